Context: an optimization exercise on an open-source flow, tuned for small area, a short achievable clock period and few clock cycles per item. The choices shown serve that exercise and are no tape-out recipe.
The RTL was checked by simulation tests, not by an equivalence proof against the original design.
Order is by start time. A run may have started before the one above it ended, and the first run may already hold edits.
Not every run is shown, and edits may drop behaviour that the tests do not exercise.

==> flow/design.v <==
package ppq_pkg;
   localparam int QUEUE_DEPTH = 16;
   localparam int IDX_W = $clog2(QUEUE_DEPTH);
   localparam int CNT_W = $clog2(QUEUE_DEPTH + 1);
   localparam int COUNT_FIELD_W = 5;
   typedef enum logic [1:0] {
      ACT_ENQUEUE = 2'd0,
      ACT_PICK    = 2'd1,
      ACT_STEAL   = 2'd2,
      ACT_NOP     = 2'd3
   } action_type;
   typedef enum logic [1:0] {
      STAT_DONE    = 2'd0,
      STAT_IGNORED = 2'd1,
      STAT_FULL    = 2'd2,
      STAT_EMPTY   = 2'd3
   } status_type;
   typedef enum logic {
      ST_IDLE = 1'b0,
      ST_EXEC = 1'b1
   } state_type;
   typedef struct packed {
      logic load;    
      logic exec;    
   } cmd_type;
   typedef struct packed {
      logic [7:0]               task_id;
      logic [7:0]               task_prio;
      logic                     runnable;
      logic                     task_is_idle;
   } req_fields_type;
   typedef struct packed {
      status_type               status;
      logic [7:0]               out_task_id;
      logic [7:0]               out_task_prio;
      logic                     resched_req;
      logic [COUNT_FIELD_W-1:0] queue_count;
   } rsp_fields_type;
endpackage
module ppq_datapath (
   input  logic        clock,
   input  logic        reset,
   input  logic        exec,
   input  logic [1:0]  act,
   input  logic [7:0]  r_id,
   input  logic [7:0]  r_prio,
   input  logic        r_runnable,
   input  logic        r_idle,
   input  logic        preempt_en,
   output logic [1:0]  rsp_status,
   output logic [7:0]  rsp_id,
   output logic [7:0]  rsp_prio,
   output logic        rsp_resched,
   output logic [4:0]  rsp_count
);
   localparam int N = 16;
   logic [7:0] task_ff [N];
   logic [7:0] prio_ff [N];
   logic [4:0] count_ff;
   logic [7:0] run_task_ff, run_prio_ff;
   logic       run_valid_ff, front_mark_ff, resched_ff;
   logic [1:0] status_ff;
   logic       out_pick_ff, out_steal_ff;
   logic [N-1:0] occ, stay;
   logic         hit, full, empty, front;
   logic         ins, pick_ok, steal_ok, set_resched;
   logic [1:0]   status_in;
   always_comb begin
      front = run_valid_ff && front_mark_ff && (r_id == run_task_ff);
      hit   = 1'b0;
      for (int i = 0; i < N; i++) begin
         occ[i]  = (5'(i) < count_ff);
         stay[i] = occ[i] && (front ? (prio_ff[i] < r_prio) : (prio_ff[i] <= r_prio));
         if (occ[i] && task_ff[i] == r_id) hit = 1'b1;
      end
   end
   assign full  = count_ff[4];
   assign empty = (count_ff == 5'd0);
   assign ins      = (act == 2'd0) && !r_idle && !hit && !full;
   assign pick_ok  = (act == 2'd1) && !empty;
   assign steal_ok = (act == 2'd2) && !empty;
   assign set_resched = !r_runnable && preempt_en && run_valid_ff && (r_prio < run_prio_ff);
   always_comb begin
      status_in = 2'd0;
      case (act)
         2'd0: status_in = (r_idle || hit) ? 2'd1 : full ? 2'd2 : 2'd0;
         2'd1, 2'd2: status_in = empty ? 2'd3 : 2'd0;
         default: status_in = 2'd0;
      endcase
   end
   always_ff @(posedge clock) begin
      if (exec) begin
         for (int i = 0; i < N; i++) begin
            if (ins && !stay[i]) begin
               if (i == 0 || stay[(i == 0) ? 0 : i - 1]) begin
                  task_ff[i] <= r_id;
                  prio_ff[i] <= r_prio;
               end else begin
                  task_ff[i] <= task_ff[(i == 0) ? 0 : i - 1];
                  prio_ff[i] <= prio_ff[(i == 0) ? 0 : i - 1];
               end
            end else if (pick_ok && i < N - 1) begin
               task_ff[i] <= task_ff[(i < N - 1) ? i + 1 : i];
               prio_ff[i] <= prio_ff[(i < N - 1) ? i + 1 : i];
            end
         end
         status_ff    <= status_in;
         out_pick_ff  <= pick_ok;
         out_steal_ff <= steal_ok;
      end
   end
   always_ff @(posedge clock) begin
      if (reset) begin
         count_ff      <= '0;
         run_task_ff   <= '0;
         run_prio_ff   <= '0;
         run_valid_ff  <= 1'b0;
         front_mark_ff <= 1'b0;
         resched_ff    <= 1'b0;
      end else if (exec) begin
         if (ins) begin
            count_ff <= count_ff + 5'd1;
            if (set_resched) begin
               resched_ff    <= 1'b1;
               front_mark_ff <= 1'b1;
            end else if (front) begin
               front_mark_ff <= 1'b0;
            end
         end
         if (pick_ok || steal_ok) count_ff <= count_ff - 5'd1;
         if (act == 2'd1) resched_ff <= 1'b0;
         if (pick_ok) begin
            run_task_ff   <= task_ff[0];
            run_prio_ff   <= prio_ff[0];
            run_valid_ff  <= 1'b1;
            front_mark_ff <= 1'b0;
         end
      end
   end
   assign rsp_status  = status_ff;
   assign rsp_id      = out_pick_ff ? run_task_ff : out_steal_ff ? task_ff[count_ff[3:0]] : 8'd0;
   assign rsp_prio    = out_pick_ff ? run_prio_ff : out_steal_ff ? prio_ff[count_ff[3:0]] : 8'd0;
   assign rsp_resched = resched_ff;
   assign rsp_count   = count_ff;
endmodule
module preemptive_priority_ready_queue (
   input  logic        clock,
   input  logic        reset,
   input  logic        req_tvalid,
   output logic        req_tready,
   input  logic [23:0] req_tdata,   
   input  logic [1:0]  req_tuser,   
   output logic        rsp_tvalid,
   input  logic        rsp_tready,
   output logic [23:0] rsp_tdata,   
   output logic [1:0]  rsp_tuser,   
   input  logic        csr_psel,
   input  logic        csr_penable,
   input  logic        csr_pwrite,
   input  logic [2:0]  csr_paddr,
   input  logic [31:0] csr_pwdata,
   output logic [31:0] csr_prdata,
   output logic        csr_pready
);
   logic        preempt_en_ff;
   logic        r_valid_ff, rsp_valid_ff;
   logic [1:0]  r_act_ff;
   logic [17:0] r_fld_ff;
   logic        exec;
   logic [1:0]  rsp_status;
   logic [7:0]  rsp_id, rsp_prio;
   logic        rsp_resched;
   logic [4:0]  rsp_count;
   assign csr_pready = 1'b1;
   assign csr_prdata = {31'b0, preempt_en_ff && !csr_paddr[2]};
   always_ff @(posedge clock) begin
      if (reset) begin
         preempt_en_ff <= 1'b0;
      end else if (csr_psel && csr_penable && csr_pwrite && !csr_paddr[2]) begin
         preempt_en_ff <= csr_pwdata[0];
      end
   end
   assign exec       = r_valid_ff && (!rsp_valid_ff || rsp_tready);
   assign req_tready = !r_valid_ff || exec;
   assign rsp_tvalid = rsp_valid_ff;
   always_ff @(posedge clock) begin
      if (reset) begin
         r_valid_ff   <= 1'b0;
         rsp_valid_ff <= 1'b0;
      end else begin
         if (req_tready) r_valid_ff <= req_tvalid;
         if (exec) rsp_valid_ff <= 1'b1;
         else if (rsp_tready) rsp_valid_ff <= 1'b0;
      end
   end
   always_ff @(posedge clock) begin
      if (req_tready) begin
         r_act_ff <= req_tuser;
         r_fld_ff <= req_tdata[17:0];
      end
   end
   ppq_datapath u_datapath (
      .clock       (clock),
      .reset       (reset),
      .exec        (exec),
      .act         (r_act_ff),
      .r_id        (r_fld_ff[7:0]),
      .r_prio      (r_fld_ff[15:8]),
      .r_runnable  (r_fld_ff[16]),
      .r_idle      (r_fld_ff[17]),
      .preempt_en  (preempt_en_ff),
      .rsp_status  (rsp_status),
      .rsp_id      (rsp_id),
      .rsp_prio    (rsp_prio),
      .rsp_resched (rsp_resched),
      .rsp_count   (rsp_count)
   );
   assign rsp_tuser = rsp_status;
   assign rsp_tdata = {2'b00, rsp_count, rsp_resched, rsp_prio, rsp_id};
endmodule
==> flow/run.sh <==
#!/bin/bash
# synth_recipe.tcl (not shown) runs the flow's synth.tcl, then flattens the netlist and writes it again
# the make line also repeats each setting of config.mk as NAME=value (left out here)
make -C /OpenROAD-flow-scripts/flow DESIGN_CONFIG=/design/flow/config.mk WORK_HOME=/design/flow/orfs CLKGATE_MAP_FILE= SYNTH_SCRIPT=/design/flow/synth_recipe.tcl finish
==> flow/config.mk <==
export PLATFORM = sky130hd
export DESIGN_NAME = preemptive_priority_ready_queue
export DESIGN_NICKNAME = preemptive_priority_ready_queue
export VERILOG_FILES = /design/flow/design.v
export SDC_FILE = /design/flow/constraint.sdc
export NUM_CORES = 4
export LEC_CHECK = 0
export CAP_MARGIN = 20
export CORE_MARGIN = 2
export CORE_UTILIZATION = 40
export SLEW_MARGIN = 20
==> flow/constraint.sdc <==
create_clock -name core_clock -period 5.5 [get_ports {clock}]
set_input_delay 1.1000 -clock core_clock [delete_from_list [all_inputs] [get_ports {clock}]]
set_output_delay 1.1000 -clock core_clock [all_outputs]
set_load 0.01 [all_outputs]
==> results of run 1 <==
-- logic make-up after synthesis --
group	after synthesis	share of synthesized area
xor gates and xnor gates	136	0.0529
AOI/OAI and AO/OA	458	0.131
and+or+nand+nor	323	0.0774
other	2	0.000333
buffers and inverters	237	0.0541
muxes	417	0.212
DFF	307	0.397
adders and majority gates	136	0.0755
-- synth_stat cells (29+ instances only) --
cell,instances
edfxtp_1,280
a22oi_1,53
nand2_1,80
buf_4,41
xnor2_1,111
inv_1,40
ha_1,136
mux2_4,49
a22o_1,30
nor2_1,33
a21oi_1,147
mux2_2,273
buf_2,50
nand4_1,74
mux2i_1,86
o21ai_0,67
clkbuf_1,89
a31oi_1,51
a221oi_1,29
-- routing by layer --
| layer | vias up | part of all wire |
|---|---|---|
| li1 | 7742 | - |
| met3 | 158 | 0.091 |
| met1 | 8903 | 0.42 |
| met2 | 941 | 0.45 |
| met5 | - | 0 |
| met4 | 0 | 0.033 |
-- tightest hold or removal path, delay by kind of cell (launching register included) --
kind	cells	cell delay [ns]
AOI/OAI and AO/OA	1	0.05
DFF	1	0.32
and+or+nand+nor	1	0.05
-- path summary, 6_finish.rpt --
kind              slack [ns]                                   start                                endpoint  depth (start not counted)
setup / recovery        0.24     u_datapath.count_ff[0]$_SDFFE_PP0P_                            rsp_tdata[7]                          9
hold / removal          0.48  u_datapath.run_prio_ff[7]$_SDFFE_PP0P_  u_datapath.run_prio_ff[7]$_SDFFE_PP0P_                          2
setup reg to reg        0.78     u_datapath.count_ff[0]$_SDFFE_PP0P_      u_datapath.prio_ff[8][2]$_DFFE_PP_                          9
hold reg to reg         0.48  u_datapath.run_prio_ff[7]$_SDFFE_PP0P_  u_datapath.run_prio_ff[7]$_SDFFE_PP0P_                          2
-- through the flow --
step | instance area, um2 | cells
6_report | 25300 | 2835
5_1_grt | 25300 | 2834
4_1_cts | 25300 | 2834
3_5_place_dp | 24000 | 2764
3_3_place_gp | 24000 | 2764
2_1_floorplan | 22600 | 2048
-- registers in the layout (all words and copies together) (netlist names), 2 cells and up --
register	flops
u_datapath.prio_ff	128
u_datapath.run_task_ff	8
r_act_ff	2
u_datapath.task_ff	128
u_datapath.count_ff	5
u_datapath.status_ff	2
r_fld_ff	18
u_datapath.run_prio_ff	8
-- final cells by class --
| class | count | area [um2] | area share |
|---|---|---|---|
| multi-input cells | 1504 | 12600 | 0.498 |
| well taps | 748 | 936 | 0.0370 |
| diodes | 1 | 2.50 | 0.0000991 |
| inverters | 41 | 154 | 0.00609 |
| clock inverters | 14 | 118 | 0.00466 |
| clock buffers | 56 | 1120 | 0.0444 |
| repair buffers | 164 | 1410 | 0.0557 |
| flip-flops and latches | 307 | 8950 | 0.354 |
==> flow_summary_export.csv, run 1 <==
group,metric,value,unit
place,place_ws,0.844,ns
place,dpl.hpwl,59.3,mm
place,port_buffers,55,
clocking,clockBufferDepth,3,
logic_synthesis,netlist_instances,2016,
drt,dr.first_iter.drc_count,2091,
global_routing,use_met2,0.427,
min_path,min-delay-path-class,"reg2reg",
timing,tightest_slew,1.01,ns
setup_path,worstSetupStartpointType,"register",
logic_synthesis,yosysWarnings,4,
global_routing,track_usage,0.271,
global_routing,use_met3,0.0505,
drt,drc,0,
global_routing,grt_pass1_wl,116,mm
clocking,clk_pin_slew,0.06,ns
setup_path,crit_type,"reg2out",
timing,period_needed,5.26,ns
floorplan,core-area,55400,um2
drt,wl,79.0,mm
cells_and_area,nFillCells,5079,
global_routing,antenna_found_initial,1,
logic_synthesis,synth_seq_cells,307,
floorplan,pin_count,129,
setup_path,critical_path_peak_fanout,15,
place,gp_congestion,0.959,
setup_path,arrival,4.16,ns
timing,finClkSkew,0.0188,ns
logic_synthesis,syn_area,22500,um2
flow_run,cap_violations,0,
timing,layout_setup_ws,0.242,ns
global_routing,grt_max_degree,37,
clocking,cts_tree,"built",
logic_synthesis,synth_top_area_share,0.373,
floorplan,die_x,241,um
clocking,clk_latency,0.57,ns
drt,ant_nets,0,
timing,hold_violations,0,
timing,slew_headroom,0.329,
cells_and_area,syn_to_final_growth,12.1,%
clocking,postCtsSetupRepairBufs,0,
drt,detail_route.wl_per_cell,27.9,um
logic_synthesis,seq_area_frac_synth,0.397,
status,status,"complete, no violations",
clocking,cts.sinks,307,
setup_path,worstPathRequired,4.40,ns
drt,detail_route.vias_per_cell,6.26,
global_routing,use_met1,0.375,
logic_synthesis,synth_top_area_cell,"edfxtp_1",
logic_synthesis,synth_flop_cell,"edfxtp_1",
timing,post-route-period-util,0.956,
clocking,htreeDepth,2,
setup_path,crit_chain,"inv_1 -> ha_1 -> and3_1 -> a22o_1 -> a221oi_1 -> nand4_1 -> o221ai_1 -> o21ai_0 -> clkdlybuf4s50_1",
floorplan,dieArea,58200,um2
global_routing,top_usage_layer,"met2",
logic_synthesis,synth_cell_types,57,
timing,rsz0062_at_grt,"no",
timing,setup_tns,0,ns
global_routing,grt_pass1_vias,17179,
cells_and_area,final_cell_mix,"280 x edfxtp_1, 273 x mux2_2, 136 x ha_1, 134 x a21oi_1, 111 x xnor2_1",
drt,drt_first_pass_iters,6,
clocking,cts_buffers,39,
logic_synthesis,avgSynthCellArea,11.2,um2
logic_synthesis,async_flop_share,0,
timing,timing.hold.ws,0.476,ns
clocking,clockRootBuffer,"clkbuf_16",
setup_path,cp_top_family,"compound AO/OA/AOI/OAI gates",
logic_synthesis,synth_edf_count,280,
timing,finalMaxSlewViolations,0,
logic_synthesis,synth_area_leaders,"edfxtp_1 37%, mux2_2 14%, ha_1 7.6%, xnor2_1 4.3%, mux2i_1 3.8%",
floorplan,row_count,86,
drt,vias,17744,
floorplan,start_util,0.407,
setup_path,slowest_delay,0.68,ns
setup_path,cp-end-kind,"primary output",
setup_path,slowest_stage,"dfxtp_1",
timing,final-setup-viol-count,0,
cells_and_area,finalNetCount,2261,
setup_path,worst-path-buf-inv,2,
clocking,ctsHoldBuffers,0,
timing,max_freq,190,MHz
cells_and_area,layout-drive-gt1-share,0.245,
cells_and_area,layout_commonest_cell,"edfxtp_1",
clocking,cts_resized,0,
floorplan,die_h,241,um
cells_and_area,fin_util,0.456,
global_routing,grt.overflow.total,0,
Testbench counts, summed over its fixed seeds: cycles 12,016, items 12,000.
Power of run 1 is not shown: the default activity estimate is doubtful for this run.
==> run 2: changes to the inputs <==
--- a/flow/design.v
+++ b/flow/design.v
@@ -60,53 +60,80 @@
    logic [7:0] run_task_ff, run_prio_ff;
    logic       run_valid_ff, front_mark_ff, resched_ff;
    logic [1:0] status_ff;
-   logic       out_pick_ff, out_steal_ff;
-   logic [N-1:0] occ, stay;
+   logic [7:0] out_id_ff, out_prio_ff;
+   logic [N-1:0] occ, tail, stay, s_h, s_l, s_r, s_n;
    logic         hit, full, empty, front;
    logic         ins, pick_ok, steal_ok, set_resched;
    logic [1:0]   status_in;
+   logic [7:0]   tail_id, tail_prio;
+   function automatic logic [1:0] cmp8(input logic [7:0] a, input logic [7:0] b);
+      logic lt, eq;
+      lt = 1'b0;
+      eq = 1'b1;
+      for (int k = 7; k >= 0; k--) begin
+         lt = lt | (eq & ~a[k] & b[k]);
+         eq = eq & ~(a[k] ^ b[k]);
+      end
+      cmp8 = {lt, eq};
+   endfunction
+   logic [1:0] c [N];
+   logic [1:0] crun;
    always_comb begin
+      for (int i = 0; i < N; i++) begin
+         c[i]    = cmp8(prio_ff[i], r_prio);
+         occ[i]  = (5'(i) < count_ff);
+         tail[i] = (5'(i + 1) == count_ff);
+      end
+      crun  = cmp8(r_prio, run_prio_ff);
       front = run_valid_ff && front_mark_ff && (r_id == run_task_ff);
       hit   = 1'b0;
       for (int i = 0; i < N; i++) begin
-         occ[i]  = (5'(i) < count_ff);
-         stay[i] = occ[i] && (front ? (prio_ff[i] < r_prio) : (prio_ff[i] <= r_prio));
+         stay[i] = occ[i] && (c[i][1] || (!front && c[i][0]));
          if (occ[i] && task_ff[i] == r_id) hit = 1'b1;
+      end
+      tail_id   = 8'd0;
+      tail_prio = 8'd0;
+      for (int i = 0; i < N; i++) begin
+         tail_id   = tail_id | ({8{tail[i]}} & task_ff[i]);
+         tail_prio = tail_prio | ({8{tail[i]}} & prio_ff[i]);
       end
    end
    assign full  = count_ff[4];
    assign empty = (count_ff == 5'd0);
-   assign ins      = (act == 2'd0) && !r_idle && !hit && !full;
-   assign pick_ok  = (act == 2'd1) && !empty;
-   assign steal_ok = (act == 2'd2) && !empty;
-   assign set_resched = !r_runnable && preempt_en && run_valid_ff && (r_prio < run_prio_ff);
+   assign ins         = (act == 2'd0) && !r_idle && !hit && !full;
+   assign pick_ok     = (act == 2'd1) && !empty;
+   assign steal_ok    = (act == 2'd2) && !empty;
+   assign set_resched = !r_runnable && preempt_en && run_valid_ff && crun[1];
    always_comb begin
-      status_in = 2'd0;
       case (act)
          2'd0: status_in = (r_idle || hit) ? 2'd1 : full ? 2'd2 : 2'd0;
          2'd1, 2'd2: status_in = empty ? 2'd3 : 2'd0;
          default: status_in = 2'd0;
       endcase
    end
+   always_comb begin
+      for (int i = 0; i < N; i++) begin
+         s_n[i] = exec && ins && !stay[i] && (i == 0 || stay[(i == 0) ? 0 : i - 1]);
+         s_l[i] = exec && ins && !stay[i] && !(i == 0 || stay[(i == 0) ? 0 : i - 1]);
+         s_r[i] = exec && pick_ok && (i < N - 1);
+         s_h[i] = !(s_n[i] || s_l[i] || s_r[i]);
+      end
+   end
+   always_ff @(posedge clock) begin
+      for (int i = 0; i < N; i++) begin
+         task_ff[i] <= ({8{s_h[i]}} & task_ff[i]) | ({8{s_n[i]}} & r_id)
+                     | ({8{s_l[i]}} & task_ff[(i == 0) ? 0 : i - 1])
+                     | ({8{s_r[i]}} & task_ff[(i < N - 1) ? i + 1 : i]);
+         prio_ff[i] <= ({8{s_h[i]}} & prio_ff[i]) | ({8{s_n[i]}} & r_prio)
+                     | ({8{s_l[i]}} & prio_ff[(i == 0) ? 0 : i - 1])
+                     | ({8{s_r[i]}} & prio_ff[(i < N - 1) ? i + 1 : i]);
+      end
+   end
    always_ff @(posedge clock) begin
       if (exec) begin
-         for (int i = 0; i < N; i++) begin
-            if (ins && !stay[i]) begin
-               if (i == 0 || stay[(i == 0) ? 0 : i - 1]) begin
-                  task_ff[i] <= r_id;
-                  prio_ff[i] <= r_prio;
-               end else begin
-                  task_ff[i] <= task_ff[(i == 0) ? 0 : i - 1];
-                  prio_ff[i] <= prio_ff[(i == 0) ? 0 : i - 1];
-               end
-            end else if (pick_ok && i < N - 1) begin
-               task_ff[i] <= task_ff[(i < N - 1) ? i + 1 : i];
-               prio_ff[i] <= prio_ff[(i < N - 1) ? i + 1 : i];
-            end
-         end
-         status_ff    <= status_in;
-         out_pick_ff  <= pick_ok;
-         out_steal_ff <= steal_ok;
+         status_ff   <= status_in;
+         out_id_ff   <= pick_ok ? task_ff[0] : steal_ok ? tail_id : 8'd0;
+         out_prio_ff <= pick_ok ? prio_ff[0] : steal_ok ? tail_prio : 8'd0;
       end
    end
    always_ff @(posedge clock) begin
@@ -138,8 +165,8 @@
       end
    end
    assign rsp_status  = status_ff;
-   assign rsp_id      = out_pick_ff ? run_task_ff : out_steal_ff ? task_ff[count_ff[3:0]] : 8'd0;
-   assign rsp_prio    = out_pick_ff ? run_prio_ff : out_steal_ff ? prio_ff[count_ff[3:0]] : 8'd0;
+   assign rsp_id      = out_id_ff;
+   assign rsp_prio    = out_prio_ff;
    assign rsp_resched = resched_ff;
    assign rsp_count   = count_ff;
 endmodule
@@ -163,9 +190,7 @@
    output logic        csr_pready
 );
    logic        preempt_en_ff;
-   logic        r_valid_ff, rsp_valid_ff;
-   logic [1:0]  r_act_ff;
-   logic [17:0] r_fld_ff;
+   logic        rsp_valid_ff;
    logic        exec;
    logic [1:0]  rsp_status;
    logic [7:0]  rsp_id, rsp_prio;
@@ -180,34 +205,25 @@
          preempt_en_ff <= csr_pwdata[0];
       end
    end
-   assign exec       = r_valid_ff && (!rsp_valid_ff || rsp_tready);
-   assign req_tready = !r_valid_ff || exec;
+   assign req_tready = !rsp_valid_ff || rsp_tready;
+   assign exec       = req_tvalid && req_tready;
    assign rsp_tvalid = rsp_valid_ff;
    always_ff @(posedge clock) begin
       if (reset) begin
-         r_valid_ff   <= 1'b0;
          rsp_valid_ff <= 1'b0;
-      end else begin
-         if (req_tready) r_valid_ff <= req_tvalid;
-         if (exec) rsp_valid_ff <= 1'b1;
-         else if (rsp_tready) rsp_valid_ff <= 1'b0;
-      end
-   end
-   always_ff @(posedge clock) begin
-      if (req_tready) begin
-         r_act_ff <= req_tuser;
-         r_fld_ff <= req_tdata[17:0];
+      end else if (req_tready) begin
+         rsp_valid_ff <= req_tvalid;
       end
    end
    ppq_datapath u_datapath (
       .clock       (clock),
       .reset       (reset),
       .exec        (exec),
-      .act         (r_act_ff),
-      .r_id        (r_fld_ff[7:0]),
-      .r_prio      (r_fld_ff[15:8]),
-      .r_runnable  (r_fld_ff[16]),
-      .r_idle      (r_fld_ff[17]),
+      .act         (req_tuser),
+      .r_id        (req_tdata[7:0]),
+      .r_prio      (req_tdata[15:8]),
+      .r_runnable  (req_tdata[16]),
+      .r_idle      (req_tdata[17]),
       .preempt_en  (preempt_en_ff),
       .rsp_status  (rsp_status),
       .rsp_id      (rsp_id),
==> run 2 against run 1 <==
  * Flip-flop and latch count fell by 7
  * Hold slack got worse by 0.015 ns
  * Non-clock buffer count fell by 1
  * Register-to-register slack improved by 0.32 ns
  * Synthesized cell count rose by 21%
  * Wire length rose by 5.2%
  * Cell area fell by 10%
  * Die area fell by 9.1%
  * First-iteration DRC count rose by 35%
  * Critical endpoint is now u_datapath.task_ff[3][1]$_DFF_P_
==> flow_summary_export.csv, run 2 <==
group,metric,value,unit
global_routing,grt_pass1_vias,19299,
floorplan,dieArea,52900,um2
setup_path,critical_path_peak_fanout,29,
logic_synthesis,avgSynthCellArea,8.40,um2
logic_synthesis,synth_edf_count,18,
logic_synthesis,synth_flop_cell,"dfxtp_1",
drt,wl,83.1,mm
setup_path,arrival,5.03,ns
logic_synthesis,synth_area_leaders,"dfxtp_1 28%, a221o_1 6.6%, mux2i_1 5.9%, xnor2_1 5.7%, nand2_1 4.6%",
cells_and_area,reg_top3,"u_datapath.prio_ff x128, u_datapath.task_ff x128",
clocking,postCtsSetupRepairBufs,0,
drt,drt_first_pass_iters,7,
setup_path,crit_type,"in2reg",
clocking,cts_tree,"built",
timing,rsz0062_at_grt,"no",
floorplan,die_h,230,um
setup_path,crit_chain,"buf_2 -> buf_4 -> xor2_1 -> nor4_1 -> nand3_1 -> nand4_1 -> or3_1 -> nor2_4 -> a21oi_2 -> a221o_1",
global_routing,antenna_found_initial,0,
timing,post-route-period-util,0.821,
global_routing,use_met1,0.405,
flow_run,cap_violations,0,
logic_synthesis,post_synth_most_frequent_cells,"282 x dfxtp_1, 253 x nand2_1, 135 x a221o_1, 134 x xnor2_1, 129 x a21oi_1",
global_routing,use_met2,0.471,
global_routing,use_met3,0.0423,
drt,dr.first_iter.drc_count,2827,
global_routing,grt_pass1_wl,124,mm
timing,max_freq,221,MHz
drt,vias,20431,
logic_synthesis,async_flop_share,0,
timing,setup_tns,0,ns
min_path,min-delay-path-class,"reg2reg",
logic_synthesis,synth_cell_types,85,
clocking,clockBufferDepth,3,
cells_and_area,syn_to_final_growth,11.1,%
logic_synthesis,netlist_instances,2432,
logic_synthesis,syn_area,20400,um2
logic_synthesis,synth_top_area_cell,"dfxtp_1",
logic_synthesis,synth_seq_cells,300,
clocking,htreeDepth,2,
drt,detail_route.wl_per_cell,26.9,um
timing,period_needed,4.52,ns
floorplan,start_util,0.406,
floorplan,row_count,82,
floorplan,core-area,50300,um2
logic_synthesis,yosysWarnings,5,
clocking,cts.sinks,300,
clocking,cts_resized,0,
timing,hold_violations,0,
cells_and_area,final_cell_mix,"282 x dfxtp_1, 251 x nand2_1, 135 x a221o_1, 134 x xnor2_1, 128 x a21oi_1",
timing,finClkSkew,0.0132,ns
global_routing,top_usage_layer,"met2",
setup_path,slowest_stage,"a21oi_2",
global_routing,track_usage,0.305,
cells_and_area,finalNetCount,2487,
drt,drc,0,
cells_and_area,n_antenna_cell,0,
setup_path,worstPathRequired,6.01,ns
clocking,clk_pin_slew,0.06,ns
floorplan,die_x,230,um
status,status,"complete, no violations",
clocking,clk_latency,0.57,ns
timing,slew_headroom,0.228,
setup_path,r2r_slack,1.10,ns
clocking,clockRootBuffer,"clkbuf_16",
timing,final-setup-viol-count,0,
setup_path,cp-end-kind,"register",
logic_synthesis,seq_area_frac_synth,0.303,
global_routing,grt_max_degree,80,
clocking,ctsHoldBuffers,0,
global_routing,grt.overflow.total,0,
logic_synthesis,synth_most_common_cell,"dfxtp_1",
setup_path,slowest_delay,0.89,ns
floorplan,pin_count,129,
timing,finalMaxSlewViolations,0,
cells_and_area,layout-drive-gt1-share,0.105,
logic_synthesis,synth_top_area_share,0.276,
place,port_buffers,55,
place,gp_congestion,0.971,
drt,detail_route.vias_per_cell,6.61,
place,dpl.hpwl,60.5,mm
drt,ant_nets,0,
cells_and_area,layout_commonest_cell,"dfxtp_1",
setup_path,worstSetupStartpointType,"input port",
clocking,cts_buffers,37,
timing,tightest_slew,1.15,ns
## run 2: changes by cell type after synthesis, sizes merged, moves of 111 or more
cell    before  now
mux2       331    4
edfxtp     280   18
dfxtp       27  282
nand2       80  254
a221o        0  135
ha         136   25
## run 2: path summary, 6_finish.rpt
path,startpoint,to,cells after the start
setup / recovery,req_tdata[6],u_datapath.task_ff[3][1]$_DFF_P_,10
hold / removal,u_datapath.run_prio_ff[7]$_SDFFE_PP0P_,u_datapath.run_prio_ff[7]$_SDFFE_PP0P_,2
setup reg to reg,u_datapath.count_ff[4]$_SDFFE_PP0P_,u_datapath.task_ff[3][1]$_DFF_P_,8
hold reg to reg,u_datapath.run_prio_ff[7]$_SDFFE_PP0P_,u_datapath.run_prio_ff[7]$_SDFFE_PP0P_,2
## run 2: final cells by class
type,count,area [um2]
clock buffers,48,1030
clock inverters,15,236
fillers,4985,27600
inverters,119,447
multi-input cells,1773,12600
flip-flops and latches,300,6190
well taps,672,841
repair buffers,163,1350
## run 2: per-layer routing
| layer | up-vias | wire length (um) |
|---|---|---|
| li1 | 9036 | - |
| met1 | 9936 | 34600 |
| met2 | 1194 | 36800 |
| met3 | 265 | 6610 |
| met4 | 0 | 5100 |
| met5 | - | 0 |
## run 2: per-stage QoR
| step | worst slack, ns | std cells | hold WS (ns) | utilization | instance area (um2) |
|---|---|---|---|---|---|
| after CTS | 1.11 | 3088 | 0.461 | 0.451 | 22700 |
| after global routing | 0.914 | 3090 | 0.478 | 0.452 | 22700 |
| after global placement | 0.544 | 3025 | 0.444 | 0.426 | 21400 |
| after detailed placement | 0.511 | 3025 | 0.453 | 0.426 | 21400 |
| final | 0.985 | 3090 | 0.461 | 0.452 | 22700 |
| after floorplan | 1.77 | 2464 | 0.432 | - | 20600 |
## run 2: kinds of logic (layout without fill, tap and decap cells)
family          after synthesis  in the layout  share of synthesized area
mux                         125            125                     0.0615
flops                       300            300                      0.303
buf+inv                     391            345                     0.0910
simple gates                638            638                      0.152
other cells                   2             34                   0.000368
xor+xnor                    181            181                     0.0776
compound gates              763            763                      0.296
fa+ha+maj                    32             32                     0.0187
## run 2: critical path: cells and delay by family
kind	cells	cell delay, ns
simple gates	5	1.72
compound gates	2	1.18
xor+xnor	1	0.07
buf+inv	2	0.90
Testbench counts for the RTL of run 2, summed over its fixed seeds: cycles 12,008, items 12,000.
Power of run 2 is not shown: the default activity estimate is doubtful for this run.
==> run 3: changes to the inputs <==
--- a/flow/design.v
+++ b/flow/design.v
@@ -54,55 +54,55 @@
    output logic [4:0]  rsp_count
 );
    localparam int N = 16;
-   logic [7:0] task_ff [N];
-   logic [7:0] prio_ff [N];
-   logic [4:0] count_ff;
-   logic [7:0] run_task_ff, run_prio_ff;
-   logic       run_valid_ff, front_mark_ff, resched_ff;
-   logic [1:0] status_ff;
-   logic [7:0] out_id_ff, out_prio_ff;
-   logic [N-1:0] occ, tail, stay, s_h, s_l, s_r, s_n;
+   logic [7:0]   task_ff [N];
+   logic [7:0]   prio_ff [N];
+   logic [N-1:0] occ_ff, head_ff;
+   logic [4:0]   count_ff;
+   logic [7:0]   run_task_ff, run_prio_ff;
+   logic         run_valid_ff, front_mark_ff, resched_ff;
+   logic [1:0]   status_ff;
+   logic [7:0]   out_id_ff, out_prio_ff;
+   logic [N-1:0] tail, rd, lt, eq, same, stay, shift, wr;
    logic         hit, full, empty, front;
    logic         ins, pick_ok, steal_ok, set_resched;
    logic [1:0]   status_in;
-   logic [7:0]   tail_id, tail_prio;
+   logic [7:0]   rd_id, rd_prio;
    function automatic logic [1:0] cmp8(input logic [7:0] a, input logic [7:0] b);
-      logic lt, eq;
-      lt = 1'b0;
-      eq = 1'b1;
+      logic l, e;
+      l = 1'b0;
+      e = 1'b1;
       for (int k = 7; k >= 0; k--) begin
-         lt = lt | (eq & ~a[k] & b[k]);
-         eq = eq & ~(a[k] ^ b[k]);
-      end
-      cmp8 = {lt, eq};
+         l = l | (e & ~a[k] & b[k]);
+         e = e & ~(a[k] ^ b[k]);
+      end
+      cmp8 = {l, e};
    endfunction
-   logic [1:0] c [N];
    logic [1:0] crun;
    always_comb begin
       for (int i = 0; i < N; i++) begin
-         c[i]    = cmp8(prio_ff[i], r_prio);
-         occ[i]  = (5'(i) < count_ff);
-         tail[i] = (5'(i + 1) == count_ff);
+         {lt[i], eq[i]} = cmp8(prio_ff[i], r_prio);
+         same[i] = occ_ff[i] && (task_ff[i] == r_id);
+         tail[i] = occ_ff[i] && (!occ_ff[(i + 1) % N] || head_ff[(i + 1) % N]);
+         rd[i]   = (act == 2'd1) ? head_ff[i] : tail[i];
       end
       crun  = cmp8(r_prio, run_prio_ff);
       front = run_valid_ff && front_mark_ff && (r_id == run_task_ff);
-      hit   = 1'b0;
-      for (int i = 0; i < N; i++) begin
-         stay[i] = occ[i] && (c[i][1] || (!front && c[i][0]));
-         if (occ[i] && task_ff[i] == r_id) hit = 1'b1;
-      end
-      tail_id   = 8'd0;
-      tail_prio = 8'd0;
-      for (int i = 0; i < N; i++) begin
-         tail_id   = tail_id | ({8{tail[i]}} & task_ff[i]);
-         tail_prio = tail_prio | ({8{tail[i]}} & prio_ff[i]);
+      hit   = |same;
+      for (int i = 0; i < N; i++) begin
+         stay[i] = occ_ff[i] && (lt[i] || (!front && eq[i]));
+      end
+      rd_id   = 8'd0;
+      rd_prio = 8'd0;
+      for (int i = 0; i < N; i++) begin
+         rd_id   = rd_id | ({8{rd[i]}} & task_ff[i]);
+         rd_prio = rd_prio | ({8{rd[i]}} & prio_ff[i]);
       end
    end
    assign full  = count_ff[4];
-   assign empty = (count_ff == 5'd0);
-   assign ins         = (act == 2'd0) && !r_idle && !hit && !full;
-   assign pick_ok     = (act == 2'd1) && !empty;
-   assign steal_ok    = (act == 2'd2) && !empty;
+   assign empty = !(|occ_ff);
+   assign ins         = exec && (act == 2'd0) && !r_idle && !hit && !full;
+   assign pick_ok     = exec && (act == 2'd1) && !empty;
+   assign steal_ok    = exec && (act == 2'd2) && !empty;
    assign set_resched = !r_runnable && preempt_en && run_valid_ff && crun[1];
    always_comb begin
       case (act)
@@ -113,38 +113,37 @@
    end
    always_comb begin
       for (int i = 0; i < N; i++) begin
-         s_n[i] = exec && ins && !stay[i] && (i == 0 || stay[(i == 0) ? 0 : i - 1]);
-         s_l[i] = exec && ins && !stay[i] && !(i == 0 || stay[(i == 0) ? 0 : i - 1]);
-         s_r[i] = exec && pick_ok && (i < N - 1);
-         s_h[i] = !(s_n[i] || s_l[i] || s_r[i]);
-      end
-   end
-   always_ff @(posedge clock) begin
-      for (int i = 0; i < N; i++) begin
-         task_ff[i] <= ({8{s_h[i]}} & task_ff[i]) | ({8{s_n[i]}} & r_id)
-                     | ({8{s_l[i]}} & task_ff[(i == 0) ? 0 : i - 1])
-                     | ({8{s_r[i]}} & task_ff[(i < N - 1) ? i + 1 : i]);
-         prio_ff[i] <= ({8{s_h[i]}} & prio_ff[i]) | ({8{s_n[i]}} & r_prio)
-                     | ({8{s_l[i]}} & prio_ff[(i == 0) ? 0 : i - 1])
-                     | ({8{s_r[i]}} & prio_ff[(i < N - 1) ? i + 1 : i]);
+         shift[i] = occ_ff[(i + N - 1) % N] && !stay[(i + N - 1) % N];
+         wr[i]    = ins && (shift[i] || (!stay[i] && (stay[(i + N - 1) % N] || head_ff[i])));
+      end
+   end
+   always_ff @(posedge clock) begin
+      for (int i = 0; i < N; i++) begin
+         task_ff[i] <= ({8{!wr[i]}} & task_ff[i]) | ({8{wr[i] & shift[i]}} & task_ff[(i + N - 1) % N])
+                     | ({8{wr[i] & !shift[i]}} & r_id);
+         prio_ff[i] <= ({8{!wr[i]}} & prio_ff[i]) | ({8{wr[i] & shift[i]}} & prio_ff[(i + N - 1) % N])
+                     | ({8{wr[i] & !shift[i]}} & r_prio);
       end
    end
    always_ff @(posedge clock) begin
       if (exec) begin
          status_ff   <= status_in;
-         out_id_ff   <= pick_ok ? task_ff[0] : steal_ok ? tail_id : 8'd0;
-         out_prio_ff <= pick_ok ? prio_ff[0] : steal_ok ? tail_prio : 8'd0;
+         out_id_ff   <= (act[1] ^ act[0]) && !empty ? rd_id : 8'd0;
+         out_prio_ff <= (act[1] ^ act[0]) && !empty ? rd_prio : 8'd0;
       end
    end
    always_ff @(posedge clock) begin
       if (reset) begin
+         occ_ff        <= '0;
+         head_ff       <= 16'd1;
          count_ff      <= '0;
          run_task_ff   <= '0;
          run_prio_ff   <= '0;
          run_valid_ff  <= 1'b0;
          front_mark_ff <= 1'b0;
          resched_ff    <= 1'b0;
-      end else if (exec) begin
+      end else begin
+         occ_ff <= (occ_ff | wr) & ~({N{pick_ok}} & head_ff) & ~({N{steal_ok}} & tail);
          if (ins) begin
             count_ff <= count_ff + 5'd1;
             if (set_resched) begin
@@ -155,10 +154,11 @@
             end
          end
          if (pick_ok || steal_ok) count_ff <= count_ff - 5'd1;
-         if (act == 2'd1) resched_ff <= 1'b0;
+         if (exec && act == 2'd1) resched_ff <= 1'b0;
          if (pick_ok) begin
-            run_task_ff   <= task_ff[0];
-            run_prio_ff   <= prio_ff[0];
+            head_ff       <= {head_ff[N-2:0], head_ff[N-1]};
+            run_task_ff   <= rd_id;
+            run_prio_ff   <= rd_prio;
             run_valid_ff  <= 1'b1;
             front_mark_ff <= 1'b0;
          end
--- a/flow/config.mk
+++ b/flow/config.mk
@@ -8,4 +8,5 @@
 export CAP_MARGIN = 20
 export CORE_MARGIN = 2
 export CORE_UTILIZATION = 40
+export SETUP_SLACK_MARGIN = 2.6
 export SLEW_MARGIN = 20
==> run 3 against run 2 <==
  * Still clean on timing, DRC and antenna
  * Clock skew is 0.0065 ns higher
  * Wire length rose by 19%
  * Die area fell by 3.9%
  * Flip-flop and latch count up 32
  * Core utilization grew 12 points
  * Cell area increased by 23%
  * Count of clock-buffer cells in the layout increased by 18
  * Highest routed layer is now met5
==> flow_summary_export.csv, run 3 <==
group,metric,value,unit
status,status,"complete, no violations",
drt,ant_nets,0,
drt,vias,21926,
drt,wl,98.9,mm
setup_path,crit_type,"in2reg",
floorplan,pin_count,129,
timing,max_freq,296,MHz
global_routing,grt.overflow.total,0,
setup_path,worst_path_most_repeated_cell,"buf_12",
logic_synthesis,synth_seq_cells,332,
global_routing,antenna_found_initial,4,
clocking,clockRootBuffer,"clkbuf_16",
cells_and_area,reg_top3,"u_datapath.prio_ff x128, u_datapath.task_ff x128",
place,port_buffers,55,
logic_synthesis,syn_area,19600,um2
global_routing,grt_max_degree,51,
floorplan,core-area,48600,um2
timing,period_needed,3.38,ns
timing,setup_tns,0,ns
setup_path,cp-end-kind,"register",
timing,finalMaxSlewViolations,0,
global_routing,track_usage,0.369,
floorplan,die_x,226,um
logic_synthesis,async_flop_share,0,
flow_run,cap_violations,0,
clocking,ctsHoldBuffers,0,
setup_path,worstSetupStartpointType,"input port",
floorplan,die_h,226,um
logic_synthesis,synth_top_area_cell,"dfxtp_1",
global_routing,grt_pass1_wl,137,mm
timing,finClkSkew,0.0197,ns
min_path,min-delay-path-class,"reg2reg",
logic_synthesis,synth_most_common_cell,"dfxtp_1",
setup_path,worstPathRequired,6.02,ns
setup_path,r2r_slack,2.38,ns
logic_synthesis,synth_flop_cell,"dfxtp_1",
cells_and_area,syn_to_final_growth,41.9,%
setup_path,worst-path-buf-inv,10,
clocking,clk_pin_slew,0.06,ns
min_path,hp-start,"u_datapath.resched_ff$_SDFFE_PP0P_",
setup_path,r2r-start,"u_datapath.occ_ff[10]$_SDFF_PP0_",
timing,tightest_slew,0.880,ns
drt,detail_route.vias_per_cell,7.06,
logic_synthesis,avgSynthCellArea,8.74,um2
drt,detail_route.wl_per_cell,31.9,um
setup_path,slowest_delay,0.29,ns
setup_path,slowest_stage,"a31oi_2",
logic_synthesis,synth_area_leaders,"dfxtp_1 32%, a221o_1 5.4%, xnor2_1 4.7%, a2bb2oi_1 4.4%, a22oi_1 3.9%",
cells_and_area,layout_commonest_cell,"dfxtp_1",
global_routing,grt_pass1_vias,19989,
logic_synthesis,seq_area_frac_synth,0.348,
logic_synthesis,synth_edf_count,18,
drt,drc,0,
clocking,cts.sinks,332,
clocking,clk_latency,0.59,ns
logic_synthesis,netlist_instances,2246,
setup_path,arrival,3.89,ns
drt,drt_first_pass_iters,8,
clocking,cts_buffers,40,
floorplan,row_count,81,
floorplan,start_util,0.404,
cells_and_area,finalNetCount,2545,
setup_path,crit_chain,"buf_12 -> buf_12 -> buf_12 -> buf_8 -> xnor2_2 -> nand4_1 -> nor4_2 -> a31oi_2 -> nand3_2 -> buf_6 -> nand3b_4 -> buf_12 -> buf_16 -> buf_12 -> buf_16 -> a21oi_4 -> clkbuf_16 -> a2bb2oi_1",
setup_path,cp_top_family,"buffers and inverters",
place,gp_congestion,1.03,
clocking,clockBufferDepth,3,
setup_path,critical_path_peak_fanout,8,
timing,rsz0062_at_grt,"yes",
cells_and_area,layout-drive-gt1-share,0.307,
cells_and_area,final_cell_mix,"306 x dfxtp_1, 162 x inv_1, 149 x buf_4, 116 x o22ai_1, 105 x a221o_1",
logic_synthesis,synth_cell_types,89,
clocking,cts_tree,"built",
floorplan,dieArea,50900,um2
clocking,htreeDepth,2,
setup_path,cp-startpoint,"req_tdata[4]",
timing,post-route-period-util,0.614,
logic_synthesis,synth_top_area_share,0.320,
logic_synthesis,yosysWarnings,4,
timing,final-setup-viol-count,0,
timing,slew_headroom,0.411,
timing,hold_violations,0,
drt,dr.first_iter.drc_count,3497,
logic_synthesis,post_synth_most_frequent_cells,"314 x dfxtp_1, 168 x inv_1, 118 x o22ai_1, 108 x nor3_1, 106 x xnor2_1",
place,dpl.hpwl,63.3,mm
[run 3: changes by cell type after synthesis, moves of 35 or more]
cell	previous run	this run
a22o_1	49	6
a2bb2oi_1	6	99
a21oi_1	129	54
and3_1	5	43
inv_1	118	168
nand3_1	66	30
mux2i_1	121	1
a22oi_1	55	102
xor2_1	47	82
o22ai_1	33	118
nor3_1	72	108
nand2_1	253	91
[run 3: path summary, 6_finish.rpt]
path | endpoint | cells after the start
setup / recovery | u_datapath.prio_ff[15][2]$_DFF_P_ | 18
hold / removal | u_datapath.resched_ff$_SDFFE_PP0P_ | 2
setup reg to reg | u_datapath.count_ff[4]$_SDFFE_PP0P_ | 11
hold reg to reg | u_datapath.resched_ff$_SDFFE_PP0P_ | 2
[run 3: layout make-up]
type                    instances  area [um2]
multi-input cells            1557       13800
flip-flops and latches        332        6840
clock inverters                 5        50.0
fillers                      4094       20800
diodes                          2        5.00
well taps                     622         778
inverters                     170         673
repair buffers                351        4460
clock buffers                  66        1270
[run 3: kinds of logic (layout without fill, tap and decap cells)]
kind of cell | after synthesis | in the layout | synth area share
AND/OR/NAND/NOR | 497 | 500 | 0.132
other | 2 | 36 | 0.000383
flip-flops | 332 | 332 | 0.348
buffers and inverters | 397 | 592 | 0.0960
adder cells (fa/ha/maj) | 41 | 41 | 0.0245
XOR/XNOR | 188 | 188 | 0.0839
multiplexers | 1 | 1 | 0.000510
AO/OA/AOI/OAI | 788 | 793 | 0.315
[run 3: per-stage QoR]
step            util  instances  cell area (um2)  setup slack, ns  hold WS (ns)
2_1_floorplan      -       2278            21000             2.14         0.442
3_3_place_gp   0.438       2820            21300            0.484         0.462
3_5_place_dp   0.438       2820            21300            0.462         0.471
4_1_cts        0.531       3047            25800             2.16         0.482
5_1_grt        0.572       3103            27800             2.10         0.517
6_report       0.573       3105            27900             2.12         0.503
[run 3: worst min-delay path: stages, from the launching register on]
cell     delay (ns)
dfxtp_1        0.31
nand2_1        0.08
a22oi_2        0.06
[run 3: routing by layer]
metal / share of wire / track usage / vias up
met5: 0.00036 / 0 / -
met4: 0.086 / 0.247 / 4
met1: 0.38 / 0.468 / 10773
li1: - / - / 9001
met3: 0.12 / 0.0975 / 462
met2: 0.42 / 0.547 / 1686
[run 3: what timing repair did]
action                     CTS  global route
setup endpoints to repair  320           300
pin swaps                   78           126
cloned                      28            10
gates resized for setup    286           265
setup buffers              128            46
Testbench counts for the RTL of run 3, summed over its fixed seeds: cycles 12,008, items 12,000.
Power of run 3 is not shown: the default activity estimate is doubtful for this run.
==> run 4: changes to the inputs <==
--- a/flow/config.mk
+++ b/flow/config.mk
@@ -8,5 +8,5 @@
 export CAP_MARGIN = 20
 export CORE_MARGIN = 2
 export CORE_UTILIZATION = 40
-export SETUP_SLACK_MARGIN = 2.6
+export SETUP_SLACK_MARGIN = 2.0
 export SLEW_MARGIN = 20
==> run 4 against run 3 <==
  * Hold slack lost 0.025 ns
  * Fmax fell by 3.0%
  * Critical path type unchanged
  * Synthesized cell count unchanged
  * Clock skew shrank 0.0038 ns
==> flow_summary_export.csv, run 4 <==
group,metric,value,unit
status,status,"complete, no violations",
logic_synthesis,synth-xor-area-share,0.0839,
clocking,clk_pin_slew,0.06,ns
logic_synthesis,avgSynthCellArea,8.74,um2
logic_synthesis,netlist_instances,2246,
clocking,clockRootBuffer,"clkbuf_16",
setup_path,critical_path_peak_fanout,12,
timing,finalMaxSlewViolations,0,
drt,dr.first_iter.drc_count,3034,
setup_path,worst_path_most_repeated_cell,"buf_4",
timing,hold_violations,0,
timing,post-route-period-util,0.633,
drt,ant_nets,0,
cells_and_area,final_cells,2961,
logic_synthesis,synth_edf_count,18,
place,place_ws,0.511,ns
setup_path,cp-end-kind,"register",
logic_synthesis,async_flop_share,0,
floorplan,row_count,81,
logic_synthesis,syn_area,19600,um2
clocking,clockBufferDepth,3,
setup_path,worst-path-buf-inv,3,
logic_synthesis,post_synth_most_frequent_cells,"314 x dfxtp_1, 168 x inv_1, 118 x o22ai_1, 108 x nor3_1, 106 x xnor2_1",
floorplan,die_h,226,um
logic_synthesis,synth_flop_cell,"dfxtp_1",
setup_path,cp_top_family,"compound AO/OA/AOI/OAI gates",
logic_synthesis,synth_compound_area_frac,0.315,
logic_synthesis,yosysWarnings,4,
logic_synthesis,synth_top_area_cell,"dfxtp_1",
setup_path,slowest_stage,"a221o_2",
floorplan,core-area,48600,um2
place,dpl.hpwl,63.7,mm
cells_and_area,reg_top3,"u_datapath.prio_ff x128, u_datapath.task_ff x128",
logic_synthesis,synth_cell_types,89,
timing,setup_tns,0,ns
clocking,cts.sinks,332,
logic_synthesis,seq_area_frac_synth,0.348,
timing,tightest_slew,1.03,ns
cells_and_area,layout_commonest_cell,"dfxtp_1",
logic_synthesis,synth_seq_cells,332,
place,port_buffers,55,
logic_synthesis,synth_top_area_share,0.320,
clocking,cts_buffers,39,
cells_and_area,layout-drive-gt1-share,0.140,
setup_path,r2r_slack,2.30,ns
global_routing,antenna_found_initial,1,
drt,detail_route.vias_per_cell,6.90,
timing,layout_setup_ws,2.02,ns
floorplan,dieArea,50900,um2
timing,rsz0062_at_grt,"no",
global_routing,grt_max_degree,51,
floorplan,die_x,226,um
global_routing,track_usage,0.341,
cells_and_area,syn_to_final_growth,17.2,%
setup_path,crit_type,"in2reg",
cells_and_area,final_cell_mix,"314 x dfxtp_1, 164 x inv_1, 134 x buf_4, 117 x o22ai_1, 108 x nor3_1",
clocking,htreeDepth,2,
timing,finClkSkew,0.0159,ns
drt,drc,0,
setup_path,slowest_delay,0.54,ns
place,gp_congestion,1.05,
setup_path,worstSetupStartpointType,"input port",
clocking,clk_latency,0.58,ns
setup_path,crit_chain,"clkbuf_4 -> xnor2_2 -> nand3_1 -> buf_4 -> o31ai_4 -> buf_4 -> nand2_1 -> a31oi_4 -> o21ai_4 -> a221o_2 -> a222oi_1",
global_routing,grt.overflow.total,0,
logic_synthesis,synth_most_common_cell,"dfxtp_1",
global_routing,grt_pass1_wl,129,mm
logic_synthesis,synth_comb_area_leader,"compound AO/OA/AOI/OAI gates",
cells_and_area,finalNetCount,2405,
drt,detail_route.wl_per_cell,30.5,um
logic_synthesis,synth_area_leaders,"dfxtp_1 32%, a221o_1 5.4%, xnor2_1 4.7%, a2bb2oi_1 4.4%, a22oi_1 3.9%",
drt,drt_first_pass_iters,9,
drt,vias,20426,
cells_and_area,n_antenna_cell,0,
timing,slew_headroom,0.315,
place,placed_cells,2848,
floorplan,pin_count,129,
timing,final-setup-viol-count,0,
global_routing,grt_pass1_vias,19052,
setup_path,arrival,3.95,ns
floorplan,start_util,0.404,
min_path,min-delay-path-class,"reg2reg",
timing,max_freq,287,MHz
timing,period_needed,3.48,ns
logic_synthesis,yosys.area_share.adder,0.0245,
logic_synthesis,synthSimpleGateAreaFrac,0.132,
clocking,cts_tree,"built",
flow_run,cap_violations,0,
drt,wl,90.3,mm
setup_path,worstPathRequired,5.97,ns
logic_synthesis,muxShareOfSynthArea,0.000510,
[run 4: worst paths after layout]
check | start | end | depth (start not counted)
setup reg to reg | u_datapath.occ_ff[9]$_SDFF_PP0_ | u_datapath.count_ff[4]$_SDFFE_PP0P_ | 11
hold reg to reg | u_datapath.resched_ff$_SDFFE_PP0P_ | u_datapath.resched_ff$_SDFFE_PP0P_ | 2
setup / recovery | req_tdata[2] | u_datapath.task_ff[0][5]$_DFF_P_ | 11
hold / removal | u_datapath.resched_ff$_SDFFE_PP0P_ | u_datapath.resched_ff$_SDFFE_PP0P_ | 2
[run 4: cell families (layout without fill, tap and decap cells)]
family                   count (synthesis)  in the layout
multiplexers                             1              1
adder cells (fa/ha/maj)                 41             41
other                                    2             34
AO/OA/AOI/OAI                          788            790
AND/OR/NAND/NOR                        497            498
flip-flops                             332            332
XOR/XNOR                               188            188
buffers and inverters                  397            455
[run 4: cell type report]
type	count	area, um2
clock buffer	60	1170
clock inverter	8	67.6
fill	4699	25600
inverter	170	644
multi-input combinational	1552	11500
sequential	332	6830
tap	622	778
timing repair buffer	217	1980
[run 4: per-layer routing]
layer | vias to the layer above | routed length, um | share of wire | global-route usage
met5 | - | 0 | 0 | 0
met4 | 0 | 5960 | 0.066 | 0.202
met3 | 327 | 9430 | 0.10 | 0.0707
met2 | 1385 | 39300 | 0.43 | 0.524
met1 | 10043 | 35600 | 0.39 | 0.441
li1 | 8671 | - | - | -
[run 4: per-stage QoR]
step           utilization  hold WS [ns]  cell area (um2)
6_report             0.473         0.478            23000
5_1_grt              0.473         0.502            23000
4_1_cts              0.462         0.475            22500
3_5_place_dp         0.426         0.467            20700
3_3_place_gp         0.426         0.460            20700
2_1_floorplan            -         0.442            19800
[run 4: timing repair]
item,4_1_cts,5_1_grt
hold buffers,0,0
gates cloned,2,4
resized for setup,80,72
setup endpoints to repair,302,249
pin swaps,12,22
setup buffers,20,19
[run 4: tightest hold or removal path: cells and delay by family, from the launching register on]
| family | cells | cell delay (ns) |
|---|---|---|
| AND/OR/NAND/NOR | 1 | 0.05 |
| AO/OA/AOI/OAI | 1 | 0.06 |
| flip-flops | 1 | 0.31 |
Power of run 4 is not shown: the default activity estimate is doubtful for this run.
==> run 5: changes to the inputs <==
--- a/flow/config.mk
+++ b/flow/config.mk
@@ -8,5 +8,8 @@
 export CAP_MARGIN = 20
 export CORE_MARGIN = 2
 export CORE_UTILIZATION = 40
-export SETUP_SLACK_MARGIN = 2.0
+export CTS_CLUSTER_DIAMETER = 80
+export CTS_CLUSTER_SIZE = 20
+export SETUP_SLACK_MARGIN = 2.2
 export SLEW_MARGIN = 20
+export TNS_END_PERCENT = 10
==> run 5 against run 4 <==
  * Wire length increased by 0.62%
  * Highest routed layer unchanged
  * Fmax increased by 0.36%
  * Synthesized cell count unchanged
  * First-iteration DRC count increased by 13%
  * Synthesized area unchanged
==> flow_summary_export.csv, run 5 <==
group,metric,value,unit
drt,wl,90.9,mm
global_routing,grt_max_degree,73,
setup_path,critical_path_peak_fanout,10,
floorplan,die_x,226,um
cells_and_area,multiInputGateArea,11900,um2
logic_synthesis,synth_flop_cell,"dfxtp_1",
global_routing,use_met2,0.514,
setup_path,worstPathRequired,6.03,ns
clocking,clk_pin_slew,0.09,ns
floorplan,dieArea,50900,um2
floorplan,die_h,226,um
setup_path,arrival,4.00,ns
drt,drc,0,
logic_synthesis,avgSynthCellArea,8.74,um2
timing,slew_headroom,0.305,
floorplan,row_count,81,
timing,period_needed,3.47,ns
drt,drt_first_pass_iters,7,
drt,ant_nets,0,
clocking,cts_buffers,25,
clocking,ctsHoldBuffers,0,
floorplan,pin_count,129,
logic_synthesis,netlist_instances,2246,
timing,hold_violations,0,
setup_path,r2r_slack,2.23,ns
cells_and_area,final_cell_mix,"314 x dfxtp_1, 164 x inv_1, 136 x buf_4, 115 x o22ai_1, 108 x nor3_1",
flow_run,cap_violations,0,
min_path,min-delay-path-class,"reg2reg",
cells_and_area,layout-drive-gt1-share,0.163,
logic_synthesis,synth_cell_types,89,
place,dpl.hpwl,63.3,mm
cells_and_area,syn_to_final_growth,19.8,%
clocking,cts_tree,"built",
setup_path,r2r-end,"u_datapath.count_ff[4]$_SDFFE_PP0P_",
timing,finalMaxSlewViolations,0,
min_path,hold_depth,2,
cells_and_area,nFillCells,4671,
global_routing,grt.overflow.total,0,
timing,tightest_slew,1.04,ns
logic_synthesis,post_synth_most_frequent_cells,"314 x dfxtp_1, 168 x inv_1, 118 x o22ai_1, 108 x nor3_1, 106 x xnor2_1",
drt,vias,20651,
status,status,"complete, no violations",
timing,rsz0062_at_grt,"yes",
global_routing,antenna_found_initial,1,
cells_and_area,finalNetCount,2421,
floorplan,core-area,48600,um2
min_path,hp-start,"u_datapath.run_prio_ff[0]$_SDFFE_PP0P_",
drt,detail_route.vias_per_cell,6.96,
timing,max_freq,288,MHz
setup_path,r2r-start,"u_datapath.occ_ff[10]$_SDFF_PP0_",
logic_synthesis,async_flop_share,0,
logic_synthesis,synth_seq_cells,332,
global_routing,top_usage_layer,"met2",
setup_path,worstSetupStartpointType,"input port",
timing,setup_tns,0,ns
floorplan,start_util,0.404,
global_routing,use_met3,0.0647,
drt,dr.first_iter.drc_count,3419,
cells_and_area,reg_top3,"u_datapath.prio_ff x128, u_datapath.task_ff x128",
clocking,clk_latency,0.59,ns
setup_path,cp-startpoint,"req_tdata[4]",
global_routing,grt_pass1_vias,18900,
cells_and_area,layout_commonest_cell,"dfxtp_1",
drt,detail_route.wl_per_cell,30.6,um
min_path,min_to,"u_datapath.run_prio_ff[0]$_SDFFE_PP0P_",
timing,post-route-period-util,0.631,
setup_path,cp-end-kind,"register",
logic_synthesis,synth_top_area_cell,"dfxtp_1",
cells_and_area,seq_area,6830,um2
logic_synthesis,synth_top_area_share,0.320,
logic_synthesis,yosysWarnings,4,
place,port_buffers,55,
logic_synthesis,synth_most_common_cell,"dfxtp_1",
logic_synthesis,synth_edf_count,18,
setup_path,crit_type,"in2reg",
timing,finClkSkew,0.0281,ns
global_routing,grt_pass1_wl,128,mm
setup_path,worstRegToRegCells,11,
global_routing,use_met1,0.457,
timing,final-setup-viol-count,0,
clocking,clockBufferDepth,3,
place,gp_congestion,1.02,
clocking,cts.sinks,332,
clocking,htreeDepth,1,
logic_synthesis,seq_area_frac_synth,0.348,
global_routing,track_usage,0.337,
clocking,clockRootBuffer,"clkbuf_16",
logic_synthesis,syn_area,19600,um2
logic_synthesis,synth_area_leaders,"dfxtp_1 32%, a221o_1 5.4%, xnor2_1 4.7%, a2bb2oi_1 4.4%, a22oi_1 3.9%",
run 5: cell counts after synthesis:
Identical to the previous run, type by type.
run 5: worst max-delay path, stage by stage:
cell      delay, ns
buf_8          0.15
buf_6          0.15
xor2_1         0.20
nor4_2         0.09
nand4_1        0.13
o41ai_2        0.10
buf_4          0.18
nor3_4         0.30
nand3b_4       0.20
buf_12         0.19
buf_4          0.18
nor4b_4        0.38
buf_2          0.41
a221o_1        0.20
run 5: cells by family after synthesis:
family | Yosys count | share of synthesized area
AOI/OAI and AO/OA | 788 | 0.315
and+or+nand+nor | 497 | 0.132
buffers and inverters | 397 | 0.0960
DFF | 332 | 0.348
xor gates and xnor gates | 188 | 0.0839
adders and majority gates | 41 | 0.0245
other | 2 | 0.000383
muxes | 1 | 0.000510
run 5: final cells by class:
| class | instances | area share |
|---|---|---|
| antenna | 1 | 0.000106 |
| clock buffer | 28 | 0.0271 |
| clock inverter | 16 | 0.00798 |
| inverter | 170 | 0.0277 |
| multi-input combinational | 1553 | 0.508 |
| sequential | 332 | 0.290 |
| tap | 622 | 0.0331 |
| timing repair buffer | 246 | 0.106 |
run 5: metrics by stage:
stage               worst slack, ns  hold WS (ns)   util  instances  cell area, um2
floorplan                      2.14         0.442      -       2278           19900
global placement              0.670         0.479  0.427       2842           20800
detailed placement            0.680         0.494  0.427       2843           20800
CTS                            2.14         0.506  0.464       2931           22600
global route                   2.04         0.528  0.483       2967           23500
finish                         2.03         0.504  0.483       2968           23500
run 5: routing by layer:
| metal | wire, um | vias up |
|---|---|---|
| met4 | 5270 | 0 |
| met5 | 0 | - |
| met1 | 36300 | 10187 |
| met2 | 38800 | 1447 |
| li1 | - | 8699 |
| met3 | 10600 | 318 |
run 5: how the worst max path moves through the flow:
stage / endpoint / slack (ns) / depth (start not counted)
6_report: u_datapath.task_ff[12][6]$_DFF_P_ / 2.03 / 14
5_1_grt: u_datapath.prio_ff[12][3]$_DFF_P_ / 2.04 / 13
4_1_cts: u_datapath.count_ff[4]$_SDFFE_PP0P_ / 2.14 / 13
3_5_place_dp: u_datapath.prio_ff[8][0]$_DFF_P_ / 0.68 / 12
3_3_place_gp: u_datapath.task_ff[10][2]$_DFF_P_ / 0.67 / 9
2_1_floorplan: u_datapath.task_ff[0][0]$_DFF_P_ / 2.14 / 9
run 5: what timing repair did:
action / CTS / global route
endpoints found under the setup margin: 313 / 285
cloned: 5 / 8
gates resized for setup: 131 / 112
pin swaps: 30 / 37
setup buffers: 39 / 28
Power of run 5 is not shown: the default activity estimate is doubtful for this run.
==> run 6: changes to the inputs <==
--- a/flow/config.mk
+++ b/flow/config.mk
@@ -10,6 +10,5 @@
 export CORE_UTILIZATION = 40
 export CTS_CLUSTER_DIAMETER = 80
 export CTS_CLUSTER_SIZE = 20
-export SETUP_SLACK_MARGIN = 2.2
+export SETUP_SLACK_MARGIN = 2.4
 export SLEW_MARGIN = 20
-export TNS_END_PERCENT = 10
==> run 6 against run 5 <==
  * Synthesized area did not move
  * Wire length is 6.5% higher
  * Still clean on timing, DRC and antenna
  * Flip-flop and latch count did not move
  * Die area unchanged
  * Register-to-register slack gained 0.14 ns
  * Critical path depth is 1 lower
  * Worst setup slack better by 0.15 ns
  * Cell area rose by 10%
  * Synthesized cell count stayed put
==> flow_summary_export.csv, run 6 <==
group,metric,value,unit
cells_and_area,nFillCells,4419,
global_routing,grt_max_degree,51,
global_routing,grt_pass1_vias,19655,
timing,max_freq,301,MHz
timing,hold_violations,0,
logic_synthesis,syn_area,19600,um2
cells_and_area,final_cell_mix,"309 x dfxtp_1, 162 x inv_1, 161 x buf_4, 105 x o22ai_1, 105 x a221o_1",
timing,final-setup-viol-count,0,
timing,slew_headroom,0.419,
clocking,clk_latency,0.59,ns
timing,setup_tns,0,ns
cells_and_area,layout-drive-gt1-share,0.243,
timing,finalMaxSlewViolations,0,
flow_run,cap_violations,0,
logic_synthesis,avgSynthCellArea,8.74,um2
drt,wl,96.8,mm
clocking,ctsHoldBuffers,0,
logic_synthesis,netlist_instances,2246,
drt,dr.first_iter.drc_count,3397,
min_path,min-delay-path-class,"reg2reg",
clocking,clockBufferDepth,3,
setup_path,cp-end-kind,"register",
floorplan,die_h,226,um
drt,detail_route.wl_per_cell,31.7,um
status,status,"complete, no violations",
clocking,clockRootBuffer,"clkbuf_16",
drt,drc,0,
floorplan,pin_count,129,
setup_path,arrival,3.80,ns
setup_path,critical_path_peak_fanout,24,
floorplan,die_x,226,um
cells_and_area,reg_top3,"u_datapath.prio_ff x128, u_datapath.task_ff x128",
cells_and_area,layout_commonest_cell,"dfxtp_1",
logic_synthesis,synth_flop_cell,"dfxtp_1",
timing,tightest_slew,0.872,ns
logic_synthesis,synth_area_leaders,"dfxtp_1 32%, a221o_1 5.4%, xnor2_1 4.7%, a2bb2oi_1 4.4%, a22oi_1 3.9%",
setup_path,crit_type,"in2reg",
place,port_buffers,55,
cells_and_area,n_antenna_cell,0,
logic_synthesis,post_synth_most_frequent_cells,"314 x dfxtp_1, 168 x inv_1, 118 x o22ai_1, 108 x nor3_1, 106 x xnor2_1",
logic_synthesis,seq_area_frac_synth,0.348,
drt,ant_nets,0,
clocking,cts.sinks,332,
setup_path,worstPathRequired,5.98,ns
floorplan,core-area,48600,um2
clocking,cts_tree,"built",
logic_synthesis,async_flop_share,0,
logic_synthesis,synth_seq_cells,332,
setup_path,worstSetupStartpointType,"input port",
timing,period_needed,3.32,ns
logic_synthesis,synth_edf_count,18,
logic_synthesis,synth_most_common_cell,"dfxtp_1",
cells_and_area,syn_to_final_growth,31.7,%
clocking,cts_buffers,25,
drt,detail_route.vias_per_cell,7.02,
global_routing,grt_pass1_wl,136,mm
drt,vias,21438,
clocking,htreeDepth,1,
floorplan,row_count,81,
logic_synthesis,yosysWarnings,4,
global_routing,antenna_found_initial,2,
clocking,clk_pin_slew,0.09,ns
logic_synthesis,synth_top_area_share,0.320,
drt,drt_first_pass_iters,12,
floorplan,dieArea,50900,um2
logic_synthesis,synth_cell_types,89,
global_routing,grt.overflow.total,0,
place,gp_congestion,1.03,
cells_and_area,finalNetCount,2508,
floorplan,start_util,0.404,
timing,rsz0062_at_grt,"yes",
logic_synthesis,synth_top_area_cell,"dfxtp_1",
timing,finClkSkew,0.0189,ns
global_routing,track_usage,0.362,
place,dpl.hpwl,63.2,mm
timing,post-route-period-util,0.604,
-- run 6: cell counts after synthesis --
No cell type changed its count.
-- run 6: path summary, 6_finish.rpt --
kind / endpoint / startpoint / cells after the start / slack (ns)
hold / removal: u_datapath.resched_ff$_SDFFE_PP0P_ / u_datapath.resched_ff$_SDFFE_PP0P_ / 2 / 0.51
setup reg to reg: u_datapath.task_ff[10][6]$_DFF_P_ / u_datapath.run_valid_ff$_SDFFE_PP0P_ / 14 / 2.37
setup / recovery: u_datapath.task_ff[6][5]$_DFF_P_ / req_tdata[5] / 13 / 2.18
hold reg to reg: u_datapath.resched_ff$_SDFFE_PP0P_ / u_datapath.resched_ff$_SDFFE_PP0P_ / 2 / 0.51
-- run 6: logic make-up (layout without fill, tap and decap cells) --
group           count (synthesis)  after routing  share of synthesized area
compound gates                788            796                      0.315
xor+xnor                      188            188                     0.0839
buf+inv                       397            540                     0.0960
other cells                     2             34                   0.000383
mux                             1              1                   0.000510
fa+ha+maj                      41             41                     0.0245
flops                         332            332                      0.348
simple gates                  497            500                      0.132
-- run 6: cell type report --
class | instances | area [um2] | area share
multi-input combinational | 1560 | 13000 | 0.502
clock buffer | 33 | 687 | 0.0266
sequential | 332 | 6840 | 0.264
clock inverter | 11 | 156 | 0.00605
timing repair buffer | 326 | 3780 | 0.146
tap | 622 | 778 | 0.0301
inverter | 170 | 653 | 0.0253
-- run 6: repair_timing --
item,CTS,global route
setup buffers,116,40
gates cloned,23,6
pin swaps,76,88
setup endpoints to repair,331,279
gates resized for setup,228,140
-- run 6: metal layers --
metal / routed length (um) / part of all wire / GRT usage
met5: 14 / 0.00014 / 0
met4: 7400 / 0.076 / 0.217
met3: 11900 / 0.12 / 0.0821
met2: 40300 / 0.42 / 0.539
met1: 37200 / 0.38 / 0.478
-- run 6: stage by stage --
| stage | std cells | setup WS (ns) | hold WS, ns | utilization | instance area, um2 |
|---|---|---|---|---|---|
| detailed placement | 2825 | 0.566 | 0.491 | 0.438 | 21300 |
| CTS | 3008 | 2.21 | 0.507 | 0.508 | 24700 |
| finish | 3054 | 2.18 | 0.510 | 0.532 | 25900 |
| global route | 3054 | 2.16 | 0.526 | 0.532 | 25900 |
| global placement | 2825 | 0.609 | 0.482 | 0.438 | 21300 |
| floorplan | 2278 | 2.14 | 0.442 | - | 20800 |
-- run 6: critical path, stage by stage --
cell	delay, ns
buf_12	0.16
buf_4	0.20
xnor2_1	0.28
nand3_1	0.17
nor4_4	0.44
a311oi_4	0.12
buf_6	0.18
and3b_4	0.26
buf_8	0.18
buf_12	0.13
buf_16	0.13
and3_4	0.16
a221o_1	0.26
Power of run 6 is not shown: the default activity estimate is doubtful for this run.
==> run 7: changes to the inputs <==
--- a/flow/config.mk
+++ b/flow/config.mk
@@ -10,5 +10,5 @@
 export CORE_UTILIZATION = 40
 export CTS_CLUSTER_DIAMETER = 80
 export CTS_CLUSTER_SIZE = 20
-export SETUP_SLACK_MARGIN = 2.4
+export SETUP_SLACK_MARGIN = 2.2
 export SLEW_MARGIN = 20
==> run 7 against run 6 <==
  * Worst setup slack gained 0.016 ns
  * Still clean on timing, DRC and antenna
  * Highest routed layer is now met4
  * Synthesized cell count stayed put
  * Via count is 4.0% lower
  * Die area unchanged
  * Critical endpoint is now u_datapath.prio_ff[9][7]$_DFF_P_
==> flow_summary_export.csv, run 7 <==
group,metric,value,unit
setup_path,arrival,3.77,ns
cells_and_area,layout_commonest_cell,"dfxtp_1",
place,dpl.hpwl,62.3,mm
setup_path,crit_chain,"buf_6 -> buf_12 -> xor2_1 -> nor4_1 -> nand4_1 -> o311ai_4 -> nor3_4 -> and3b_4 -> buf_12 -> o2111a_2 -> a222oi_1",
logic_synthesis,seq_area_frac_synth,0.348,
timing,rsz0062_at_grt,"yes",
floorplan,start_util,0.404,
cells_and_area,seq_area,6830,um2
clocking,clockBufferDepth,3,
clocking,clockRootBuffer,"clkbuf_16",
timing,slew_headroom,0.317,
place,port_buffers,55,
global_routing,top_usage_layer,"met2",
flow_run,cap_violations,0,
global_routing,grt_pass1_vias,18750,
floorplan,die_x,226,um
drt,drt_first_pass_iters,9,
global_routing,use_met3,0.0674,
floorplan,core-area,48600,um2
setup_path,cp_top_family,"compound AO/OA/AOI/OAI gates",
clocking,cts_tree,"built",
timing,post-route-period-util,0.601,
global_routing,grt.overflow.total,0,
setup_path,critical_path_peak_fanout,16,
global_routing,grt_max_degree,56,
global_routing,use_met2,0.522,
status,status,"complete, no violations",
setup_path,worstPathRequired,5.96,ns
cells_and_area,multiInputGateArea,11900,um2
drt,detail_route.wl_per_cell,30.7,um
clocking,htreeDepth,1,
floorplan,row_count,81,
logic_synthesis,synth_top_area_cell,"dfxtp_1",
timing,finClkSkew,0.0297,ns
logic_synthesis,synth_most_common_cell,"dfxtp_1",
drt,ant_nets,0,
timing,setup_tns,0,ns
clocking,clk_pin_slew,0.09,ns
logic_synthesis,avgSynthCellArea,8.74,um2
cells_and_area,syn_to_final_growth,18.8,%
logic_synthesis,synth_edf_count,18,
global_routing,track_usage,0.337,
logic_synthesis,synth_flop_cell,"dfxtp_1",
cells_and_area,reg_top3,"u_datapath.prio_ff x128, u_datapath.task_ff x128",
timing,max_freq,302,MHz
logic_synthesis,synth_cell_types,89,
setup_path,slowest_stage,"a222oi_1",
logic_synthesis,synth_seq_cells,332,
logic_synthesis,yosysWarnings,4,
drt,drc,0,
timing,period_needed,3.31,ns
drt,wl,90.5,mm
logic_synthesis,synth_area_leaders,"dfxtp_1 32%, a221o_1 5.4%, xnor2_1 4.7%, a2bb2oi_1 4.4%, a22oi_1 3.9%",
global_routing,use_met1,0.446,
clocking,cts_buffers,25,
setup_path,worst_path_most_repeated_cell,"buf_12",
logic_synthesis,synth_top_area_share,0.320,
drt,dr.first_iter.drc_count,3094,
clocking,clk_latency,0.60,ns
clocking,cts.sinks,332,
timing,finalMaxSlewViolations,0,
setup_path,cp-end-kind,"register",
floorplan,die_h,226,um
timing,final-setup-viol-count,0,
timing,hold_violations,0,
logic_synthesis,async_flop_share,0,
cells_and_area,layout-drive-gt1-share,0.151,
cells_and_area,final_cell_mix,"314 x dfxtp_1, 163 x inv_1, 117 x o22ai_1, 108 x nor3_1, 107 x buf_4",
cells_and_area,finalNetCount,2398,
logic_synthesis,post_synth_most_frequent_cells,"314 x dfxtp_1, 168 x inv_1, 118 x o22ai_1, 108 x nor3_1, 106 x xnor2_1",
setup_path,worst-path-buf-inv,3,
setup_path,crit_type,"in2reg",
min_path,hold_depth,2,
global_routing,antenna_found_initial,2,
min_path,min-delay-path-class,"reg2reg",
cells_and_area,nFillCells,4642,
logic_synthesis,netlist_instances,2246,
drt,detail_route.vias_per_cell,6.99,
logic_synthesis,syn_area,19600,um2
drt,vias,20577,
setup_path,worstSetupStartpointType,"input port",
setup_path,worstRegToRegCells,11,
floorplan,dieArea,50900,um2
global_routing,grt_pass1_wl,128,mm
place,gp_congestion,0.993,
floorplan,pin_count,129,
setup_path,crit_cells,11,
setup_path,slowest_delay,0.44,ns
timing,tightest_slew,1.02,ns
## run 7: area by class of cell
type / count / area share
multi-input cells: 1554 / 0.509
clock buffers: 27 / 0.0271
diodes: 2 / 0.000215
inverters: 170 / 0.0280
repair buffers: 222 / 0.101
flip-flops and latches: 332 / 0.293
well taps: 622 / 0.0334
clock inverters: 16 / 0.00826
## run 7: per-stage QoR
step	setup slack [ns]	std cells	cell area [um2]	util	hold WS [ns]
global route	2.13	2943	23300	0.479	0.530
finish	2.19	2945	23300	0.479	0.491
detailed placement	0.707	2836	20800	0.428	0.484
global placement	0.738	2836	20800	0.428	0.470
CTS	2.15	2912	22500	0.462	0.500
floorplan	2.14	2278	20000	-	0.442
## run 7: routing by layer
| metal | vias to the layer above | wire length, um |
|---|---|---|
| met3 | 344 | 9740 |
| met5 | - | 0 |
| met1 | 10109 | 35200 |
| met4 | 0 | 6130 |
| met2 | 1453 | 39400 |
| li1 | 8671 | - |
## run 7: worst min-delay path, stage by stage, from the launching register on
cell     delay (ns)
dfxtp_1        0.32
nand2_1        0.06
a22oi_1        0.06
## run 7: cell families (layout without fill, tap and decap cells)
logic type / after synthesis / in the layout / synth area share
other: 2 / 36 / 0.000383
flip-flops: 332 / 332 / 0.348
AO/OA/AOI/OAI: 788 / 791 / 0.315
XOR/XNOR: 188 / 188 / 0.0839
multiplexers: 1 / 1 / 0.000510
adder cells (fa/ha/maj): 41 / 41 / 0.0245
buffers and inverters: 397 / 435 / 0.0960
AND/OR/NAND/NOR: 497 / 499 / 0.132
## run 7: worst paths after layout
kind,start,endpoint,slack (ns)
min reg2reg,u_datapath.resched_ff$_SDFFE_PP0P_,u_datapath.resched_ff$_SDFFE_PP0P_,0.49
max,req_tdata[3],u_datapath.prio_ff[9][7]$_DFF_P_,2.19
min,u_datapath.resched_ff$_SDFFE_PP0P_,u_datapath.resched_ff$_SDFFE_PP0P_,0.49
max reg2reg,u_datapath.occ_ff[10]$_SDFF_PP0_,u_datapath.count_ff[4]$_SDFFE_PP0P_,2.26
## run 7: timing repair
action,in CTS,in global routing
gates resized for setup,102,106
setup buffers,25,22
hold buffers,0,0
gates cloned,8,9
pin swaps,28,37
setup endpoints to repair,313,281
Power of run 7 is not shown: the default activity estimate is doubtful for this run.
==> run 8: changes to the inputs <==
--- a/flow/config.mk
+++ b/flow/config.mk
@@ -10,5 +10,6 @@
 export CORE_UTILIZATION = 40
 export CTS_CLUSTER_DIAMETER = 80
 export CTS_CLUSTER_SIZE = 20
+export PLACE_DENSITY = 0.8
 export SETUP_SLACK_MARGIN = 2.2
 export SLEW_MARGIN = 20
==> run 8 against run 7 <==
  * Count of clock-buffer cells in the layout increased by 1
  * Hold slack improved by 0.0014 ns
  * Core utilization grew 2.6 points
==> flow_summary_export.csv, run 8 <==
group,metric,value,unit
floorplan,dieArea,50900,um2
flow_run,cap_violations,0,
logic_synthesis,synth_compound_area_frac,0.315,
cells_and_area,reg_top3,"u_datapath.prio_ff x128, u_datapath.task_ff x128",
logic_synthesis,synth-xor-area-share,0.0839,
timing,max_freq,291,MHz
logic_synthesis,synth_most_common_cell,"dfxtp_1",
drt,drc,0,
floorplan,pin_count,129,
timing,setup_tns,0,ns
min_path,min-delay-path-class,"reg2reg",
cells_and_area,n_antenna_cell,0,
setup_path,worstPathRequired,5.97,ns
logic_synthesis,synth_cell_types,89,
clocking,ctsHoldBuffers,0,
floorplan,core-area,48600,um2
global_routing,grt_pass1_vias,19672,
floorplan,row_count,81,
logic_synthesis,synth_edf_count,18,
drt,detail_route.vias_per_cell,7.13,
logic_synthesis,syn_area,19600,um2
clocking,clockRootBuffer,"clkbuf_16",
global_routing,antenna_found_initial,1,
logic_synthesis,seq_area_frac_synth,0.348,
logic_synthesis,netlist_instances,2246,
place,gp_congestion,1.02,
logic_synthesis,synthSimpleGateAreaFrac,0.132,
global_routing,grt_max_degree,51,
clocking,clockBufferDepth,3,
logic_synthesis,avgSynthCellArea,8.74,um2
logic_synthesis,synth_seq_cells,332,
cells_and_area,finalNetCount,2483,
drt,dr.first_iter.drc_count,3870,
timing,timing.hold.ws,0.492,ns
cells_and_area,layout_commonest_cell,"dfxtp_1",
cells_and_area,nFillCells,4373,
clocking,cts_buffers,23,
logic_synthesis,synth_top_area_share,0.320,
global_routing,grt_pass1_wl,132,mm
timing,tightest_slew,0.924,ns
drt,ant_nets,0,
status,status,"complete, no violations",
setup_path,arrival,3.90,ns
setup_path,crit_type,"in2reg",
floorplan,die_h,226,um
timing,rsz0062_at_grt,"yes",
drt,wl,95.9,mm
logic_synthesis,yosys.area_share.adder,0.0245,
timing,post-route-period-util,0.624,
global_routing,track_usage,0.349,
timing,finalMaxSlewViolations,0,
global_routing,grt.overflow.total,0,
setup_path,cp-end-kind,"register",
drt,vias,21539,
logic_synthesis,post_synth_most_frequent_cells,"314 x dfxtp_1, 168 x inv_1, 118 x o22ai_1, 108 x nor3_1, 106 x xnor2_1",
clocking,clk_pin_slew,0.09,ns
timing,slew_headroom,0.383,
logic_synthesis,yosysWarnings,4,
drt,detail_route.wl_per_cell,31.7,um
timing,finClkSkew,0.0300,ns
setup_path,critical_path_peak_fanout,8,
clocking,htreeDepth,1,
logic_synthesis,synth_comb_area_leader,"compound AO/OA/AOI/OAI gates",
cells_and_area,final_cell_mix,"314 x dfxtp_1, 163 x inv_1, 156 x buf_4, 117 x o22ai_1, 108 x nor3_1",
logic_synthesis,async_flop_share,0,
timing,period_needed,3.43,ns
logic_synthesis,synth_top_area_cell,"dfxtp_1",
drt,drt_first_pass_iters,9,
place,dpl.hpwl,62.6,mm
clocking,clk_latency,0.59,ns
logic_synthesis,synth_area_leaders,"dfxtp_1 32%, a221o_1 5.4%, xnor2_1 4.7%, a2bb2oi_1 4.4%, a22oi_1 3.9%",
clocking,cts_tree,"built",
floorplan,die_x,226,um
setup_path,worstSetupStartpointType,"input port",
cells_and_area,layout-drive-gt1-share,0.198,
place,port_buffers,55,
floorplan,start_util,0.404,
timing,hold_violations,0,
clocking,cts.sinks,332,
logic_synthesis,muxShareOfSynthArea,0.000510,
cells_and_area,syn_to_final_growth,25.1,%
timing,final-setup-viol-count,0,
logic_synthesis,synth_flop_cell,"dfxtp_1",
run 8: what timing repair did:
item                                    CTS  global route
endpoints found under the hold margin     0             0
endpoints found under the setup margin  313           264
setup buffers                            69            47
cloned                                   15            14
gates resized for setup                 191           153
pin swaps                                51            59
run 8: path summary, 6_finish.rpt:
path | start | endpoint | slack [ns] | depth (start not counted)
max | req_tdata[7] | u_datapath.task_ff[2][0]$_DFF_P_ | 2.07 | 14
min | u_datapath.resched_ff$_SDFFE_PP0P_ | u_datapath.resched_ff$_SDFFE_PP0P_ | 0.49 | 2
max reg2reg | u_datapath.occ_ff[6]$_SDFF_PP0_ | u_datapath.count_ff[4]$_SDFFE_PP0P_ | 2.19 | 11
min reg2reg | u_datapath.resched_ff$_SDFFE_PP0P_ | u_datapath.resched_ff$_SDFFE_PP0P_ | 0.49 | 2
run 8: cells by family (layout without fill, tap and decap cells):
family,count (synthesis),in the layout
adder cells (fa/ha/maj),41,41
multiplexers,1,1
AO/OA/AOI/OAI,788,793
flip-flops,332,332
other,2,34
XOR/XNOR,188,188
AND/OR/NAND/NOR,497,501
buffers and inverters,397,511
run 8: stage by stage:
| step | utilization | area, um2 | std cells | worst slack, ns |
|---|---|---|---|---|
| floorplan | - | 20000 | 2278 | 2.14 |
| global placement | 0.428 | 20800 | 2842 | 0.449 |
| detailed placement | 0.428 | 20800 | 2842 | 0.417 |
| CTS | 0.477 | 23200 | 2962 | 2.17 |
| global route | 0.505 | 24600 | 3023 | 2.10 |
| finish | 0.505 | 24600 | 3023 | 2.07 |
run 8: routing by layer:
layer / part of all wire / track usage
met1: 0.36 / 0.450
met2: 0.41 / 0.522
met3: 0.14 / 0.0787
met4: 0.086 / 0.231
met5: 0.00014 / 0
run 8: final cells by class:
| type | instances | area, um2 | area share |
|---|---|---|---|
| multi-input cells | 1558 | 12200 | 0.498 |
| flip-flops and latches | 332 | 6830 | 0.278 |
| repair buffers | 305 | 3360 | 0.137 |
| well taps | 622 | 778 | 0.0317 |
| inverters | 170 | 659 | 0.0268 |
| clock buffers | 28 | 616 | 0.0251 |
| clock inverters | 8 | 83.8 | 0.00341 |
run 8: worst max-delay path, stage by stage:
cell and delay (ns):
buf_6 0.13, buf_12 0.15, buf_4 0.13, xor2_1 0.17, nor3_1 0.09, nand4_1 0.19, and4_4 0.29, nand3_4 0.16
and3b_4 0.47, buf_6 0.15, buf_6 0.09, nand3b_1 0.18, buf_6 0.22, a221o_1 0.36
Power of run 8 is not shown: the default activity estimate is doubtful for this run.
==> run 9: changes to the inputs <==
--- a/flow/config.mk
+++ b/flow/config.mk
@@ -10,6 +10,5 @@
 export CORE_UTILIZATION = 40
 export CTS_CLUSTER_DIAMETER = 80
 export CTS_CLUSTER_SIZE = 20
-export PLACE_DENSITY = 0.8
-export SETUP_SLACK_MARGIN = 2.2
+export SETUP_SLACK_MARGIN = 2.0
 export SLEW_MARGIN = 20
==> run 9 against run 8 <==
  * Still clean
  * Hold slack worse by 0.013 ns
  * Count of clock-buffer cells in the layout up 1
  * Fmax decreased by 1.9%
  * Worst setup slack got worse by 0.066 ns
  * Synthesized cell count did not move
  * Register-to-register slack about the same
  * Via count is 6.2% lower
  * Sequential share of layout area increased by 2.7 points
  * Wire length decreased by 7.0%
  * First-iteration DRC count shrank 20%
==> flow_summary_export.csv, run 9 <==
group,metric,value,unit
clocking,ctsHoldBuffers,0,
global_routing,antenna_found_initial,1,
logic_synthesis,seq_area_frac_synth,0.348,
clocking,cts_buffers,24,
timing,tightest_slew,1.01,ns
timing,slew_headroom,0.330,
logic_synthesis,synth_seq_cells,332,
drt,ant_nets,0,
global_routing,track_usage,0.337,
drt,vias,20213,
min_path,min-delay-path-class,"reg2reg",
logic_synthesis,syn_area,19600,um2
setup_path,worstSetupStartpointType,"input port",
floorplan,dieArea,50900,um2
floorplan,die_x,226,um
setup_path,worstRegToRegCells,11,
timing,post-route-period-util,0.636,
logic_synthesis,synth_top_area_share,0.320,
clocking,clockRootBuffer,"clkbuf_16",
setup_path,crit_chain,"buf_4 -> nand2_1 -> buf_4 -> o21a_1 -> o22ai_1 -> a221o_1 -> a31oi_4 -> o22ai_1 -> a211o_4 -> a221o_1",
logic_synthesis,avgSynthCellArea,8.74,um2
setup_path,r2r_slack,2.20,ns
place,place_ws,0.511,ns
drt,dr.first_iter.drc_count,3108,
timing,finClkSkew,0.0240,ns
setup_path,worstPathRequired,5.98,ns
timing,hold_violations,0,
timing,setup_tns,0,ns
place,port_buffers,55,
timing,rsz0062_at_grt,"no",
cells_and_area,syn_to_final_growth,14.1,%
clocking,cts.sinks,332,
logic_synthesis,yosysWarnings,4,
global_routing,grt.overflow.total,0,
cells_and_area,final_cell_mix,"314 x dfxtp_1, 166 x inv_1, 140 x buf_4, 118 x o22ai_1, 108 x nor3_1",
drt,drc,0,
setup_path,r2r-end,"u_datapath.count_ff[4]$_SDFFE_PP0P_",
drt,drt_first_pass_iters,6,
cells_and_area,reg_top3,"u_datapath.prio_ff x128, u_datapath.task_ff x128",
drt,top_layer,"met4",
clocking,clk_pin_slew,0.09,ns
cells_and_area,fin_util,0.461,
timing,layout_setup_ws,2.00,ns
drt,wl,89.2,mm
logic_synthesis,post_synth_most_frequent_cells,"314 x dfxtp_1, 168 x inv_1, 118 x o22ai_1, 108 x nor3_1, 106 x xnor2_1",
drt,detail_route.vias_per_cell,6.89,
min_path,hold_depth,2,
floorplan,die_h,226,um
place,gp_congestion,1.05,
drt,m1WireLength,35.1,mm
setup_path,critical_path_peak_fanout,23,
drt,wl_met3,9.35,mm
min_path,hp-start,"u_datapath.resched_ff$_SDFFE_PP0P_",
cells_and_area,finalNetCount,2387,
drt,detail_route.wl_per_cell,30.4,um
drt,wl_met2,38.8,mm
logic_synthesis,synth_cell_types,89,
logic_synthesis,synth_top_area_cell,"dfxtp_1",
setup_path,slowest_stage,"a211o_4",
floorplan,core-area,48600,um2
cells_and_area,layout-drive-gt1-share,0.129,
global_routing,grt_pass1_vias,18776,
timing,period_needed,3.50,ns
status,status,"complete, no violations",
floorplan,pin_count,129,
floorplan,row_count,81,
setup_path,slowest_delay,0.47,ns
setup_path,crit_type,"in2reg",
logic_synthesis,synth_area_leaders,"dfxtp_1 32%, a221o_1 5.4%, xnor2_1 4.7%, a2bb2oi_1 4.4%, a22oi_1 3.9%",
global_routing,grt_pass1_wl,127,mm
place,dpl.hpwl,63.7,mm
cells_and_area,layout_commonest_cell,"dfxtp_1",
setup_path,arrival,3.97,ns
logic_synthesis,async_flop_share,0,
clocking,htreeDepth,1,
logic_synthesis,synth_most_common_cell,"dfxtp_1",
logic_synthesis,synth_flop_cell,"dfxtp_1",
clocking,clk_latency,0.59,ns
global_routing,grt_max_degree,51,
timing,final-setup-viol-count,0,
timing,max_freq,286,MHz
clocking,clockBufferDepth,3,
clocking,cts_tree,"built",
min_path,min_to,"u_datapath.resched_ff$_SDFFE_PP0P_",
setup_path,r2r-start,"u_datapath.occ_ff[9]$_SDFF_PP0_",
floorplan,start_util,0.404,
logic_synthesis,netlist_instances,2246,
setup_path,cp-end-kind,"register",
timing,finalMaxSlewViolations,0,
logic_synthesis,synth_edf_count,18,
setup_path,cp-startpoint,"req_tdata[11]",
flow_run,cap_violations,0,
run 9: worst max path at each step:
stage	slack, ns	to	cells after the start
after CTS	2.00	u_datapath.count_ff[4]$_SDFFE_PP0P_	13
final	2.00	u_datapath.task_ff[8][4]$_DFF_P_	10
after global routing	1.96	u_datapath.task_ff[2][5]$_DFF_P_	12
after floorplan	2.01	u_datapath.prio_ff[8][4]$_DFF_P_	12
after detailed placement	0.51	u_datapath.task_ff[2][2]$_DFF_P_	9
after global placement	0.53	u_datapath.task_ff[11][1]$_DFF_P_	11
run 9: cells by family after synthesis:
logic type      synth area share
other cells             0.000383
simple gates               0.132
xor+xnor                  0.0839
buf+inv                   0.0960
fa+ha+maj                 0.0245
flops                      0.348
compound gates             0.315
mux                     0.000510
run 9: repair_timing:
item | in CTS | in global routing
setup buffers | 19 | 18
gates resized for setup | 72 | 60
setup endpoints to repair | 298 | 240
cloned | 2 | 3
pin swaps | 12 | 20
run 9: area by class of cell:
cell class | instances | area [um2]
clock buffer | 29 | 672
inverter | 170 | 644
tap | 622 | 778
timing repair buffer | 214 | 1890
fill | 4738 | 26200
clock inverter | 12 | 108
sequential | 332 | 6830
multi-input combinational | 1552 | 11500
antenna | 1 | 2.50
run 9: stage by stage:
stage               area, um2  instances  hold WS (ns)
floorplan               19800       2278         0.442
global placement        20700       2848         0.460
detailed placement      20700       2848         0.467
CTS                     22000       2910         0.480
global route            22400       2931         0.504
finish                  22400       2932         0.479
run 9: worst max-delay path, delay by kind of cell:
kind	cells	cell delay (ns)
compound gates	7	1.96
buf+inv	2	0.49
simple gates	1	0.39
run 9: routing by layer:
metal | vias up | GRT usage
met5 | - | 0
met4 | 0 | 0.183
met3 | 301 | 0.0580
met2 | 1361 | 0.524
met1 | 9915 | 0.445
li1 | 8636 | -
Power of run 9 is not shown: the default activity estimate is doubtful for this run.
==> run 10: changes to the inputs <==
--- a/flow/config.mk
+++ b/flow/config.mk
@@ -10,5 +10,5 @@
 export CORE_UTILIZATION = 40
 export CTS_CLUSTER_DIAMETER = 80
 export CTS_CLUSTER_SIZE = 20
-export SETUP_SLACK_MARGIN = 2.0
+export SETUP_SLACK_MARGIN = 2.3
 export SLEW_MARGIN = 20
==> run 10 against run 9 <==
  * Non-clock buffer count grew 53
  * Critical endpoint is now u_datapath.task_ff[8][7]$_DFF_P_
  * Final cell count grew 2.0%
  * Synthesized area is the same
  * Cell area grew 9.0%
  * Still clean
  * Largest cell class unchanged
  * Critical path type unchanged
  * Synthesized cell count is the same
  * Die area is the same
==> flow_summary_export.csv, run 10 <==
group,metric,value,unit
setup_path,worst-path-buf-inv,7,
cells_and_area,layout_commonest_cell,"dfxtp_1",
global_routing,grt.overflow.total,0,
logic_synthesis,synth_top_area_cell,"dfxtp_1",
floorplan,pin_count,129,
logic_synthesis,synth_area_leaders,"dfxtp_1 32%, a221o_1 5.4%, xnor2_1 4.7%, a2bb2oi_1 4.4%, a22oi_1 3.9%",
cells_and_area,layout-drive-gt1-share,0.181,
clocking,clk_pin_slew,0.08,ns
cells_and_area,reg_top3,"u_datapath.prio_ff x128, u_datapath.task_ff x128",
flow_run,cap_violations,0,
clocking,clockBufferDepth,3,
floorplan,dieArea,50900,um2
timing,layout_setup_ws,2.24,ns
drt,detail_route.wl_per_cell,32.4,um
timing,finalMaxSlewViolations,0,
clocking,htreeDepth,1,
status,status,"complete, no violations",
timing,rsz0062_at_grt,"yes",
timing,hold_violations,0,
place,port_buffers,55,
drt,drc,0,
logic_synthesis,async_flop_share,0,
cells_and_area,n_antenna_cell,0,
global_routing,grt_max_degree,51,
place,dpl_cell_area,20900,um2
timing,post-route-period-util,0.593,
logic_synthesis,synth_flop_cell,"dfxtp_1",
logic_synthesis,synth_cell_types,89,
cells_and_area,fin_util,0.502,
clocking,cts.sinks,332,
cells_and_area,final_cell_mix,"312 x dfxtp_1, 162 x inv_1, 132 x buf_4, 116 x o22ai_1, 107 x nor3_1",
cells_and_area,syn_to_final_growth,24.4,%
setup_path,cp_top_family,"simple AND/OR/NAND/NOR gates",
floorplan,start_util,0.404,
timing,final-setup-viol-count,0,
clocking,clk_latency,0.59,ns
drt,vias,21192,
logic_synthesis,netlist_instances,2246,
min_path,min-delay-path-class,"reg2reg",
floorplan,die_h,226,um
setup_path,crit_type,"in2reg",
floorplan,core-area,48600,um2
cells_and_area,finalNetCount,2446,
clocking,cts_buffers,24,
setup_path,cp-end-kind,"register",
global_routing,track_usage,0.358,
logic_synthesis,synth_edf_count,18,
drt,dr.first_iter.drc_count,3684,
logic_synthesis,synth_most_common_cell,"dfxtp_1",
setup_path,critical_path_peak_fanout,13,
logic_synthesis,synth_seq_cells,332,
global_routing,grt_pass1_vias,19159,
drt,wl,96.8,mm
drt,detail_route.vias_per_cell,7.08,
logic_synthesis,synth_top_area_share,0.320,
timing,period_needed,3.26,ns
logic_synthesis,syn_area,19600,um2
logic_synthesis,yosysWarnings,4,
global_routing,antenna_found_initial,0,
global_routing,grt_pass1_wl,134,mm
setup_path,slowest_stage,"nor4_2",
timing,finClkSkew,0.0205,ns
floorplan,row_count,81,
floorplan,die_x,226,um
timing,setup_tns,0,ns
setup_path,worstPathRequired,5.97,ns
logic_synthesis,post_synth_most_frequent_cells,"314 x dfxtp_1, 168 x inv_1, 118 x o22ai_1, 108 x nor3_1, 106 x xnor2_1",
timing,slew_headroom,0.216,
setup_path,worstSetupStartpointType,"input port",
timing,tightest_slew,1.17,ns
clocking,cts_tree,"built",
setup_path,arrival,3.73,ns
clocking,clockRootBuffer,"clkbuf_16",
drt,ant_nets,0,
timing,max_freq,307,MHz
logic_synthesis,seq_area_frac_synth,0.348,
setup_path,crit_chain,"buf_12 -> buf_12 -> xor2_2 -> nor4_2 -> nand4_1 -> and4_4 -> nand3_4 -> nand3b_4 -> buf_12 -> buf_8 -> buf_6 -> nor4b_4 -> buf_4 -> buf_6 -> a221o_1",
cells_and_area,final_area,24400,um2
drt,drt_first_pass_iters,9,
place,gp_congestion,1.00,
setup_path,slowest_delay,0.32,ns
logic_synthesis,avgSynthCellArea,8.74,um2
place,dpl.hpwl,63.6,mm
place,place_ws,0.689,ns
setup_path,worst_path_most_repeated_cell,"buf_12",
## run 10: cell counts after synthesis
No cell type changed its count.
## run 10: final cells by class
| cell class | instances | area [um2] |
|---|---|---|
| Sequential cell | 332 | 6830 |
| Clock buffer | 29 | 641 |
| Multi-Input combinational cell | 1558 | 12200 |
| Inverter | 170 | 657 |
| Clock inverter | 14 | 195 |
| Timing Repair Buffer | 267 | 3120 |
| Fill cell | 4488 | 24200 |
| Tap cell | 622 | 778 |
## run 10: worst reg2reg max path, delay by kind of cell (launching register included)
family / cells / cell delay [ns]
buffers and inverters: 1 / 0.39
AO/OA/AOI/OAI: 4 / 1.48
flip-flops: 1 / 0.95
AND/OR/NAND/NOR: 2 / 0.32
## run 10: final timing paths
check	from	end	slack (ns)	cells after the start
worst max-delay path	req_tdata[0]	u_datapath.task_ff[8][7]$_DFF_P_	2.24	15
worst min-delay path	u_datapath.resched_ff$_SDFFE_PP0P_	u_datapath.resched_ff$_SDFFE_PP0P_	0.50	2
worst max register to register	u_datapath.occ_ff[6]$_SDFF_PP0_	u_datapath.run_task_ff[7]$_SDFFE_PP0P_	2.26	7
worst min register to register	u_datapath.resched_ff$_SDFFE_PP0P_	u_datapath.resched_ff$_SDFFE_PP0P_	0.50	2
## run 10: layer usage
| layer | GRT usage | routed length (um) |
|---|---|---|
| met3 | 0.0686 | 11200 |
| met4 | 0.213 | 6800 |
| met5 | 0 | 0 |
| met1 | 0.469 | 37500 |
| met2 | 0.546 | 41300 |
## run 10: cells by family after synthesis
group	after synthesis	synth area share
multiplexers	1	0.000510
AO/OA/AOI/OAI	788	0.315
flip-flops	332	0.348
buffers and inverters	397	0.0960
AND/OR/NAND/NOR	497	0.132
XOR/XNOR	188	0.0839
adder cells (fa/ha/maj)	41	0.0245
other	2	0.000383
## run 10: metrics by stage
step / std cells / hold WS, ns
after CTS: 2950 / 0.499
after floorplan: 2278 / 0.442
after global routing: 2992 / 0.524
after detailed placement: 2832 / 0.486
after global placement: 2831 / 0.479
final: 2992 / 0.501
## run 10: timing repair
item / in CTS / in global routing
cloned: 17 / 10
endpoints found under the setup margin: 314 / 267
hold buffers: 0 / 0
gates resized for setup: 186 / 99
pin swaps: 46 / 64
setup buffers: 58 / 32
Power of run 10 is not shown: the default activity estimate is doubtful for this run.

==> port drivers added, routing unchanged <==
Ports are ideal in the flow. The routed layouts listed here were re-timed in OpenROAD. Step 1 assumes that a clkbuf_16 drives the clock port and a buf_2 every other input. Step 2, shift: input delay + t, output delay - t, t = (earliest + latest rising clock arrival at the registers) / 2. This alone moves slack from input paths to output paths. Three values: ideal ports, drivers, drivers and shift; two values: the first two.
run | t (ns) | setup slack, ns | worst setup path at the end | worst register clock-pin slew, ns | worst data-port slew with drivers (ns)
run 1 | 0.627 | 0.242 / 0.176 / 0.782 | register to register | 0.07 / 0.07 | 0.04
run 2 | 0.629 | 0.985 / 1.019 / 0.389 | input to register | 0.07 / 0.07 | 0.07
run 3 | 0.643 | 2.123 / 2.033 / 1.390 | input to register | 0.06 / 0.06 | 0.23
run 4 | 0.627 | 2.019 / 2.046 / 1.419 | input to register | 0.07 / 0.07 | 0.05
run 5 | 0.635 | 2.031 / 2.032 / 1.397 | input to register | 0.09 / 0.09 | 0.08
run 6 | 0.639 | 2.177 / 2.133 / 1.494 | input to register | 0.10 / 0.10 | 0.19
run 7 | 0.637 | 2.193 / 2.218 / 1.581 | input to register | 0.09 / 0.09 | 0.06
run 8 | 0.630 | 2.069 / 1.992 / 1.362 | input to register | 0.09 / 0.09 | 0.22
run 9 | 0.642 | 2.003 / 2.038 / 1.396 | input to register | 0.09 / 0.09 | 0.05
run 10 | 0.640 | 2.238 / 2.189 / 1.549 | input to register | 0.09 / 0.09 | 0.19
After both steps setup and hold are still met in every run listed. For run 3, which loses most, drivers alone change the setup slack by -0.090 ns; drivers and shift together by -0.733 ns.
